This design comes from an exercise in tuning for a short achievable clock period and few clock cycles on the open sky130 flow, not from production work. RTL that was checked went through simulation tests only; none was proved equivalent to the original. Order is by start time. A run may have started before the one above it ended, and the first run may already hold edits. Some runs may be left out. An edit can pass the tests and still lose a function that they never use. The RTL of run 2 was laid out without a check of its function.

<file path="design.v">
package cpu_pkg;
    typedef enum logic [6:0] {
        OP_LOAD  = 7'b0000011,
        OP_I_ALU = 7'b0010011,
        OP_STORE = 7'b0100011,
        OP_R_ALU = 7'b0110011
    } opcode_e;
    typedef enum logic [3:0] {
        ALU_ADD  = 4'd0,
        ALU_SUB  = 4'd1,
        ALU_AND  = 4'd2,
        ALU_OR   = 4'd3,
        ALU_XOR  = 4'd4,
        ALU_SLL  = 4'd5,
        ALU_SRL  = 4'd6,
        ALU_SRA  = 4'd7,
        ALU_SLT  = 4'd8,
        ALU_SLTU = 4'd9
    } alu_op_e;
    typedef enum logic [1:0] {
        FWD_NONE = 2'd0,
        FWD_MEM  = 2'd1,
        FWD_WB   = 2'd2
    } fwd_sel_e;
    typedef struct packed {
        logic    reg_write;
        logic    mem_read;
        logic    mem_write;
        logic    alu_src;
        alu_op_e alu_op;
    } ctrl_t;
    typedef struct packed {
        ctrl_t                  ctrl;
        logic [5-1:0] rs1;
        logic [5-1:0] rs2;
        logic [5-1:0] rd;
        logic [32-1:0]   rs1_data;
        logic [32-1:0]   rs2_data;
        logic [32-1:0]   imm;
    } id_ex_t;
    typedef struct packed {
        logic                   reg_write;
        logic                   mem_read;
        logic                   mem_write;
        logic [5-1:0] rs2;
        logic [5-1:0] rd;
        logic [32-1:0]   alu_result;
        logic [32-1:0]   rs2_data;
    } ex_mem_t;
    typedef struct packed {
        logic                   reg_write;
        logic                   mem_read;
        logic [5-1:0] rd;
        logic [32-1:0]   alu_result;
    } mem_wb_t;
endpackage
`timescale 1ns/10ps
module decode_stage (
    input  logic [32-1:0] instr,
    output cpu_pkg::ctrl_t       ctrl,
    output logic [32-1:0] imm
);
    cpu_pkg::opcode_e opcode;
    cpu_pkg::alu_op_e alu_sel;
    logic [2:0]       funct3;
    logic             alt;
    logic             is_reg;
    assign opcode = cpu_pkg::opcode_e'(instr[6:0]);
    assign funct3 = instr[14:12];
    assign alt    = instr[30];
    assign is_reg = (opcode == cpu_pkg::OP_R_ALU);
    assign imm = (opcode == cpu_pkg::OP_STORE)
        ? {{(32-12){instr[31]}}, instr[31:25], instr[11:7]}
        : {{(32-12){instr[31]}}, instr[31:20]};
    always_comb begin
        case (funct3)
            3'b000: begin
                alu_sel = (is_reg && alt) ? cpu_pkg::ALU_SUB : cpu_pkg::ALU_ADD;
            end
            3'b001: begin
                alu_sel = cpu_pkg::ALU_SLL;
            end
            3'b010: begin
                alu_sel = cpu_pkg::ALU_SLT;
            end
            3'b011: begin
                alu_sel = cpu_pkg::ALU_SLTU;
            end
            3'b100: begin
                alu_sel = cpu_pkg::ALU_XOR;
            end
            3'b101: begin
                alu_sel = alt ? cpu_pkg::ALU_SRA : cpu_pkg::ALU_SRL;
            end
            3'b110: begin
                alu_sel = cpu_pkg::ALU_OR;
            end
            default: begin
                alu_sel = cpu_pkg::ALU_AND;
            end
        endcase
    end
    always_comb begin
        ctrl = '0;
        case (opcode)
            cpu_pkg::OP_R_ALU: begin
                ctrl.reg_write = 1'b1;
                ctrl.alu_op    = alu_sel;
            end
            cpu_pkg::OP_I_ALU: begin
                ctrl.reg_write = 1'b1;
                ctrl.alu_src   = 1'b1;
                ctrl.alu_op    = alu_sel;
            end
            cpu_pkg::OP_LOAD: begin
                ctrl.reg_write = 1'b1;
                ctrl.mem_read  = 1'b1;
                ctrl.alu_src   = 1'b1;
                ctrl.alu_op    = cpu_pkg::ALU_ADD;
            end
            cpu_pkg::OP_STORE: begin
                ctrl.mem_write = 1'b1;
                ctrl.alu_src   = 1'b1;
                ctrl.alu_op    = cpu_pkg::ALU_ADD;
            end
            default: begin
                ctrl = '0;
            end
        endcase
    end
endmodule
`timescale 1ns/10ps
module reg_file (
    input  logic                   clk,
    input  logic                   rst_n,
    input  logic [5-1:0] rs1,
    input  logic [5-1:0] rs2,
    input  logic [5-1:0] rd,
    input  logic                   we,
    input  logic [32-1:0]   wdata,
    output logic [32-1:0]   rs1_data,
    output logic [32-1:0]   rs2_data
);
    logic [32-1:0] regs [32];
    function automatic logic [32-1:0] read_port(input logic [5-1:0] idx);
        if (idx == '0) begin
            read_port = '0;
        end else if (we && rd == idx) begin
            read_port = wdata;
        end else begin
            read_port = regs[idx];
        end
    endfunction
    always_ff @(posedge clk) begin
        if (!rst_n) begin
            for (int i = 0; i < 32; i++) begin
                regs[i] <= '0;
            end
        end else if (we && rd != '0) begin
            regs[rd] <= wdata;
        end
    end
    assign rs1_data = read_port(rs1);
    assign rs2_data = read_port(rs2);
endmodule
`timescale 1ns/10ps
module alu (
    input  cpu_pkg::alu_op_e     op,
    input  logic [32-1:0] a,
    input  logic [32-1:0] b,
    output logic [32-1:0] result
);
    logic [4:0] shamt;
    assign shamt = b[4:0];
    always_comb begin
        case (op)
            cpu_pkg::ALU_ADD: begin
                result = a + b;
            end
            cpu_pkg::ALU_SUB: begin
                result = a - b;
            end
            cpu_pkg::ALU_AND: result = a & b;
            cpu_pkg::ALU_OR:  result = a | b;
            cpu_pkg::ALU_XOR: result = a ^ b;
            cpu_pkg::ALU_SLL: result = a << shamt;
            cpu_pkg::ALU_SRL: result = a >> shamt;
            cpu_pkg::ALU_SRA: begin
                result = $signed(a) >>> shamt;
            end
            cpu_pkg::ALU_SLT: begin
                result = 32'($signed(a) < $signed(b));
            end
            cpu_pkg::ALU_SLTU: begin
                result = 32'(a < b);
            end
            default: begin
                result = '0;
            end
        endcase
    end
endmodule
`timescale 1ns/10ps
module hazard_unit (
    input  logic                   clk,
    input  logic                   rst_n,
    input  logic [5-1:0] id_rs1,
    input  logic [5-1:0] id_rs2,
    input  cpu_pkg::ctrl_t         id_ctrl,
    input  cpu_pkg::id_ex_t        ex,
    input  cpu_pkg::ex_mem_t       mem,
    input  cpu_pkg::mem_wb_t       wb,
    input  logic [32-1:0]   wb_data,
    output cpu_pkg::fwd_sel_e      fwd_a,
    output cpu_pkg::fwd_sel_e      fwd_b,
    output logic                   mem_store_fwd,
    output logic                   stall
);
    logic id_uses_rs1;
    logic id_uses_rs2;
    logic load_in_ex;
    function automatic cpu_pkg::fwd_sel_e src_sel(input logic [5-1:0] src);
        if (src != '0 && mem.reg_write && !mem.mem_read && mem.rd == src) begin
            src_sel = cpu_pkg::FWD_MEM;
        end else if (src != '0 && wb.reg_write && wb.rd == src) begin
            src_sel = cpu_pkg::FWD_WB;
        end else begin
            src_sel = cpu_pkg::FWD_NONE;
        end
    endfunction
    assign fwd_a = src_sel(ex.rs1);
    assign fwd_b = src_sel(ex.rs2);
    assign mem_store_fwd = mem.mem_write && wb.reg_write && wb.mem_read
                           && wb.rd != '0 && wb.rd == mem.rs2;
    assign id_uses_rs1 = id_ctrl.reg_write || id_ctrl.mem_write;
    assign id_uses_rs2 = id_uses_rs1 && !id_ctrl.alu_src;
    assign load_in_ex  = ex.ctrl.mem_read && ex.rd != '0;
    assign stall = load_in_ex && ((id_uses_rs1 && ex.rd == id_rs1)
                                  || (id_uses_rs2 && ex.rd == id_rs2));
endmodule
`timescale 1ns/10ps
module cpu_top (
    input  logic                   clk,
    input  logic                   rst_n,
    input  logic [32-1:0]   doa,
    input  logic [32-1:0]   dob,
    output logic [16-1:0] addra,
    output logic [16-1:0] addrb,
    output logic [4-1:0]   web,
    output logic [32-1:0]   dib
);
    logic [16-1:0] pc;
    logic [16-1:0] id_pc;
    logic                   id_valid;
    cpu_pkg::id_ex_t        ex;
    cpu_pkg::ex_mem_t       mem;
    cpu_pkg::mem_wb_t       wb;
    cpu_pkg::ctrl_t         dec_ctrl;
    cpu_pkg::ctrl_t         id_ctrl;
    logic [32-1:0]   id_imm;
    logic [5-1:0] id_rs1;
    logic [5-1:0] id_rs2;
    logic [5-1:0] id_rd;
    logic [32-1:0]   id_rs1_data;
    logic [32-1:0]   id_rs2_data;
    cpu_pkg::fwd_sel_e      fwd_a;
    cpu_pkg::fwd_sel_e      fwd_b;
    logic                   mem_store_fwd;
    logic                   stall;
    logic [32-1:0]   op_a;
    logic [32-1:0]   op_b_reg;
    logic [32-1:0]   op_b;
    logic [32-1:0]   alu_result;
    logic [32-1:0]   wb_data;
    function automatic logic [32-1:0] fwd_mux(
        input cpu_pkg::fwd_sel_e    sel,
        input logic [32-1:0] reg_data,
        input logic [32-1:0] mem_data,
        input logic [32-1:0] wb_fwd
    );
        case (sel)
            cpu_pkg::FWD_MEM: fwd_mux = mem_data;
            cpu_pkg::FWD_WB:  fwd_mux = wb_fwd;
            default:          fwd_mux = reg_data;
        endcase
    endfunction
    assign addra = stall ? id_pc : pc;
    always_ff @(posedge clk) begin
        if (!rst_n) begin
            pc       <= 16'(0);
            id_pc    <= 16'(0);
            id_valid <= 1'b0;
        end else begin
            id_valid <= 1'b1;
            if (!stall) begin
                pc    <= pc + 16'(4);
                id_pc <= pc;
            end
        end
    end
    assign id_rs1  = doa[19:15];
    assign id_rs2  = doa[24:20];
    assign id_rd   = doa[11:7];
    assign id_ctrl = id_valid ? dec_ctrl : '0;
    decode_stage i_decode_stage (
        .instr (doa),
        .ctrl  (dec_ctrl),
        .imm   (id_imm)
    );
    reg_file i_reg_file (
        .clk      (clk),
        .rst_n    (rst_n),
        .rs1      (id_rs1),
        .rs2      (id_rs2),
        .rd       (wb.rd),
        .we       (wb.reg_write),
        .wdata    (wb_data),
        .rs1_data (id_rs1_data),
        .rs2_data (id_rs2_data)
    );
    always_ff @(posedge clk) begin
        if (!rst_n) begin
            ex.ctrl     <= '0;
            ex.rs1_data <= '0;
            ex.rs2_data <= '0;
        end else begin
            ex.ctrl     <= stall ? '0 : id_ctrl;
            ex.rs1      <= id_rs1;
            ex.rs2      <= id_rs2;
            ex.rd       <= id_rd;
            ex.rs1_data <= id_rs1_data;
            ex.rs2_data <= id_rs2_data;
            ex.imm      <= id_imm;
        end
    end
    assign op_a     = fwd_mux(fwd_a, ex.rs1_data, mem.alu_result, wb_data);
    assign op_b_reg = fwd_mux(fwd_b, ex.rs2_data, mem.alu_result, wb_data);
    assign op_b     = ex.ctrl.alu_src ? ex.imm : op_b_reg;
    alu i_alu (
        .op     (ex.ctrl.alu_op),
        .a      (op_a),
        .b      (op_b),
        .result (alu_result)
    );
    always_ff @(posedge clk) begin
        if (!rst_n) begin
            mem.reg_write <= 1'b0;
            mem.mem_read  <= 1'b0;
            mem.mem_write <= 1'b0;
            mem.alu_result <= '0;
        end else begin
            mem.reg_write  <= ex.ctrl.reg_write;
            mem.mem_read   <= ex.ctrl.mem_read;
            mem.mem_write  <= ex.ctrl.mem_write;
            mem.rs2        <= ex.rs2;
            mem.rd         <= ex.rd;
            mem.alu_result <= alu_result;
            mem.rs2_data   <= op_b_reg;
        end
    end
    assign addrb = mem.alu_result[16-1:0];
    assign web   = {4{mem.mem_write}};
    assign dib   = mem_store_fwd ? wb_data : mem.rs2_data;
    always_ff @(posedge clk) begin
        if (!rst_n) begin
            wb.reg_write <= 1'b0;
            wb.mem_read  <= 1'b0;
        end else begin
            wb.reg_write  <= mem.reg_write;
            wb.mem_read   <= mem.mem_read;
            wb.rd         <= mem.rd;
            wb.alu_result <= mem.alu_result;
        end
    end
    assign wb_data = wb.mem_read ? dob : wb.alu_result;
    hazard_unit i_hazard_unit (
        .clk           (clk),
        .rst_n         (rst_n),
        .id_rs1        (id_rs1),
        .id_rs2        (id_rs2),
        .id_ctrl       (id_ctrl),
        .ex            (ex),
        .mem           (mem),
        .wb            (wb),
        .wb_data       (wb_data),
        .fwd_a         (fwd_a),
        .fwd_b         (fwd_b),
        .mem_store_fwd (mem_store_fwd),
        .stall         (stall)
    );
endmodule
</file>
<file path="run.sh">
#!/bin/bash
# synth_recipe.tcl (not shown) runs the flow's synth.tcl, then flattens the netlist and writes it again
# the make line also repeats each setting of config.mk as NAME=value (left out here)
make -C /OpenROAD-flow-scripts/flow DESIGN_CONFIG=/design/flow/config.mk WORK_HOME=/design/flow/orfs CLKGATE_MAP_FILE= SYNTH_SCRIPT=/design/flow/synth_recipe.tcl finish
</file>
<file path="config.mk">
export PLATFORM = sky130hd
export DESIGN_NAME = cpu_top
export DESIGN_NICKNAME = cpu_top
export VERILOG_FILES = /design/flow/design.v
export SDC_FILE = /design/flow/constraint.sdc
export NUM_CORES = 4
export LEC_CHECK = 0
export CAP_MARGIN = 20
export CORE_MARGIN = 2
export CORE_UTILIZATION = 40
export SLEW_MARGIN = 20
</file>
<file path="constraint.sdc">
create_clock -name core_clock -period 8.5 [get_ports {clk}]
set_input_delay 1.7000 -clock core_clock [delete_from_list [all_inputs] [get_ports {clk}]]
set_output_delay 1.7000 -clock core_clock [all_outputs]
set_load 0.01 [all_outputs]
</file>
==> flow_summary.ini, run 1 <==
[final_layout]
final_nets = 6632
area_delta_synth_final_pct = 12.27
drive_above_1_share_pct = 15.87
stdcell_count = 8949
stdcell_area_mm2 = 0.08123

[synth]
ys.flop_type = edfxtp_1
yosys-mux-area-fraction_pct = 18.60
synthTopCellsByCount = 1404 x nor2_1, 1130 x edfxtp_1, 527 x mux2i_1, 472 x clkbuf_1, 376 x o21ai_0
ys_ff_latch = 1270
synth_top_area_share_pct = 46.90
synth_most_common_cell = nor2_1
syn_avg_cell_area_um2 = 11.02
synth_cell_type_count = 106
synth_compound_area_share_pct = 12.71
syn_inst = 6563
syn-cell-area_mm2 = 0.07235
synth_edf_count = 1130
async_flop_share_pct = 0
synth_area_leader_cell = edfxtp_1
synth-adder-area-share_pct = 1.802
synth_comb_area_leader = multiplexers
yosys.area_share.xor_xnor_pct = 1.017
synth_top_cells_by_area = edfxtp_1 47%, mux4_2 8.0%, mux2i_1 7.3%
synth-simple-area-share_pct = 11.10
synth.yosys.seq_area_share_pct = 50.78
yosys_warnings = 5

[placement]
place_hpwl_um = 178400
placed_cells_incl_taps = 8688
gp_congestion = 0.9798
numPortBuffers = 133
placed_cell_area_mm2 = 0.07662

[timing]
fin_crit_ns = 6.735
relSlewSlack_pct = 16.92
fmax_ghz = 0.1485
setup_viol = 0
slew_viol_final = 0
finalSetupTns_ns = 0
fin_skew_ns = 0.03160
rsz0062_at_grt = false
tightestPinTransition_ns = 1.233
period_share_pct = 79.24
hold_viol_final = 0

[floorplan]
row_count = 156
boundaryPins = 134
dieHeight_um = 429.3
core_mm2 = 0.1802
initial_utilization_pct = 40.16
die_x_um = 429.3
dieArea_mm2 = 0.1843

[route]
dr.first_iter.drc_count = 8082
drc = 0
ant_nets = 0
wl_per_cell_um = 32.43
vias = 57933
wirelength_um = 290200
via_per_inst = 6.474
drt_pass1_iterations = 6

[clock_network]
cts_resized = 0
htree_levels = 4
root_buffer = clkbuf_16
clk_latency_ns = 0.81
clock_path_buffers = 3
clk_pin_slew_ns = 0.06
cts-buffers-inserted = 142
post_cts_buffers = 0
cts.hold.buffers_added = 0
cts_tree = done
clock_sinks = 1270

[worst_hold_path]
hold_path_class = flip-flop to flip-flop
hold-path-cell-count = 1

[setup_path]
crit_type = flip-flop to flip-flop
worstSetupEndpointType = flip-flop
ff2ff_path_depth = 18
arrival_ns = 7.46
required_ns = 9.22
critPathMaxFanout = 46
start_kind = flip-flop

[global_route]
antenna_found_initial = 7
track_usage_pct = 30.76
grt_max_degree = 102
first_global_vias = 56658
grt_pass1_wl_um = 411000
globalRouteOverflowTotal = 0

[status]
outcome = no timing/DRC/antenna violations

[job]
maxCapViolCount = 0
## layout by cell type, fill, tap and decap left out, drive strengths merged, types with 140 or more instances in the layout
cell	synthesis	final
a21oi	347	347
a221oi	181	181
buf	141	215
clkbuf	472	171
dfxtp	140	140
edfxtp	1130	1130
mux2	209	209
mux2i	528	528
mux4	257	257
nand2	331	331
nor2	1407	1407
o21ai	404	404
## critical path: stages (launching register included)
cell and delay [ns]:
edfxtp_1 0.45, xor2_1 0.20, nor4_2 0.92, and2_4 0.38, buf_4 0.53, o21ai_1 0.39
ha_1 0.48, o21a_1 0.14, nor2_1 0.05, a211oi_1 0.30, o22ai_1 0.26, o41ai_1 1.00
a21oi_1 0.28, buf_4 0.23, a211o_1 0.30, a21oi_1 0.20, mux2i_1 0.20, o211ai_1 0.10
a31oi_1 0.19
## registers in the layout (all words and copies together) (netlist names)
| signal | flops |
|---|---|
| ex | 99 |
| i_reg_file.regs | 1024 |
| id_pc | 16 |
| id_valid | 1 |
| mem | 77 |
| pc | 14 |
| wb | 39 |
## worst paths after layout
path	from	slack, ns	endpoint
worst max-delay path	ex[106]	1.76	mem[63]
worst min-delay path	ex[118]	0.44	mem[76]
worst max register to register	ex[106]	1.76	mem[63]
worst min register to register	ex[118]	0.44	mem[76]
## layout make-up
class	instances	area [um2]
diodes	1	2.502
clock buffers	170	3659
flip-flops and latches	1270	36740
inverters	109	411.6
clock inverters	89	913.4
fillers	16593	98930
well taps	2370	2965
multi-input cells	4602	33520
repair buffers	338	3019
## per-stage QoR
stage	worst slack [ns]	util (%)	hold slack [ns]
final	1.765	45.09	0.4387
after global routing	1.420	45.08	0.4608
after CTS	1.919	45.07	0.4404
after detailed placement	1.265	42.53	0.4266
after global placement	1.303	42.53	0.4196
after floorplan	2.414	-	0.4119
## metal layers
metal | vias to the layer above | global-route usage, % | share of wire (%)
met5 | - | 0 | 0.0045
met4 | 2 | 14.50 | 5.3
met3 | 726 | 6.865 | 11
met2 | 3830 | 45.91 | 44
met1 | 29178 | 42.46 | 40
li1 | 24197 | - | -
## kinds of logic after synthesis
kind of cell | count (synthesis)
muxes | 994
other | 1
AOI/OAI and AO/OA | 1408
and+or+nand+nor | 1981
buffers and inverters | 722
xor gates and xnor gates | 84
DFF | 1270
adders and majority gates | 103
Testbench counts, summed over its fixed seeds: cycles 16,444.
Power of run 1 is not shown: the default activity estimate is doubtful for this run.
==> run 2: changes to the inputs <==
--- a/design.v
+++ b/design.v
@@ -141,64 +141,62 @@
     output logic [32-1:0]   rs1_data,
     output logic [32-1:0]   rs2_data
 );
-    logic [32-1:0] regs [32];
-    function automatic logic [32-1:0] read_port(input logic [5-1:0] idx);
-        if (idx == '0) begin
-            read_port = '0;
-        end else if (we && rd == idx) begin
-            read_port = wdata;
-        end else begin
-            read_port = regs[idx];
-        end
-    endfunction
+    logic [32-1:0] regs [1:32-1];
     always_ff @(posedge clk) begin
         if (!rst_n) begin
-            for (int i = 0; i < 32; i++) begin
+            for (int i = 1; i < 32; i++) begin
                 regs[i] <= '0;
             end
-        end else if (we && rd != '0) begin
-            regs[rd] <= wdata;
+        end else if (we) begin
+            for (int i = 1; i < 32; i++) begin
+                if (rd == 5'(i)) regs[i] <= wdata;
+            end
+        end
+    end
+    always_comb begin
+        rs1_data = '0;
+        rs2_data = '0;
+        for (int i = 1; i < 32; i++) begin
+            if (rs1 == 5'(i)) rs1_data = regs[i];
+            if (rs2 == 5'(i)) rs2_data = regs[i];
         end
     end
-    assign rs1_data = read_port(rs1);
-    assign rs2_data = read_port(rs2);
 endmodule
 `timescale 1ns/10ps
 module alu (
-    input  cpu_pkg::alu_op_e     op,
+    input  logic                 sub,
+    input  logic                 sel_sum,
+    input  logic                 sel_and,
+    input  logic                 sel_or,
+    input  logic                 sel_xor,
+    input  logic                 sel_sll,
+    input  logic                 sel_sr,
+    input  logic                 arith,
+    input  logic                 sel_slt,
+    input  logic                 sel_sltu,
     input  logic [32-1:0] a,
     input  logic [32-1:0] b,
     output logic [32-1:0] result
 );
-    logic [4:0] shamt;
+    logic [32-1:0] sum;
+    logic [32-1:0] sll;
+    logic [32-1:0] sr;
+    logic                 lt_s;
+    logic                 lt_u;
+    logic [4:0]           shamt;
     assign shamt = b[4:0];
-    always_comb begin
-        case (op)
-            cpu_pkg::ALU_ADD: begin
-                result = a + b;
-            end
-            cpu_pkg::ALU_SUB: begin
-                result = a - b;
-            end
-            cpu_pkg::ALU_AND: result = a & b;
-            cpu_pkg::ALU_OR:  result = a | b;
-            cpu_pkg::ALU_XOR: result = a ^ b;
-            cpu_pkg::ALU_SLL: result = a << shamt;
-            cpu_pkg::ALU_SRL: result = a >> shamt;
-            cpu_pkg::ALU_SRA: begin
-                result = $signed(a) >>> shamt;
-            end
-            cpu_pkg::ALU_SLT: begin
-                result = 32'($signed(a) < $signed(b));
-            end
-            cpu_pkg::ALU_SLTU: begin
-                result = 32'(a < b);
-            end
-            default: begin
-                result = '0;
-            end
-        endcase
-    end
+    assign sum   = a + (b ^ {32{sub}}) + 32'(sub);
+    assign lt_s  = (a[31] ^ b[31]) ? a[31] : sum[31];
+    assign lt_u  = (a[31] ^ b[31]) ? b[31] : sum[31];
+    assign sll   = a << shamt;
+    assign sr    = 32'($signed({arith & a[31], a}) >>> shamt);
+    assign result = ({32{sel_sum}} & sum)
+                  | ({32{sel_and}} & (a & b))
+                  | ({32{sel_or}}  & (a | b))
+                  | ({32{sel_xor}} & (a ^ b))
+                  | ({32{sel_sll}} & sll)
+                  | ({32{sel_sr}}  & sr)
+                  | {31'd0, (sel_slt & lt_s) | (sel_sltu & lt_u)};
 endmodule
 `timescale 1ns/10ps
 module hazard_unit (
@@ -249,143 +247,215 @@
     output logic [4-1:0]   web,
     output logic [32-1:0]   dib
 );
-    logic [16-1:0] pc;
-    logic [16-1:0] id_pc;
-    logic                   id_valid;
-    cpu_pkg::id_ex_t        ex;
-    cpu_pkg::ex_mem_t       mem;
-    cpu_pkg::mem_wb_t       wb;
-    cpu_pkg::ctrl_t         dec_ctrl;
-    cpu_pkg::ctrl_t         id_ctrl;
-    logic [32-1:0]   id_imm;
-    logic [5-1:0] id_rs1;
-    logic [5-1:0] id_rs2;
-    logic [5-1:0] id_rd;
-    logic [32-1:0]   id_rs1_data;
-    logic [32-1:0]   id_rs2_data;
-    cpu_pkg::fwd_sel_e      fwd_a;
-    cpu_pkg::fwd_sel_e      fwd_b;
-    logic                   mem_store_fwd;
+    localparam int XL = 32;
+    localparam int AW = 5;
+    logic [16-1:2] pc;
+    logic                   fv;       
+    logic                   dv;       
+    logic                   use_h;    
+    logic [XL-1:0]          h;
+    logic [XL-1:0]          f2;
     logic                   stall;
-    logic [32-1:0]   op_a;
-    logic [32-1:0]   op_b_reg;
-    logic [32-1:0]   op_b;
-    logic [32-1:0]   alu_result;
-    logic [32-1:0]   wb_data;
-    function automatic logic [32-1:0] fwd_mux(
-        input cpu_pkg::fwd_sel_e    sel,
-        input logic [32-1:0] reg_data,
-        input logic [32-1:0] mem_data,
-        input logic [32-1:0] wb_fwd
-    );
-        case (sel)
-            cpu_pkg::FWD_MEM: fwd_mux = mem_data;
-            cpu_pkg::FWD_WB:  fwd_mux = wb_fwd;
-            default:          fwd_mux = reg_data;
-        endcase
-    endfunction
-    assign addra = stall ? id_pc : pc;
+    assign addra = {pc, 2'b00};
     always_ff @(posedge clk) begin
         if (!rst_n) begin
-            pc       <= 16'(0);
-            id_pc    <= 16'(0);
-            id_valid <= 1'b0;
-        end else begin
-            id_valid <= 1'b1;
-            if (!stall) begin
-                pc    <= pc + 16'(4);
-                id_pc <= pc;
+            pc    <= '0;
+            fv    <= 1'b0;
+            dv    <= 1'b0;
+            use_h <= 1'b0;
+        end else begin
+            fv <= 1'b1;
+            if (stall) begin
+                use_h <= 1'b1;
+            end else begin
+                use_h <= 1'b0;
+                pc    <= pc + 1'b1;
+                dv    <= fv || use_h;
             end
         end
     end
-    assign id_rs1  = doa[19:15];
-    assign id_rs2  = doa[24:20];
-    assign id_rd   = doa[11:7];
-    assign id_ctrl = id_valid ? dec_ctrl : '0;
-    decode_stage i_decode_stage (
-        .instr (doa),
-        .ctrl  (dec_ctrl),
-        .imm   (id_imm)
-    );
+    always_ff @(posedge clk) begin
+        if (stall) begin
+            if (!use_h) h <= doa;
+        end else begin
+            f2 <= use_h ? h : doa;
+        end
+    end
+    logic [XL-1:0] ins;
+    logic          is_r, is_i, is_l, is_s;
+    logic [AW-1:0] rd, rs1, rs2;
+    logic [2:0]    f3;
+    logic          wr;
+    logic [XL-1:0] imm_i, imm_s;
+    assign ins   = f2;
+    assign is_r  = ins[6:0] == 7'b0110011;
+    assign is_i  = ins[6:0] == 7'b0010011;
+    assign is_l  = ins[6:0] == 7'b0000011;
+    assign is_s  = ins[6:0] == 7'b0100011;
+    assign rd    = ins[11:7];
+    assign rs1   = ins[19:15];
+    assign rs2   = ins[24:20];
+    assign f3    = ins[14:12];
+    assign wr    = dv && (is_r || is_i || is_l) && rd != '0;
+    assign imm_i = {{(XL-12){ins[31]}}, ins[31:20]};
+    assign imm_s = {{(XL-12){ins[31]}}, ins[31:25], ins[11:7]};
+    logic          ex_wr, ex_alu, ex_ldn, ex_lde, ex_memn, ex_stn;
+    logic [AW-1:0] ex_rd;
+    logic [XL-1:0] ex_a, ex_b, ex_s;
+    logic          ex_sel_a, ex_sel_b, ex_sel_s_r, ex_sel_s_dob;
+    logic          ex_dob_a, ex_dob_b;
+    logic          ex_sub, ex_sum, ex_and, ex_or, ex_xor, ex_sll, ex_sr, ex_arith,
+                   ex_slt, ex_sltu;
+    logic          m_wr, m_lde, m_ldn;
+    logic [AW-1:0] m_rd;
+    logic [XL-1:0] r_q;      
+    logic          w_wr, w_ldn;
+    logic [AW-1:0] w_rd;
+    logic [XL-1:0] m2w;      
+    logic [XL-1:0] v_m, v_w;
+    assign v_m = m_lde ? dob : r_q;
+    assign v_w = w_ldn ? dob : m2w;
+    logic [XL-1:0] rf1, rf2;
     reg_file i_reg_file (
         .clk      (clk),
         .rst_n    (rst_n),
-        .rs1      (id_rs1),
-        .rs2      (id_rs2),
-        .rd       (wb.rd),
-        .we       (wb.reg_write),
-        .wdata    (wb_data),
-        .rs1_data (id_rs1_data),
-        .rs2_data (id_rs2_data)
+        .rs1      (rs1),
+        .rs2      (rs2),
+        .rd       (w_rd),
+        .we       (w_wr),
+        .wdata    (v_w),
+        .rs1_data (rf1),
+        .rs2_data (rf2)
     );
+    logic e1, m1, w1, e2, m2, w2;
+    logic [XL-1:0] fv1, fv2;
+    logic haz1, haz2;
+    logic early_l, early_s, early, no_conf, st_rdy_d;
+    logic go;
+    assign e1 = ex_wr && ex_rd == rs1;
+    assign m1 = m_wr  && m_rd  == rs1;
+    assign w1 = w_wr  && w_rd  == rs1;
+    assign e2 = ex_wr && ex_rd == rs2;
+    assign m2 = m_wr  && m_rd  == rs2;
+    assign w2 = w_wr  && w_rd  == rs2;
+    assign fv1 = m1 ? v_m : (w1 ? v_w : rf1);
+    assign fv2 = m2 ? v_m : (w2 ? v_w : rf2);
+    assign haz1 = e1 && ex_ldn;
+    assign haz2 = e2 && ex_ldn;
+    assign no_conf  = !ex_memn;
+    assign st_rdy_d = !e2 && !(m2 && m_ldn);
+    assign early_l  = is_l && rs1 == '0 && no_conf;
+    assign early_s  = is_s && rs1 == '0 && no_conf && st_rdy_d;
+    assign early    = early_l || early_s;
+    assign stall = dv && (((is_r || is_i || is_l || is_s) && haz1)
+                          || (is_r && haz2)
+                          || (is_s && !early_s && e2 && ex_ldn));
+    assign go    = dv && !stall;
     always_ff @(posedge clk) begin
         if (!rst_n) begin
-            ex.ctrl     <= '0;
-            ex.rs1_data <= '0;
-            ex.rs2_data <= '0;
-        end else begin
-            ex.ctrl     <= stall ? '0 : id_ctrl;
-            ex.rs1      <= id_rs1;
-            ex.rs2      <= id_rs2;
-            ex.rd       <= id_rd;
-            ex.rs1_data <= id_rs1_data;
-            ex.rs2_data <= id_rs2_data;
-            ex.imm      <= id_imm;
-        end
-    end
-    assign op_a     = fwd_mux(fwd_a, ex.rs1_data, mem.alu_result, wb_data);
-    assign op_b_reg = fwd_mux(fwd_b, ex.rs2_data, mem.alu_result, wb_data);
-    assign op_b     = ex.ctrl.alu_src ? ex.imm : op_b_reg;
+            ex_wr   <= 1'b0;
+            ex_alu  <= 1'b0;
+            ex_ldn  <= 1'b0;
+            ex_lde  <= 1'b0;
+            ex_memn <= 1'b0;
+            ex_stn  <= 1'b0;
+        end else begin
+            ex_wr   <= go && wr;
+            ex_alu  <= go && (is_r || is_i);
+            ex_ldn  <= go && is_l && !early_l;
+            ex_lde  <= go && early_l;
+            ex_memn <= go && (is_l || is_s) && !early;
+            ex_stn  <= go && is_s && !early_s;
+        end
+    end
+    always_ff @(posedge clk) begin
+        ex_rd        <= rd;
+        ex_a         <= fv1;
+        ex_sel_a     <= e1 && ex_alu;
+        ex_dob_a     <= e1 ? ex_lde : (m1 && m_ldn);
+        ex_b         <= is_r ? fv2 : (is_s ? imm_s : imm_i);
+        ex_sel_b     <= is_r && e2 && ex_alu;
+        ex_dob_b     <= is_r && (e2 ? ex_lde : (m2 && m_ldn));
+        ex_s         <= fv2;
+        ex_sel_s_r   <= e2 && ex_alu;
+        ex_sel_s_dob <= e2 ? ex_lde : (m2 && m_ldn);
+        ex_sub       <= (is_r && f3 == 3'b000 && ins[30]) || f3 == 3'b010 || f3 == 3'b011;
+        ex_sum       <= f3 == 3'b000;
+        ex_sll       <= f3 == 3'b001;
+        ex_slt       <= f3 == 3'b010;
+        ex_sltu      <= f3 == 3'b011;
+        ex_xor       <= f3 == 3'b100;
+        ex_sr        <= f3 == 3'b101;
+        ex_or        <= f3 == 3'b110;
+        ex_and       <= f3 == 3'b111;
+        ex_arith     <= ins[30];
+    end
+    logic [XL-1:0]          op_a, op_b, res, sdata;
+    logic [16-1:0] addr_sum;
+    assign op_a = ex_dob_a ? dob : (ex_sel_a ? r_q : ex_a);
+    assign op_b = ex_dob_b ? dob : (ex_sel_b ? r_q : ex_b);
     alu i_alu (
-        .op     (ex.ctrl.alu_op),
-        .a      (op_a),
-        .b      (op_b),
-        .result (alu_result)
+        .sub      (ex_sub),
+        .sel_sum  (ex_sum),
+        .sel_and  (ex_and),
+        .sel_or   (ex_or),
+        .sel_xor  (ex_xor),
+        .sel_sll  (ex_sll),
+        .sel_sr   (ex_sr),
+        .arith    (ex_arith),
+        .sel_slt  (ex_slt),
+        .sel_sltu (ex_sltu),
+        .a        (op_a),
+        .b        (op_b),
+        .result   (res)
     );
+    assign addr_sum = op_a[16-1:0] + ex_b[16-1:0];
+    assign sdata    = ex_sel_s_r ? r_q : (ex_sel_s_dob ? dob : ex_s);
+    always_ff @(posedge clk) begin
+        r_q <= res;
+    end
+    logic                   web_q;
+    logic [16-1:0] addrb_q;
+    logic [XL-1:0]          dib_q;
     always_ff @(posedge clk) begin
         if (!rst_n) begin
-            mem.reg_write <= 1'b0;
-            mem.mem_read  <= 1'b0;
-            mem.mem_write <= 1'b0;
-            mem.alu_result <= '0;
-        end else begin
-            mem.reg_write  <= ex.ctrl.reg_write;
-            mem.mem_read   <= ex.ctrl.mem_read;
-            mem.mem_write  <= ex.ctrl.mem_write;
-            mem.rs2        <= ex.rs2;
-            mem.rd         <= ex.rd;
-            mem.alu_result <= alu_result;
-            mem.rs2_data   <= op_b_reg;
-        end
-    end
-    assign addrb = mem.alu_result[16-1:0];
-    assign web   = {4{mem.mem_write}};
-    assign dib   = mem_store_fwd ? wb_data : mem.rs2_data;
+            web_q <= 1'b0;
+        end else if (ex_memn) begin
+            web_q <= ex_stn;
+        end else begin
+            web_q <= go && early_s;
+        end
+    end
+    always_ff @(posedge clk) begin
+        if (ex_memn) begin
+            addrb_q <= addr_sum;
+            dib_q   <= sdata;
+        end else if (go && early) begin
+            addrb_q <= is_s ? imm_s[16-1:0] : imm_i[16-1:0];
+            dib_q   <= fv2;
+        end
+    end
+    assign addrb = addrb_q;
+    assign web   = {4{web_q}};
+    assign dib   = dib_q;
     always_ff @(posedge clk) begin
         if (!rst_n) begin
-            wb.reg_write <= 1'b0;
-            wb.mem_read  <= 1'b0;
+            m_wr  <= 1'b0;
+            m_lde <= 1'b0;
+            m_ldn <= 1'b0;
+            w_wr  <= 1'b0;
+            w_ldn <= 1'b0;
         end else begin
-            wb.reg_write  <= mem.reg_write;
-            wb.mem_read   <= mem.mem_read;
-            wb.rd         <= mem.rd;
-            wb.alu_result <= mem.alu_result;
-        end
-    end
-    assign wb_data = wb.mem_read ? dob : wb.alu_result;
-    hazard_unit i_hazard_unit (
-        .clk           (clk),
-        .rst_n         (rst_n),
-        .id_rs1        (id_rs1),
-        .id_rs2        (id_rs2),
-        .id_ctrl       (id_ctrl),
-        .ex            (ex),
-        .mem           (mem),
-        .wb            (wb),
-        .wb_data       (wb_data),
-        .fwd_a         (fwd_a),
-        .fwd_b         (fwd_b),
-        .mem_store_fwd (mem_store_fwd),
-        .stall         (stall)
-    );
+            m_wr  <= ex_wr;
+            m_lde <= ex_lde;
+            m_ldn <= ex_ldn;
+            w_wr  <= m_wr;
+            w_ldn <= m_ldn;
+        end
+    end
+    always_ff @(posedge clk) begin
+        m_rd <= ex_rd;
+        w_rd <= m_rd;
+        m2w  <= v_m;
+    end
 endmodule
--- a/config.mk
+++ b/config.mk
@@ -5,7 +5,9 @@
 export SDC_FILE = /design/flow/constraint.sdc
 export NUM_CORES = 4
 export LEC_CHECK = 0
+export ABC_CLOCK_PERIOD_IN_PS = 2500
 export CAP_MARGIN = 20
 export CORE_MARGIN = 2
 export CORE_UTILIZATION = 40
+export SETUP_SLACK_MARGIN = 5
 export SLEW_MARGIN = 20
==> run 2 against run 1 <==
Against the previous run:
- maximum frequency grew 67%
- utilization rose by 6.5 points
- synthesized area is 0.96% lower
- sequential share of layout area down 15 points
- largest cell class is now multi-input combinational cells
- cell count rose by 24%
- sequential cell count up 54
- wire length rose by 25%
- synthesized cell count rose by 27%
- count of clock-buffer cells in the layout is 58 higher
- first-iteration DRC count up 43%
- global-route usage is 6.4 points higher
- clock skew is 0.013 ns higher
- critical path type is now primary input to flip-flop
- still clean
==> flow_summary.ini, run 2 <==
[worst_hold_path]
worstHoldEndpoint = m_rd[2]
hold_path_class = flip-flop to flip-flop
hold-path-cell-count = 0
hold_start = ex_rd[2]

[route]
dr.first_iter.drc_count = 11560
wirelength_um = 364000
vias = 75267
drc = 0
via_per_inst = 6.788
ant_nets = 0
wl_per_cell_um = 32.82
drt_pass1_iterations = 10

[job]
maxCapViolCount = 0

[timing]
rsz0062_at_grt = true
hold_viol_final = 0
relSlewSlack_pct = 4.340
fin_crit_ns = 4.027
slew_viol_final = 0
setup_viol = 0
finalSetupTns_ns = 0
fin_skew_ns = 0.04510
tightestPinTransition_ns = 1.435
period_share_pct = 47.37
fmax_ghz = 0.2484

[synth]
synth.yosys.seq_area_share_pct = 38.56
synth_area_leader_cell = dfxtp_1
ys.flop_type = dfxtp_1
synth_most_common_cell = nand2_1
ys_ff_latch = 1324
yosys_warnings = 3
syn_avg_cell_area_um2 = 8.590
synth_top_cells_by_area = dfxtp_1 34%, o211a_1 14%, nand2_1 8.0%
async_flop_share_pct = 0
syn_inst = 8341
synthTopCellsByCount = 1525 x nand2_1, 1212 x dfxtp_1, 1000 x o211a_1, 675 x clkbuf_1, 427 x nor2_1
syn-cell-area_mm2 = 0.07165
synth_top_area_share_pct = 33.86
synth_edf_count = 112
synth_cell_type_count = 96

[clock_network]
clock_sinks = 1324
clock_path_buffers = 3
cts_tree = done
root_buffer = clkbuf_16
cts.hold.buffers_added = 0
clk_pin_slew_ns = 0.06
clk_latency_ns = 0.85
cts-buffers-inserted = 154
htree_levels = 4

[setup_path]
required_ns = 9.21
start_kind = primary input
ff2ff_path_depth = 17
crit_type = primary input to flip-flop
timing.rr.start = ex_sel_a
arrival_ns = 4.74
worstSetupEndpointType = flip-flop
critPathMaxFanout = 5
r2r_slack_ns = 4.52
reg2reg_to = r_q[26]

[final_layout]
drive_above_1_share_pct = 22.19
layout_common_cells = 1479 x nand2_1, 1196 x dfxtp_1, 998 x o211a_1
final_nets = 8770
final_util_pct = 51.60
mostFrequentLayoutCell = nand2_1
largest_reg_flops = 992
regMostFlops = i_reg_file.regs
area_delta_synth_final_pct = 28.35

[floorplan]
die_x_um = 427.2
boundaryPins = 134
core_mm2 = 0.1782
dieHeight_um = 427.2
dieArea_mm2 = 0.1825
row_count = 155
initial_utilization_pct = 40.20

[global_route]
grt_max_degree = 236
track_usage_pct = 37.18
globalRouteOverflowTotal = 0
antenna_found_initial = 15
first_global_vias = 68234
grt_pass1_wl_um = 498800

[status]
outcome = no timing/DRC/antenna violations

[placement]
gp_congestion = 0.9865
place_hpwl_um = 227900
numPortBuffers = 131
[run 2: final cells by class]
| type | instances | area, um2 |
|---|---|---|
| timing repair buffer | 915 | 10060 |
| inverter | 134 | 546.8 |
| fill | 16157 | 86260 |
| antenna | 18 | 45.04 |
| clock inverter | 53 | 649.4 |
| tap | 2355 | 2947 |
| clock buffer | 228 | 4542 |
| multi-input combinational | 6061 | 45520 |
| sequential | 1324 | 27660 |
[run 2: logic make-up after synthesis]
group | after synthesis | synth area share (%)
flops | 1324 | 38.56
xor+xnor | 107 | 1.308
compound gates | 2974 | 32.18
fa+ha+maj | 114 | 2.012
buf+inv | 962 | 5.291
mux | 436 | 6.491
other cells | 1 | 0.005234
simple gates | 2423 | 14.16
[run 2: worst max-delay path by stage]
stage | start | endpoint | depth (start not counted)
finish | dob[5] | r_q[26] | 17
global route | dob[5] | r_q[26] | 17
CTS | dob[0] | r_q[30] | 18
detailed placement | dob[0] | r_q[30] | 18
global placement | dob[0] | r_q[30] | 18
floorplan | dob[3] | r_q[30] | 18
[run 2: stage by stage]
stage / cells / cell area (um2) / hold slack, ns / setup WS (ns)
floorplan: 8342 / 71920 / 0.3574 / 3.850
global placement: 10265 / 75700 / 0.3898 / 2.286
detailed placement: 10267 / 75760 / 0.3952 / 2.253
CTS: 10821 / 87110 / 0.3954 / 4.383
global route: 11075 / 91930 / 0.4053 / 4.425
finish: 11088 / 91970 / 0.4002 / 4.474
[run 2: repair_timing]
action | 4_1_cts | 5_1_grt
setup buffers | 246 | 228
gates resized for setup | 879 | 507
pin swaps | 185 | 327
setup endpoints to repair | 323 | 225
cloned | 27 | 16
[run 2: layer usage]
metal	global-route usage (%)	wire, um	up-vias
met5	0	92	-
met4	28.71	34700	14
met3	10.12	45820	1692
met2	55.13	152200	5668
met1	45.62	131100	36383
li1	-	-	31510
[run 2: worst max-delay path, stage by stage]
cell,delay [ns]
clkbuf_4,0.16
mux2i_1,0.14
buf_4,0.15
clkinvlp_4,0.12
ha_4,0.29
o21a_1,0.14
o21ai_1,0.09
a32o_2,0.29
o211ai_1,0.24
a31oi_2,0.16
buf_6,0.16
o21a_4,0.21
buf_4,0.14
o31ai_4,0.22
o21ai_2,0.09
mux2i_1,0.13
a221o_1,0.31
Power of run 2 is not shown: the default activity estimate is doubtful for this run.
==> run 3: changes to the inputs <==
--- a/design.v
+++ b/design.v
@@ -131,15 +131,15 @@
 endmodule
 `timescale 1ns/10ps
 module reg_file (
-    input  logic                   clk,
-    input  logic                   rst_n,
-    input  logic [5-1:0] rs1,
-    input  logic [5-1:0] rs2,
-    input  logic [5-1:0] rd,
-    input  logic                   we,
-    input  logic [32-1:0]   wdata,
-    output logic [32-1:0]   rs1_data,
-    output logic [32-1:0]   rs2_data
+    input  logic                      clk,
+    input  logic                      rst_n,
+    input  logic [32-1:0]  rs1_oh,
+    input  logic [32-1:0]  rs2_oh,
+    input  logic [5-1:0]    rd,
+    input  logic                      we,
+    input  logic [32-1:0]      wdata,
+    output logic [32-1:0]      rs1_data,
+    output logic [32-1:0]      rs2_data
 );
     logic [32-1:0] regs [1:32-1];
     always_ff @(posedge clk) begin
@@ -157,46 +157,37 @@
         rs1_data = '0;
         rs2_data = '0;
         for (int i = 1; i < 32; i++) begin
-            if (rs1 == 5'(i)) rs1_data = regs[i];
-            if (rs2 == 5'(i)) rs2_data = regs[i];
+            rs1_data = rs1_data | ({32{rs1_oh[i]}} & regs[i]);
+            rs2_data = rs2_data | ({32{rs2_oh[i]}} & regs[i]);
         end
     end
 endmodule
 `timescale 1ns/10ps
 module alu (
-    input  logic                 sub,
-    input  logic                 sel_sum,
-    input  logic                 sel_and,
-    input  logic                 sel_or,
-    input  logic                 sel_xor,
-    input  logic                 sel_sll,
-    input  logic                 sel_sr,
     input  logic                 arith,
-    input  logic                 sel_slt,
-    input  logic                 sel_sltu,
     input  logic [32-1:0] a,
     input  logic [32-1:0] b,
-    output logic [32-1:0] result
+    output logic [32-1:0] add_v,
+    output logic [32-1:0] sub_v,
+    output logic [32-1:0] and_v,
+    output logic [32-1:0] or_v,
+    output logic [32-1:0] xor_v,
+    output logic [32-1:0] sll,
+    output logic [32-1:0] sr,
+    input  logic                 sel_slt,
+    input  logic                 sel_sltu,
+    output logic                 lt
 );
-    logic [32-1:0] sum;
-    logic [32-1:0] sll;
-    logic [32-1:0] sr;
-    logic                 lt_s;
-    logic                 lt_u;
-    logic [4:0]           shamt;
+    logic [4:0] shamt;
     assign shamt = b[4:0];
-    assign sum   = a + (b ^ {32{sub}}) + 32'(sub);
-    assign lt_s  = (a[31] ^ b[31]) ? a[31] : sum[31];
-    assign lt_u  = (a[31] ^ b[31]) ? b[31] : sum[31];
+    assign add_v = a + b;
+    assign sub_v = a - b;
+    assign and_v = a & b;
+    assign or_v  = a | b;
+    assign xor_v = a ^ b;
     assign sll   = a << shamt;
+    assign lt    = (sel_slt | sel_sltu) & ((a[31] ^ b[31]) ? (sel_slt ? a[31] : b[31]) : sub_v[31]);
     assign sr    = 32'($signed({arith & a[31], a}) >>> shamt);
-    assign result = ({32{sel_sum}} & sum)
-                  | ({32{sel_and}} & (a & b))
-                  | ({32{sel_or}}  & (a | b))
-                  | ({32{sel_xor}} & (a ^ b))
-                  | ({32{sel_sll}} & sll)
-                  | ({32{sel_sr}}  & sr)
-                  | {31'd0, (sel_slt & lt_s) | (sel_sltu & lt_u)};
 endmodule
 `timescale 1ns/10ps
 module hazard_unit (
@@ -249,17 +240,40 @@
 );
     localparam int XL = 32;
     localparam int AW = 5;
-    logic [16-1:2] pc;
+    localparam int NR = 32;
+    logic [XL-1:0] f2;
+    logic          dv;                   
+    logic [NR-1:0] oh1, oh2;             
+    logic          c_r, c_i, c_l, c_s;   
+    logic          rs1z;                 
+    logic          e1, m1, w1, e2, m2, w2;   
+    logic          ex_wr, ex_alu, ex_ldn, ex_lde, ex_memn, ex_stn;
+    logic [AW-1:0] ex_rd;
+    logic [XL-1:0] ex_a, ex_b, ex_s;
+    logic          ex_sel_s_dob;
+    logic          ex_add, ex_sub, ex_and, ex_or, ex_xor, ex_sll, ex_sr, ex_arith,
+                   ex_slt, ex_sltu;
+    logic          m_wr, m_lde, m_ldn;
+    logic [AW-1:0] m_rd;
+    logic [XL-1:0] r_q;      
+    logic          w_wr, w_ldn;
+    logic [AW-1:0] w_rd;
+    logic [XL-1:0] m2w;      
+    logic          stall, go;
+    logic [16-1:2] pc, pc1;
     logic                   fv;       
-    logic                   dv;       
     logic                   use_h;    
     logic [XL-1:0]          h;
-    logic [XL-1:0]          f2;
-    logic                   stall;
-    assign addra = {pc, 2'b00};
+    logic [XL-1:0]          nf;       
+    logic [AW-1:0]          nf_rs1, nf_rs2;
+    assign addra  = {pc, 2'b00};
+    assign nf     = use_h ? h : doa;
+    assign nf_rs1 = nf[19:15];
+    assign nf_rs2 = nf[24:20];
     always_ff @(posedge clk) begin
         if (!rst_n) begin
             pc    <= '0;
+            pc1   <= 16'(1);
             fv    <= 1'b0;
             dv    <= 1'b0;
             use_h <= 1'b0;
@@ -269,7 +283,8 @@
                 use_h <= 1'b1;
             end else begin
                 use_h <= 1'b0;
-                pc    <= pc + 1'b1;
+                pc    <= pc1;
+                pc1   <= pc1 + 1'b1;
                 dv    <= fv || use_h;
             end
         end
@@ -278,78 +293,87 @@
         if (stall) begin
             if (!use_h) h <= doa;
         end else begin
-            f2 <= use_h ? h : doa;
+            f2   <= nf;
+            c_r  <= nf[6:0] == 7'b0110011;
+            c_i  <= nf[6:0] == 7'b0010011;
+            c_l  <= nf[6:0] == 7'b0000011;
+            c_s  <= nf[6:0] == 7'b0100011;
+            rs1z <= nf_rs1 == '0;
+            for (int i = 0; i < NR; i++) begin
+                oh1[i] <= i != 0 && nf_rs1 == AW'(i);
+                oh2[i] <= i != 0 && nf_rs2 == AW'(i);
+            end
         end
     end
-    logic [XL-1:0] ins;
     logic          is_r, is_i, is_l, is_s;
-    logic [AW-1:0] rd, rs1, rs2;
+    logic [AW-1:0] rd;
     logic [2:0]    f3;
     logic          wr;
     logic [XL-1:0] imm_i, imm_s;
-    assign ins   = f2;
-    assign is_r  = ins[6:0] == 7'b0110011;
-    assign is_i  = ins[6:0] == 7'b0010011;
-    assign is_l  = ins[6:0] == 7'b0000011;
-    assign is_s  = ins[6:0] == 7'b0100011;
-    assign rd    = ins[11:7];
-    assign rs1   = ins[19:15];
-    assign rs2   = ins[24:20];
-    assign f3    = ins[14:12];
-    assign wr    = dv && (is_r || is_i || is_l) && rd != '0;
-    assign imm_i = {{(XL-12){ins[31]}}, ins[31:20]};
-    assign imm_s = {{(XL-12){ins[31]}}, ins[31:25], ins[11:7]};
-    logic          ex_wr, ex_alu, ex_ldn, ex_lde, ex_memn, ex_stn;
-    logic [AW-1:0] ex_rd;
-    logic [XL-1:0] ex_a, ex_b, ex_s;
-    logic          ex_sel_a, ex_sel_b, ex_sel_s_r, ex_sel_s_dob;
-    logic          ex_dob_a, ex_dob_b;
-    logic          ex_sub, ex_sum, ex_and, ex_or, ex_xor, ex_sll, ex_sr, ex_arith,
-                   ex_slt, ex_sltu;
-    logic          m_wr, m_lde, m_ldn;
-    logic [AW-1:0] m_rd;
-    logic [XL-1:0] r_q;      
-    logic          w_wr, w_ldn;
-    logic [AW-1:0] w_rd;
-    logic [XL-1:0] m2w;      
+    assign is_r  = dv && c_r;
+    assign is_i  = dv && c_i;
+    assign is_l  = dv && c_l;
+    assign is_s  = dv && c_s;
+    assign rd    = f2[11:7];
+    assign f3    = f2[14:12];
+    assign wr    = (is_r || is_i || is_l) && rd != '0;
+    assign imm_i = {{(XL-12){f2[31]}}, f2[31:20]};
+    assign imm_s = {{(XL-12){f2[31]}}, f2[31:25], f2[11:7]};
+    always_ff @(posedge clk) begin
+        if (!rst_n) begin
+            e1 <= 1'b0;
+            m1 <= 1'b0;
+            w1 <= 1'b0;
+            e2 <= 1'b0;
+            m2 <= 1'b0;
+            w2 <= 1'b0;
+        end else if (stall) begin
+            e1 <= 1'b0;
+            m1 <= e1;
+            w1 <= m1;
+            e2 <= 1'b0;
+            m2 <= e2;
+            w2 <= m2;
+        end else begin
+            e1 <= wr && nf_rs1 == rd;
+            m1 <= ex_wr && nf_rs1 == ex_rd;
+            w1 <= m_wr && nf_rs1 == m_rd;
+            e2 <= wr && nf_rs2 == rd;
+            m2 <= ex_wr && nf_rs2 == ex_rd;
+            w2 <= m_wr && nf_rs2 == m_rd;
+        end
+    end
     logic [XL-1:0] v_m, v_w;
-    assign v_m = m_lde ? dob : r_q;
-    assign v_w = w_ldn ? dob : m2w;
-    logic [XL-1:0] rf1, rf2;
+    logic [XL-1:0] rf1, rf2, fv1, fv2;
+    assign v_m     = m_lde ? dob : r_q;
+    assign v_w     = w_ldn ? dob : m2w;
     reg_file i_reg_file (
         .clk      (clk),
         .rst_n    (rst_n),
-        .rs1      (rs1),
-        .rs2      (rs2),
+        .rs1_oh   (oh1),
+        .rs2_oh   (oh2),
         .rd       (w_rd),
         .we       (w_wr),
         .wdata    (v_w),
         .rs1_data (rf1),
         .rs2_data (rf2)
     );
-    logic e1, m1, w1, e2, m2, w2;
-    logic [XL-1:0] fv1, fv2;
-    logic haz1, haz2;
-    logic early_l, early_s, early, no_conf, st_rdy_d;
-    logic go;
-    assign e1 = ex_wr && ex_rd == rs1;
-    assign m1 = m_wr  && m_rd  == rs1;
-    assign w1 = w_wr  && w_rd  == rs1;
-    assign e2 = ex_wr && ex_rd == rs2;
-    assign m2 = m_wr  && m_rd  == rs2;
-    assign w2 = w_wr  && w_rd  == rs2;
     assign fv1 = m1 ? v_m : (w1 ? v_w : rf1);
     assign fv2 = m2 ? v_m : (w2 ? v_w : rf2);
-    assign haz1 = e1 && ex_ldn;
-    assign haz2 = e2 && ex_ldn;
+    logic ex_fast;    
+    logic haz1, haz2;
+    logic early_l, early_s, early, no_conf, st_rdy_d;
+    assign ex_fast = ex_alu;
+    assign haz1 = e1 ? !ex_fast : (m1 && m_ldn);
+    assign haz2 = e2 ? !ex_fast : (m2 && m_ldn);
     assign no_conf  = !ex_memn;
     assign st_rdy_d = !e2 && !(m2 && m_ldn);
-    assign early_l  = is_l && rs1 == '0 && no_conf;
-    assign early_s  = is_s && rs1 == '0 && no_conf && st_rdy_d;
+    assign early_l  = is_l && rs1z && no_conf;
+    assign early_s  = is_s && rs1z && no_conf && st_rdy_d;
     assign early    = early_l || early_s;
-    assign stall = dv && (((is_r || is_i || is_l || is_s) && haz1)
-                          || (is_r && haz2)
-                          || (is_s && !early_s && e2 && ex_ldn));
+    assign stall = ((is_r || is_i || is_l || is_s) && haz1)
+                || (is_r && haz2)
+                || (is_s && !early_s && e2 && ex_ldn);
     assign go    = dv && !stall;
     always_ff @(posedge clk) begin
         if (!rst_n) begin
@@ -370,50 +394,61 @@
     end
     always_ff @(posedge clk) begin
         ex_rd        <= rd;
-        ex_a         <= fv1;
-        ex_sel_a     <= e1 && ex_alu;
-        ex_dob_a     <= e1 ? ex_lde : (m1 && m_ldn);
-        ex_b         <= is_r ? fv2 : (is_s ? imm_s : imm_i);
-        ex_sel_b     <= is_r && e2 && ex_alu;
-        ex_dob_b     <= is_r && (e2 ? ex_lde : (m2 && m_ldn));
-        ex_s         <= fv2;
-        ex_sel_s_r   <= e2 && ex_alu;
         ex_sel_s_dob <= e2 ? ex_lde : (m2 && m_ldn);
-        ex_sub       <= (is_r && f3 == 3'b000 && ins[30]) || f3 == 3'b010 || f3 == 3'b011;
-        ex_sum       <= f3 == 3'b000;
-        ex_sll       <= f3 == 3'b001;
-        ex_slt       <= f3 == 3'b010;
+        ex_add       <= f3 == 3'b000 && !(c_r && f2[30]);
+        ex_sub       <= f3 == 3'b000 && c_r && f2[30];
         ex_sltu      <= f3 == 3'b011;
+        ex_slt       <= f3 == 3'b010;
+        ex_sll       <= f3 == 3'b001;
         ex_xor       <= f3 == 3'b100;
         ex_sr        <= f3 == 3'b101;
         ex_or        <= f3 == 3'b110;
         ex_and       <= f3 == 3'b111;
-        ex_arith     <= ins[30];
+        ex_arith     <= f2[30];
     end
-    logic [XL-1:0]          op_a, op_b, res, sdata;
+    logic [XL-1:0]          s_add, s_sub, s_and, s_or, s_xor, s_sll, s_sr;
+    logic [XL-1:0]          res, sdata;
+    logic                   s_lt;
     logic [16-1:0] addr_sum;
-    assign op_a = ex_dob_a ? dob : (ex_sel_a ? r_q : ex_a);
-    assign op_b = ex_dob_b ? dob : (ex_sel_b ? r_q : ex_b);
     alu i_alu (
-        .sub      (ex_sub),
-        .sel_sum  (ex_sum),
-        .sel_and  (ex_and),
-        .sel_or   (ex_or),
-        .sel_xor  (ex_xor),
-        .sel_sll  (ex_sll),
-        .sel_sr   (ex_sr),
-        .arith    (ex_arith),
+        .arith (ex_arith),
+        .a     (ex_a),
+        .b     (ex_b),
+        .add_v (s_add),
+        .sub_v (s_sub),
+        .and_v (s_and),
+        .or_v  (s_or),
+        .xor_v (s_xor),
+        .sll   (s_sll),
+        .sr    (s_sr),
         .sel_slt  (ex_slt),
         .sel_sltu (ex_sltu),
-        .a        (op_a),
-        .b        (op_b),
-        .result   (res)
+        .lt       (s_lt)
     );
-    assign addr_sum = op_a[16-1:0] + ex_b[16-1:0];
-    assign sdata    = ex_sel_s_r ? r_q : (ex_sel_s_dob ? dob : ex_s);
+    function automatic logic [XL-1:0] pick(input logic take, input logic [XL-1:0] other);
+        pick = ({XL{take & ex_add}} & s_add)
+             | ({XL{take & ex_sub}} & s_sub)
+             | ({XL{take & ex_and}} & s_and)
+             | ({XL{take & ex_or}}  & s_or)
+             | ({XL{take & ex_xor}} & s_xor)
+             | ({XL{take & ex_sll}} & s_sll)
+             | ({XL{take & ex_sr}}  & s_sr)
+             | {{(XL-1){1'b0}}, take & s_lt}
+             | ({XL{!take}} & other);
+    endfunction
+    assign res = pick(1'b1, '0);
+    logic lb_a, lb_b, lb_s;
+    assign lb_a = e1 && ex_fast;
+    assign lb_b = is_r && e2 && ex_fast;
+    assign lb_s = e2 && ex_fast;
     always_ff @(posedge clk) begin
-        r_q <= res;
+        r_q  <= res;
+        ex_a <= pick(lb_a, fv1);
+        ex_b <= pick(lb_b, is_r ? fv2 : (is_s ? imm_s : imm_i));
+        ex_s <= pick(lb_s, fv2);
     end
+    assign addr_sum = ex_a[16-1:0] + ex_b[16-1:0];
+    assign sdata    = ex_sel_s_dob ? dob : ex_s;
     logic                   web_q;
     logic [16-1:0] addrb_q;
     logic [XL-1:0]          dib_q;
@@ -454,8 +489,8 @@
         end
     end
     always_ff @(posedge clk) begin
-        m_rd <= ex_rd;
-        w_rd <= m_rd;
-        m2w  <= v_m;
+        m_rd  <= ex_rd;
+        w_rd  <= m_rd;
+        m2w   <= v_m;
     end
 endmodule
--- a/config.mk
+++ b/config.mk
@@ -5,9 +5,8 @@
 export SDC_FILE = /design/flow/constraint.sdc
 export NUM_CORES = 4
 export LEC_CHECK = 0
-export ABC_CLOCK_PERIOD_IN_PS = 2500
 export CAP_MARGIN = 20
 export CORE_MARGIN = 2
-export CORE_UTILIZATION = 40
+export CORE_UTILIZATION = 30
 export SETUP_SLACK_MARGIN = 5
 export SLEW_MARGIN = 20
==> run 3 against run 2 <==
Against the previous run:
- still clean
- utilization decreased by 17 points
- non-clock buffer count shrank 525
- clock skew grew 0.0079 ns
- critical path type is now flip-flop to flip-flop
- critical endpoint is now dib_q[25]
==> flow_summary.ini, run 3 <==
[status]
outcome = no timing/DRC/antenna violations

[synth]
ys.flop_type = dfxtp_1
synthTopCellsByCount = 1227 x dfxtp_1, 1161 x nand2_1, 994 x o211a_1, 680 x clkbuf_1, 330 x a22oi_1
syn_inst = 7431
ys_ff_latch = 1394
synth_cell_type_count = 94
syn-cell-area_mm2 = 0.07024
synth_edf_count = 167
synth_top_cells_by_area = dfxtp_1 35%, o211a_1 14%, edfxtp_1 7.1%
async_flop_share_pct = 0
yosys_warnings = 3
synth_top_area_share_pct = 34.97
synth_area_leader_cell = dfxtp_1
syn_avg_cell_area_um2 = 9.452
synth_most_common_cell = dfxtp_1
synth.yosys.seq_area_share_pct = 42.11

[route]
via_per_inst = 6.657
ant_nets = 0
wl_per_cell_um = 34.01
dr.first_iter.drc_count = 12031
drt_pass1_iterations = 10
wirelength_um = 356300
drc = 0
vias = 69731

[timing]
slew_viol_final = 0
fmax_ghz = 0.2753
period_share_pct = 42.73
fin_crit_ns = 3.632
fin_skew_ns = 0.05303
setup_viol = 0
rsz0062_at_grt = true
hold_viol_final = 0
finalSetupTns_ns = 0
tightestPinTransition_ns = 1.297
relSlewSlack_pct = 12.60

[floorplan]
dieHeight_um = 487.9
core_mm2 = 0.2328
dieArea_mm2 = 0.2380
initial_utilization_pct = 30.18
die_x_um = 487.9
row_count = 177
boundaryPins = 134

[setup_path]
arrival_ns = 4.20
crit_type = flip-flop to flip-flop
cpMaxStageDelayCell = edfxtp_1
path_buf_inv = 1
r2r_slack_ns = 4.87
critPathMaxFanout = 24
crit_family = compound AO/OA/AOI/OAI gates
max_stage_delay_ns = 0.79
worstSetupEndpointType = flip-flop
timing.rr.start = oh2[2]
worstPathCellList = buf_4 -> a22o_1 -> a221oi_1 -> nand3_1 -> nor3_1 -> a211oi_1 -> a21oi_1 -> mux2i_1
start_kind = flip-flop
reg2reg_to = dib_q[25]
ff2ff_path_depth = 8
required_ns = 9.07

[worst_hold_path]
hold-path-cell-count = 0
hold_path_class = flip-flop to flip-flop
worstHoldEndpoint = w_rd[4]
hold_start = m_rd[4]

[placement]
gp_congestion = 1.024
place_hpwl_um = 214200
placed_cells_incl_taps = 10134
numPortBuffers = 131

[clock_network]
htree_levels = 4
cts-buffers-inserted = 149
clock_sinks = 1394
clock_path_buffers = 3
clk_latency_ns = 0.85
root_buffer = clkbuf_16
clk_pin_slew_ns = 0.07
cts_tree = done
cts.hold.buffers_added = 0

[final_layout]
largest_reg_flops = 992
drive_above_1_share_pct = 11.91
area_delta_synth_final_pct = 15.75
mostFrequentLayoutCell = dfxtp_1
layout_common_cells = 1191 x dfxtp_1, 1159 x nand2_1, 994 x o211a_1
stdcell_count = 10475
regMostFlops = i_reg_file.regs
final_nets = 7374

[global_route]
track_usage_pct = 28.51
grt_max_degree = 222
globalRouteOverflowTotal = 0
grt_pass1_wl_um = 491000
antenna_found_initial = 23
first_global_vias = 64010

[job]
maxCapViolCount = 0
[run 3: kinds of logic after synthesis]
logic type | share of synthesized area (%)
muxes | 5.551
AOI/OAI and AO/OA | 32.78
adders and majority gates | 1.785
and+or+nand+nor | 11.77
DFF | 42.11
other | 0.005339
xor gates and xnor gates | 0.8854
buffers and inverters | 5.111
[run 3: repair_timing]
action / in CTS / in global routing
setup buffers: 24 / 18
pin swaps: 21 / 28
gates cloned: 0 / 6
gates resized for setup: 146 / 103
endpoints found under the setup margin: 169 / 276
[run 3: per-stage QoR]
| stage | worst slack [ns] | cell area [um2] | hold slack, ns | util, % |
|---|---|---|---|---|
| after floorplan | 5.020 | 70260 | 0.3741 | - |
| after global placement | 3.748 | 74610 | 0.3794 | 32.05 |
| after detailed placement | 3.883 | 74640 | 0.3885 | 32.07 |
| after CTS | 4.999 | 80310 | 0.3873 | 34.50 |
| after global routing | 4.954 | 81260 | 0.3921 | 34.91 |
| final | 4.868 | 81300 | 0.3836 | 34.93 |
[run 3: how the worst max path moves through the flow]
| stage | startpoint | end | cells past startpoint |
|---|---|---|---|
| after floorplan | ex_b[3] | ex_b[30] | 13 |
| after global placement | ex_b[1] | r_q[31] | 11 |
| after detailed placement | ex_b[1] | r_q[31] | 11 |
| after CTS | ex_a[0] | ex_b[30] | 12 |
| after global routing | ex_b[0] | ex_s[28] | 9 |
| final | oh2[2] | dib_q[25] | 8 |
[run 3: routing by layer]
| layer | vias to the layer above | GRT usage (%) | wire length [um] |
|---|---|---|---|
| li1 | 27945 | - | - |
| met1 | 33915 | 34.37 | 128400 |
| met2 | 5875 | 41.55 | 145700 |
| met3 | 1970 | 10.38 | 49400 |
| met4 | 26 | 20.74 | 32600 |
| met5 | - | 0.1837 | 256 |
[run 3: final cells by class]
| cell class | count | area [um2] |
|---|---|---|
| clock inverters | 44 | 498.0 |
| well taps | 3132 | 3919 |
| multi-input cells | 5114 | 38420 |
| repair buffers | 390 | 3661 |
| clock buffers | 226 | 4486 |
| inverters | 160 | 618.1 |
| fillers | 23313 | 151500 |
| diodes | 15 | 37.54 |
| flip-flops and latches | 1394 | 29660 |
Testbench counts for the RTL of run 3, summed over its fixed seeds: cycles 17,015.
Power of run 3 is not shown: the default activity estimate is doubtful for this run.
==> run 4: changes to the inputs <==
--- a/design.v
+++ b/design.v
@@ -163,8 +163,40 @@
     end
 endmodule
 `timescale 1ns/10ps
+module ling_add #(
+    parameter int W = 32,
+    parameter int L = 5      
+) (
+    input  logic [W-1:0] a,
+    input  logic [W-1:0] b,
+    input  logic         cin,
+    output logic [W-1:0] s
+);
+    logic [W-1:0] g, t, p;
+    logic [W-1:0] h [0:L];
+    logic [W-1:0] q [0:L];
+    assign g = a & b;
+    assign t = a | b;
+    assign p = a ^ b;
+    assign h[0] = {g[W-1:1], g[0] | cin};
+    assign q[0] = {t[W-2:0], 1'b0};
+    for (genvar l = 0; l < L; l++) begin : lvl
+        for (genvar i = 0; i < W; i++) begin : bit_
+            if (i >= (1 << l)) begin : comb
+                assign h[l+1][i] = h[l][i] | (q[l][i] & h[l][i-(1<<l)]);
+                assign q[l+1][i] = q[l][i] & q[l][i-(1<<l)];
+            end else begin : pass
+                assign h[l+1][i] = h[l][i];
+                assign q[l+1][i] = q[l][i];
+            end
+        end
+    end
+    assign s = p ^ {t[W-2:0] & h[L][W-2:0], cin};
+endmodule
 module alu (
     input  logic                 arith,
+    input  logic [4:0]           shl_amt,
+    input  logic [4:0]           shr_amt,
     input  logic [32-1:0] a,
     input  logic [32-1:0] b,
     output logic [32-1:0] add_v,
@@ -178,16 +210,14 @@
     input  logic                 sel_sltu,
     output logic                 lt
 );
-    logic [4:0] shamt;
-    assign shamt = b[4:0];
-    assign add_v = a + b;
-    assign sub_v = a - b;
+    ling_add #(.W(32), .L(5)) i_add (.a(a), .b(b),  .cin(1'b0), .s(add_v));
+    ling_add #(.W(32), .L(5)) i_sub (.a(a), .b(~b), .cin(1'b1), .s(sub_v));
     assign and_v = a & b;
     assign or_v  = a | b;
     assign xor_v = a ^ b;
-    assign sll   = a << shamt;
     assign lt    = (sel_slt | sel_sltu) & ((a[31] ^ b[31]) ? (sel_slt ? a[31] : b[31]) : sub_v[31]);
-    assign sr    = 32'($signed({arith & a[31], a}) >>> shamt);
+    assign sll   = a << shl_amt;
+    assign sr    = 32'($signed({arith & a[31], a}) >>> shr_amt);
 endmodule
 `timescale 1ns/10ps
 module hazard_unit (
@@ -299,10 +329,12 @@
             c_l  <= nf[6:0] == 7'b0000011;
             c_s  <= nf[6:0] == 7'b0100011;
             rs1z <= nf_rs1 == '0;
-            for (int i = 0; i < NR; i++) begin
-                oh1[i] <= i != 0 && nf_rs1 == AW'(i);
-                oh2[i] <= i != 0 && nf_rs2 == AW'(i);
-            end
+        end
+    end
+    always_ff @(posedge clk) begin
+        for (int i = 0; i < NR; i++) begin
+            oh1[i] <= i != 0 && (stall ? f2[19:15] : nf_rs1) == AW'(i);
+            oh2[i] <= i != 0 && (stall ? f2[24:20] : nf_rs2) == AW'(i);
         end
     end
     logic          is_r, is_i, is_l, is_s;
@@ -362,14 +394,15 @@
     assign fv2 = m2 ? v_m : (w2 ? v_w : rf2);
     logic ex_fast;    
     logic haz1, haz2;
-    logic early_l, early_s, early, no_conf, st_rdy_d;
+    logic early_l, early_s, early, no_conf, st_rdy_d, rs1_rdy_d;
     assign ex_fast = ex_alu;
     assign haz1 = e1 ? !ex_fast : (m1 && m_ldn);
     assign haz2 = e2 ? !ex_fast : (m2 && m_ldn);
     assign no_conf  = !ex_memn;
-    assign st_rdy_d = !e2 && !(m2 && m_ldn);
-    assign early_l  = is_l && rs1z && no_conf;
-    assign early_s  = is_s && rs1z && no_conf && st_rdy_d;
+    assign st_rdy_d  = !e2 && !(m2 && m_ldn);
+    assign rs1_rdy_d = rs1z;
+    assign early_l  = is_l && rs1_rdy_d && no_conf;
+    assign early_s  = is_s && rs1_rdy_d && no_conf && st_rdy_d;
     assign early    = early_l || early_s;
     assign stall = ((is_r || is_i || is_l || is_s) && haz1)
                 || (is_r && haz2)
@@ -412,6 +445,8 @@
     logic [16-1:0] addr_sum;
     alu i_alu (
         .arith (ex_arith),
+        .shl_amt (ex_shl),
+        .shr_amt (ex_shr),
         .a     (ex_a),
         .b     (ex_b),
         .add_v (s_add),
@@ -425,6 +460,18 @@
         .sel_sltu (ex_sltu),
         .lt       (s_lt)
     );
+    function automatic logic [XL-1:0] pick2(input logic take, input logic keep,
+                                            input logic [XL-1:0] other);
+        pick2 = ({XL{take & ex_add}} & s_add)
+              | ({XL{take & ex_sub}} & s_sub)
+              | ({XL{take & ex_and}} & s_and)
+              | ({XL{take & ex_or}}  & s_or)
+              | ({XL{take & ex_xor}} & s_xor)
+              | ({XL{take & ex_sll}} & s_sll)
+              | ({XL{take & ex_sr}}  & s_sr)
+              | {{(XL-1){1'b0}}, take & s_lt}
+              | ({XL{keep}} & other);
+    endfunction
     function automatic logic [XL-1:0] pick(input logic take, input logic [XL-1:0] other);
         pick = ({XL{take & ex_add}} & s_add)
              | ({XL{take & ex_sub}} & s_sub)
@@ -438,6 +485,13 @@
     endfunction
     assign res = pick(1'b1, '0);
     logic lb_a, lb_b, lb_s;
+    logic d_sll, d_sr;
+    logic [4:0] ex_shl, ex_shr;
+    assign d_sll = f3 == 3'b001;
+    assign d_sr  = f3 == 3'b101;
+    logic [XL-1:0] shl_nx, shr_nx;
+    assign shl_nx = pick2(lb_b && d_sll, !lb_b && d_sll, is_r ? fv2 : imm_i);
+    assign shr_nx = pick2(lb_b && d_sr,  !lb_b && d_sr,  is_r ? fv2 : imm_i);
     assign lb_a = e1 && ex_fast;
     assign lb_b = is_r && e2 && ex_fast;
     assign lb_s = e2 && ex_fast;
@@ -445,9 +499,18 @@
         r_q  <= res;
         ex_a <= pick(lb_a, fv1);
         ex_b <= pick(lb_b, is_r ? fv2 : (is_s ? imm_s : imm_i));
+        ex_shl <= shl_nx[4:0];
+        ex_shr <= shr_nx[4:0];
         ex_s <= pick(lb_s, fv2);
     end
-    assign addr_sum = ex_a[16-1:0] + ex_b[16-1:0];
+    ling_add #(.W(16), .L(4)) i_addr_add (
+        .a   (ex_a[16-1:0]),
+        .b   (ex_b[16-1:0]),
+        .cin (1'b0),
+        .s   (addr_sum)
+    );
+    logic [16-1:0] agu_sum;
+    assign agu_sum = is_s ? imm_s[16-1:0] : imm_i[16-1:0];
     assign sdata    = ex_sel_s_dob ? dob : ex_s;
     logic                   web_q;
     logic [16-1:0] addrb_q;
@@ -465,8 +528,8 @@
         if (ex_memn) begin
             addrb_q <= addr_sum;
             dib_q   <= sdata;
-        end else if (go && early) begin
-            addrb_q <= is_s ? imm_s[16-1:0] : imm_i[16-1:0];
+        end else begin
+            addrb_q <= agu_sum;
             dib_q   <= fv2;
         end
     end
==> flow/run.sh (new file) <==
#!/bin/bash
set -euo pipefail
bash standard.sh SETUP_SLACK_MARGIN=5.6 finish > standard_make.log 2>&1
==> standard.sh (new file) <==
#!/bin/bash
# synth_recipe.tcl (not shown) runs the flow's synth.tcl, then flattens the netlist and writes it again
# the make line also repeats each setting of config.mk as NAME=value (left out here)
make -C /OpenROAD-flow-scripts/flow DESIGN_CONFIG=/design/flow/config.mk WORK_HOME=/design/flow/orfs CLKGATE_MAP_FILE= SYNTH_SCRIPT=/design/flow/synth_recipe.tcl "${@:-finish}"
--- a/config.mk
+++ b/config.mk
@@ -7,6 +7,5 @@
 export LEC_CHECK = 0
 export CAP_MARGIN = 20
 export CORE_MARGIN = 2
-export CORE_UTILIZATION = 30
-export SETUP_SLACK_MARGIN = 5
+export CORE_UTILIZATION = 40
 export SLEW_MARGIN = 20
removed: run.sh
==> run 4 against run 3 <==
Against the previous run:
- still clean on timing, DRC and antenna
- first-iteration DRC count increased by 6.1%
- cell count decreased by 5.6%
- sequential cell count increased by 15
- die area decreased by 25%
- register-to-register slack improved by 0.28 ns
- via count increased by 3.4%
- clock skew decreased by 0.011 ns
- maximum frequency increased by 8.4%
- worst hold slack improved by 0.012 ns
==> flow_summary.ini, run 4 <==
[final_layout]
stdcell_area_mm2 = 0.08406
mostFrequentLayoutCell = dfxtp_1
largest_reg_flops = 992
regMostFlops = i_reg_file.regs
area_delta_synth_final_pct = 19.88
final_nets = 7658
drive_above_1_share_pct = 19.27
layout_common_cells = 1190 x dfxtp_1, 1181 x nand2_1, 994 x o211a_1

[synth]
yosys_warnings = 9
syn_avg_cell_area_um2 = 9.390
async_flop_share_pct = 0
synth_edf_count = 62
syn-cell-area_mm2 = 0.07012
synth_area_leader_cell = dfxtp_1
synth_top_cells_by_area = dfxtp_1 38%, o211a_1 14%, nand2_1 6.4%
syn_inst = 7468
synth_most_common_cell = dfxtp_1
ys.flop_type = dfxtp_1
ys_ff_latch = 1409
synth.yosys.seq_area_share_pct = 41.11
synthTopCellsByCount = 1347 x dfxtp_1, 1196 x nand2_1, 995 x o211a_1, 661 x clkbuf_1, 333 x a22oi_1
synth_top_area_share_pct = 38.46
synth_cell_type_count = 90

[placement]
numPortBuffers = 131
place_hpwl_um = 211800
placed_cell_area_mm2 = 0.07376
gp_congestion = 1.024

[route]
wirelength_um = 373600
wl_met3_um = 56410
drc = 0
via_per_inst = 7.289
vias = 72077
drt_pass1_iterations = 11
wl_per_cell_um = 37.77
m1WireLength_um = 132600
highest_layer = met5
wl_met2_um = 148700
ant_nets = 0
dr.first_iter.drc_count = 12767

[clock_network]
clock_sinks = 1409
clk_pin_slew_ns = 0.06
clk_latency_ns = 0.86
cts_tree = done
clock_path_buffers = 3
cts.hold.buffers_added = 0
root_buffer = clkbuf_16
htree_levels = 4
cts-buffers-inserted = 151

[floorplan]
core_mm2 = 0.1740
initial_utilization_pct = 40.30
dieHeight_um = 422.7
dieArea_mm2 = 0.1787
row_count = 153
boundaryPins = 134
die_x_um = 422.7

[global_route]
antenna_found_initial = 29
track_usage_pct = 39.74
globalRouteOverflowTotal = 0
grt_max_degree = 233
grt_pass1_wl_um = 510800
first_global_vias = 65307

[timing]
finalSetupTns_ns = 0
fmax_ghz = 0.2986
setup_viol = 0
fin_skew_ns = 0.04164
tightestPinTransition_ns = 1.316
fin_crit_ns = 3.349
period_share_pct = 39.41
rsz0062_at_grt = true
relSlewSlack_pct = 12.23
hold_viol_final = 0
slew_viol_final = 0

[setup_path]
worstSetupEndpoint = ex_a[31]
critPathMaxFanout = 20
arrival_ns = 4.04
start_kind = flip-flop
ff2ff_path_depth = 8
timing.rr.start = oh1[26]
required_ns = 9.19
crit_type = flip-flop to flip-flop
reg2reg_to = ex_a[31]
critPathLaunch = oh1[26]
r2r_slack_ns = 5.15
worstSetupEndpointType = flip-flop

[worst_hold_path]
hold_path_class = flip-flop to flip-flop
hold-path-cell-count = 0
hold_start = ex_rd[4]

[job]
maxCapViolCount = 0

[status]
outcome = no timing/DRC/antenna violations
[run 4: changes by cell type after synthesis, sizes merged, moves of 23 or more]
cell    change
dfxtp     +120
edfxtp    -105
ha         +69
nand2      +35
a21oi      -31
inv        -27
nand3      -25
nor2b      -25
a211oi     -23
[run 4: worst min path at each step]
stage,endpoint
floorplan,m_rd[4]
global placement,m_rd[4]
detailed placement,m_rd[4]
CTS,m_rd[0]
global route,m_rd[2]
finish,m_rd[4]
[run 4: area by class of cell]
class	instances	area, um2
flip-flops and latches	1409	29150
well taps	2325	2909
multi-input cells	5202	41200
inverters	131	531.8
repair inverters	1	7.507
diodes	28	70.07
repair buffers	528	5286
fillers	16066	89950
clock buffers	202	4257
clock inverters	63	651.9
[run 4: repair_timing]
| item | CTS | global route |
|---|---|---|
| pin swaps | 97 | 68 |
| gates resized for setup | 860 | 240 |
| cloned | 19 | 5 |
| setup endpoints to repair | 643 | 653 |
| setup buffers | 144 | 59 |
[run 4: through the flow]
step                      hold slack, ns  std cells  utilization [%]  setup WS (ns)
after global routing              0.4052       9865            48.27          5.161
after CTS                         0.3964       9796            47.31          5.229
after detailed placement          0.3862       9368            42.39          4.005
after floorplan                   0.3734       7469                -          5.521
final                             0.3957       9889            48.31          5.151
after global placement            0.3826       9363            42.33          3.929
[run 4: kinds of logic after synthesis]
| group | after synthesis | synth area share, % |
|---|---|---|
| AO/OA/AOI/OAI | 2668 | 32.35 |
| flip-flops | 1409 | 41.11 |
| multiplexers | 338 | 6.010 |
| buffers and inverters | 874 | 4.777 |
| AND/OR/NAND/NOR | 1939 | 11.84 |
| adder cells (fa/ha/maj) | 168 | 3.019 |
| XOR/XNOR | 71 | 0.8868 |
| other | 1 | 0.005348 |
[run 4: worst max-delay path: stages (launching register included)]
cell      delay (ns)
dfxtp_2         0.53
buf_4           0.45
a22o_1          0.28
a221oi_1        0.27
nand3_1         0.16
nor3_1          0.98
a211oi_1        0.14
a211oi_1        0.30
a21oi_1         0.06
[run 4: routing by layer]
layer  GRT usage, %  up-vias
met2          55.73     6640
met5              0        -
met1          48.67    34918
met4          28.99       32
met3          16.22     2157
li1               -    28330
Testbench counts for the RTL of run 4, summed over its fixed seeds: cycles 17,015.
Power of run 4 is not shown: the default activity estimate is doubtful for this run.

==> port drivers added, routing unchanged <==
No port has a modelled driver above. Below, the same layouts with a new extraction and two added sets of constraints.
Step 1 sets driving cells, clkbuf_16 on the clock port and buf_2 on the other inputs (assumed; they add their load-dependent delay and slew).
Step 2 adds t to the input delays and takes it off the output delays; t is the mean of the earliest and latest rising clock arrival at the registers after step 1. Input paths then give back, and output paths get back, about the clock's delay inside the block.
Slacks: ideal / step 1 / step 2; pairs: ideal / step 1.
| run | t (ns) | setup WS [ns] | hold slack, ns | worst setup path at the end | cell pins on the clock port's net |
|---|---|---|---|---|---|
| run 1 | 0.886 | 1.765 / 1.765 / 1.073 | 0.439 / 0.439 / 0.439 | input to register | 1 |
| run 2 | 0.921 | 4.473 / 4.486 / 3.565 | 0.400 / 0.400 / 0.400 | input to register | 1 |
| run 3 | 0.914 | 4.868 / 4.868 / 4.252 | 0.384 / 0.384 / 0.384 | input to register | 1 |
| run 4 | 0.926 | 5.151 / 5.151 / 4.421 | 0.396 / 0.396 / 0.396 | input to register | 1 |
After both steps every run listed still meets setup and hold. For run 2, which loses most, drivers alone change the setup slack by +0.013 ns; drivers and shift together by -0.908 ns.
